Background: an optimization exercise with open tools, aiming at small area and few clock cycles per item. Do not read the settings as production practice.
At most, simulation tests tie the RTL to the original design; equivalence was not proved.
The runs stand in the order in which they began. Some may have run side by side, so a run need not build on the results above it, and the first need not be the original design.
The series may have gaps, and a smaller design here may also do less where the tests do not look.
The RTL of run 3 was laid out without a check of its function.

### design/flow/run.sh
#!/bin/bash
# synth_recipe.tcl (not shown) runs the flow's synth.tcl, then flattens the netlist and writes it again
# the make line also repeats each setting of config.mk as NAME=value (left out here)
make -C /OpenROAD-flow-scripts/flow DESIGN_CONFIG=/design/flow/config.mk WORK_HOME=/design/flow/orfs CLKGATE_MAP_FILE= SYNTH_SCRIPT=/design/flow/synth_recipe.tcl finish
### design/flow/config.mk
export PLATFORM = sky130hd
export DESIGN_NAME = sprite_pair_collision_test_top
export DESIGN_NICKNAME = sprite_pair_collision_test_top
export VERILOG_FILES = /design/flow/design.v
export SDC_FILE = /design/flow/constraint.sdc
export NUM_CORES = 4
export LEC_CHECK = 0
export CAP_MARGIN = 20
export CORE_MARGIN = 2
export CORE_UTILIZATION = 40
export SLEW_MARGIN = 20
### design/flow/constraint.sdc
create_clock -name core_clock -period 11.0 [get_ports {clk}]
set_input_delay 2.2000 -clock core_clock [delete_from_list [all_inputs] [get_ports {clk}]]
set_output_delay 2.2000 -clock core_clock [all_outputs]
set_load 0.01 [all_outputs]
### design/flow/design.v
package spcol_pkg;
    localparam int COORD_W   = 16;               
    localparam int SIZE_W    = 12;               
    localparam int RAD_W     = 20;               
    localparam int FRAC_BITS = 4;
    localparam int HALF_W    = SIZE_W - 1;       
    localparam int EDGE_W    = COORD_W + 1;      
    localparam int DIST_W    = COORD_W;          
    localparam int PROD_W    = 2 * DIST_W;       
    localparam int DSQ_W     = PROD_W + 1;       
    localparam int HPROD_W   = 2 * HALF_W;       
    localparam int HSQ_W     = HPROD_W + 1;      
    localparam int SQ_IN_W   = 32;               
    localparam int ROOT_W    = SQ_IN_W / 2;
    localparam int REM_W     = ROOT_W + 2;
    localparam int SQ_STEPS  = 4;                
    localparam int SQ_STAGES = ROOT_W / SQ_STEPS;
    localparam int RSUM_W    = RAD_W + 1;
    localparam int RSQ_W     = 2 * RSUM_W;
    localparam int SIDE_W    = 2 + DSQ_W + 2 * RAD_W;
endpackage
import spcol_pkg::*;
module spcol_front
(
    input  logic                         clk,
    input  logic                         rst_n,
    input  logic                         adv,
    input  logic                         req_valid,
    input  logic                         req_use_circle,
    input  logic signed [spcol_pkg::COORD_W-1:0] req_first_x,
    input  logic signed [spcol_pkg::COORD_W-1:0] req_first_y,
    input  logic [spcol_pkg::SIZE_W-1:0] req_first_width,
    input  logic [spcol_pkg::SIZE_W-1:0] req_first_height,
    input  logic [spcol_pkg::RAD_W-1:0]  req_first_radius,
    input  logic signed [spcol_pkg::COORD_W-1:0] req_second_x,
    input  logic signed [spcol_pkg::COORD_W-1:0] req_second_y,
    input  logic [spcol_pkg::SIZE_W-1:0] req_second_width,
    input  logic [spcol_pkg::SIZE_W-1:0] req_second_height,
    input  logic [spcol_pkg::RAD_W-1:0]  req_second_radius,
    output logic                         valid,
    output logic [spcol_pkg::SIDE_W-1:0] side,
    output logic [spcol_pkg::HSQ_W-1:0]  first_sq,
    output logic [spcol_pkg::HSQ_W-1:0]  second_sq
);
    logic                       s1_valid_reg;
    logic                       s1_circle_reg;
    logic [DIST_W-1:0]          s1_ux_reg, s1_uy_reg;
    logic [HALF_W-1:0]          s1_ahw_reg, s1_ahh_reg, s1_bhw_reg, s1_bhh_reg;
    logic signed [EDGE_W-1:0]   s1_x0_reg, s1_x1_reg, s1_y0_reg, s1_y1_reg;
    logic signed [EDGE_W-1:0]   s1_bxl_reg, s1_bxh_reg, s1_byl_reg, s1_byh_reg;
    logic [RAD_W-1:0]           s1_ra_reg, s1_rb_reg;
    logic signed [EDGE_W-1:0]   ax, ay, bx, by, dx, dy;
    logic signed [EDGE_W-1:0]   ahw_e, ahh_e, bhw_e, bhh_e;
    logic [HALF_W-1:0]          ahw, ahh, bhw, bhh;
    logic                       s2_valid_reg;
    logic                       s2_circle_reg;
    logic                       s2_box_reg;
    logic [PROD_W-1:0]          s2_ux2_reg, s2_uy2_reg;
    logic [HPROD_W-1:0]         s2_ahw2_reg, s2_ahh2_reg, s2_bhw2_reg, s2_bhh2_reg;
    logic [RAD_W-1:0]           s2_ra_reg, s2_rb_reg;
    logic                       in_x0, in_x1, in_y0, in_y1;
    logic                       s3_valid_reg;
    logic [SIDE_W-1:0]          s3_side_reg;
    logic [HSQ_W-1:0]           s3_asq_reg, s3_bsq_reg;
    always_comb
    begin
        ax = {req_first_x[COORD_W-1], req_first_x};
        ay = {req_first_y[COORD_W-1], req_first_y};
        bx = {req_second_x[COORD_W-1], req_second_x};
        by = {req_second_y[COORD_W-1], req_second_y};
        dx = ax - bx;
        dy = ay - by;
        ahw = req_first_width[SIZE_W-1:1];
        ahh = req_first_height[SIZE_W-1:1];
        bhw = req_second_width[SIZE_W-1:1];
        bhh = req_second_height[SIZE_W-1:1];
        ahw_e = {{(EDGE_W-HALF_W){1'b0}}, ahw};
        ahh_e = {{(EDGE_W-HALF_W){1'b0}}, ahh};
        bhw_e = {{(EDGE_W-HALF_W){1'b0}}, bhw};
        bhh_e = {{(EDGE_W-HALF_W){1'b0}}, bhh};
    end
    always_ff @(posedge clk or negedge rst_n)
    begin
        if (!rst_n)
        begin
            s1_valid_reg <= 1'b0;
            s2_valid_reg <= 1'b0;
            s3_valid_reg <= 1'b0;
        end
        else if (adv)
        begin
            s1_valid_reg <= req_valid;
            s2_valid_reg <= s1_valid_reg;
            s3_valid_reg <= s2_valid_reg;
        end
    end
    always_ff @(posedge clk)
    begin
        if (adv)
        begin
            s1_circle_reg <= req_use_circle;
            s1_ux_reg  <= dx[EDGE_W-1] ? DIST_W'(-dx) : DIST_W'(dx);
            s1_uy_reg  <= dy[EDGE_W-1] ? DIST_W'(-dy) : DIST_W'(dy);
            s1_ahw_reg <= ahw;
            s1_ahh_reg <= ahh;
            s1_bhw_reg <= bhw;
            s1_bhh_reg <= bhh;
            s1_x0_reg  <= ax - ahw_e;
            s1_x1_reg  <= ax + ahw_e;
            s1_y0_reg  <= ay - ahh_e;
            s1_y1_reg  <= ay + ahh_e;
            s1_bxl_reg <= bx - bhw_e;
            s1_bxh_reg <= bx + bhw_e;
            s1_byl_reg <= by - bhh_e;
            s1_byh_reg <= by + bhh_e;
            s1_ra_reg  <= req_first_radius;
            s1_rb_reg  <= req_second_radius;
        end
    end
    always_comb
    begin
        in_x0 = (s1_x0_reg >= s1_bxl_reg) && (s1_x0_reg <= s1_bxh_reg);
        in_x1 = (s1_x1_reg >= s1_bxl_reg) && (s1_x1_reg <= s1_bxh_reg);
        in_y0 = (s1_y0_reg >= s1_byl_reg) && (s1_y0_reg <= s1_byh_reg);
        in_y1 = (s1_y1_reg >= s1_byl_reg) && (s1_y1_reg <= s1_byh_reg);
    end
    always_ff @(posedge clk)
    begin
        if (adv)
        begin
            s2_circle_reg <= s1_circle_reg;
            s2_box_reg    <= (in_x0 || in_x1) && (in_y0 || in_y1);
            s2_ux2_reg    <= PROD_W'(s1_ux_reg) * PROD_W'(s1_ux_reg);
            s2_uy2_reg    <= PROD_W'(s1_uy_reg) * PROD_W'(s1_uy_reg);
            s2_ahw2_reg   <= HPROD_W'(s1_ahw_reg) * HPROD_W'(s1_ahw_reg);
            s2_ahh2_reg   <= HPROD_W'(s1_ahh_reg) * HPROD_W'(s1_ahh_reg);
            s2_bhw2_reg   <= HPROD_W'(s1_bhw_reg) * HPROD_W'(s1_bhw_reg);
            s2_bhh2_reg   <= HPROD_W'(s1_bhh_reg) * HPROD_W'(s1_bhh_reg);
            s2_ra_reg     <= s1_ra_reg;
            s2_rb_reg     <= s1_rb_reg;
        end
    end
    always_ff @(posedge clk)
    begin
        if (adv)
        begin
            s3_side_reg <= {s2_circle_reg, s2_box_reg,
                            DSQ_W'(DSQ_W'(s2_ux2_reg) + DSQ_W'(s2_uy2_reg)),
                            s2_ra_reg, s2_rb_reg};
            s3_asq_reg <= HSQ_W'(s2_ahw2_reg) + HSQ_W'(s2_ahh2_reg);
            s3_bsq_reg <= HSQ_W'(s2_bhw2_reg) + HSQ_W'(s2_bhh2_reg);
        end
    end
    assign valid     = s3_valid_reg;
    assign side      = s3_side_reg;
    assign first_sq  = s3_asq_reg;
    assign second_sq = s3_bsq_reg;
endmodule
import spcol_pkg::*;
module spcol_sqrt
(
    input  logic                            clk,
    input  logic                            adv,
    input  logic [spcol_pkg::SQ_IN_W-1:0]   operand,
    output logic [spcol_pkg::ROOT_W-1:0]    root
);
    logic [REM_W-1:0]   rem_reg  [SQ_STAGES];
    logic [ROOT_W-1:0]  root_reg [SQ_STAGES];
    logic [SQ_IN_W-1:0] rest_reg [SQ_STAGES];
    genvar g;
    generate
        for (g = 0; g < SQ_STAGES; g++)
        begin : g_stage
            logic [REM_W-1:0]   rem_next;
            logic [ROOT_W-1:0]  root_next;
            logic [SQ_IN_W-1:0] rest_next;
            always_comb
            begin
                logic [REM_W+1:0] cur;
                logic [REM_W+1:0] trial;
                if (g == 0)
                begin
                    rem_next  = '0;
                    root_next = '0;
                    rest_next = operand;
                end
                else
                begin
                    rem_next  = rem_reg[(g == 0) ? 0 : g - 1];
                    root_next = root_reg[(g == 0) ? 0 : g - 1];
                    rest_next = rest_reg[(g == 0) ? 0 : g - 1];
                end
                for (int k = 0; k < SQ_STEPS; k++)
                begin
                    cur   = {rem_next, rest_next[SQ_IN_W-1 -: 2]};
                    trial = (REM_W + 2)'({root_next, 2'b01});
                    rest_next = {rest_next[SQ_IN_W-3:0], 2'b00};
                    if (cur >= trial)
                    begin
                        rem_next  = REM_W'(cur - trial);
                        root_next = {root_next[ROOT_W-2:0], 1'b1};
                    end
                    else
                    begin
                        rem_next  = REM_W'(cur);
                        root_next = {root_next[ROOT_W-2:0], 1'b0};
                    end
                end
            end
            always_ff @(posedge clk)
            begin
                if (adv)
                begin
                    rem_reg[g]  <= rem_next;
                    root_reg[g] <= root_next;
                    rest_reg[g] <= rest_next;
                end
            end
        end
    endgenerate
    assign root = root_reg[SQ_STAGES-1];
endmodule
import spcol_pkg::*;
module spcol_back
(
    input  logic                          clk,
    input  logic                          rst_n,
    input  logic                          adv,
    input  logic                          valid,
    input  logic [spcol_pkg::SIDE_W-1:0]  side,
    input  logic [spcol_pkg::ROOT_W-1:0]  first_root,
    input  logic [spcol_pkg::ROOT_W-1:0]  second_root,
    output logic                          rsp_valid,
    output logic                          rsp_collide
);
    logic                   b1_valid_reg, b2_valid_reg, out_valid_reg;
    logic                   b1_circle_reg, b2_circle_reg;
    logic                   b1_box_reg, b2_box_reg;
    logic [DSQ_W-1:0]       b1_dist_reg, b2_dist_reg;
    logic [RSUM_W-1:0]      b1_rsum_reg;
    logic [RSQ_W-1:0]       b2_rsq_reg;
    logic                   collide_reg;
    logic                   side_circle, side_box;
    logic [DSQ_W-1:0]       side_dist;
    logic [RAD_W-1:0]       side_ra, side_rb;
    logic [RAD_W-1:0]       ra, rb;
    logic [RSQ_W-1:0]       dist_scaled;
    assign {side_circle, side_box, side_dist, side_ra, side_rb} = side;
    always_comb
    begin
        ra = (side_ra != '0) ? side_ra : RAD_W'(first_root);
        rb = (side_rb != '0) ? side_rb : RAD_W'(second_root);
        dist_scaled = RSQ_W'({b2_dist_reg, {(2*FRAC_BITS){1'b0}}});
    end
    always_ff @(posedge clk or negedge rst_n)
    begin
        if (!rst_n)
        begin
            b1_valid_reg  <= 1'b0;
            b2_valid_reg  <= 1'b0;
            out_valid_reg <= 1'b0;
        end
        else if (adv)
        begin
            b1_valid_reg  <= valid;
            b2_valid_reg  <= b1_valid_reg;
            out_valid_reg <= b2_valid_reg;
        end
    end
    always_ff @(posedge clk)
    begin
        if (adv)
        begin
            b1_circle_reg <= side_circle;
            b1_box_reg    <= side_box;
            b1_dist_reg   <= side_dist;
            b1_rsum_reg   <= RSUM_W'(ra) + RSUM_W'(rb);
            b2_circle_reg <= b1_circle_reg;
            b2_box_reg    <= b1_box_reg;
            b2_dist_reg   <= b1_dist_reg;
            b2_rsq_reg    <= RSQ_W'(b1_rsum_reg) * RSQ_W'(b1_rsum_reg);
            collide_reg   <= b2_circle_reg ? (dist_scaled <= b2_rsq_reg)
                                           : b2_box_reg;
        end
    end
    assign rsp_valid   = out_valid_reg;
    assign rsp_collide = collide_reg;
endmodule
import spcol_pkg::*;
module sprite_pair_collision_test_top
(
    input  logic                                 clk,
    input  logic                                 rst_n,
    input  logic                                 req_valid,
    output logic                                 req_ready,
    input  logic                                 req_use_circle,
    input  logic signed [spcol_pkg::COORD_W-1:0] req_first_x,
    input  logic signed [spcol_pkg::COORD_W-1:0] req_first_y,
    input  logic [spcol_pkg::SIZE_W-1:0]         req_first_width,
    input  logic [spcol_pkg::SIZE_W-1:0]         req_first_height,
    input  logic [spcol_pkg::RAD_W-1:0]          req_first_radius,
    input  logic signed [spcol_pkg::COORD_W-1:0] req_second_x,
    input  logic signed [spcol_pkg::COORD_W-1:0] req_second_y,
    input  logic [spcol_pkg::SIZE_W-1:0]         req_second_width,
    input  logic [spcol_pkg::SIZE_W-1:0]         req_second_height,
    input  logic [spcol_pkg::RAD_W-1:0]          req_second_radius,
    output logic                                 rsp_valid,
    input  logic                                 rsp_ready,
    output logic                                 rsp_collide
);
    logic                   adv;
    logic                   front_valid;
    logic [SIDE_W-1:0]      front_side;
    logic [HSQ_W-1:0]       first_sq, second_sq;
    logic [ROOT_W-1:0]      first_root, second_root;
    logic [SQ_STAGES-1:0]   line_valid_reg;
    logic [SIDE_W-1:0]      line_reg [SQ_STAGES];
    assign adv       = !rsp_valid || rsp_ready;
    assign req_ready = adv;
    spcol_front u_front (
        .clk       (clk),
        .rst_n     (rst_n),
        .adv       (adv),
        .req_valid         (req_valid),
        .req_use_circle    (req_use_circle),
        .req_first_x       (req_first_x),
        .req_first_y       (req_first_y),
        .req_first_width   (req_first_width),
        .req_first_height  (req_first_height),
        .req_first_radius  (req_first_radius),
        .req_second_x      (req_second_x),
        .req_second_y      (req_second_y),
        .req_second_width  (req_second_width),
        .req_second_height (req_second_height),
        .req_second_radius (req_second_radius),
        .valid     (front_valid),
        .side      (front_side),
        .first_sq  (first_sq),
        .second_sq (second_sq)
    );
    spcol_sqrt u_sqrt_first (
        .clk     (clk),
        .adv     (adv),
        .operand (SQ_IN_W'({first_sq, {(2*FRAC_BITS){1'b0}}})),
        .root    (first_root)
    );
    spcol_sqrt u_sqrt_second (
        .clk     (clk),
        .adv     (adv),
        .operand (SQ_IN_W'({second_sq, {(2*FRAC_BITS){1'b0}}})),
        .root    (second_root)
    );
    always_ff @(posedge clk or negedge rst_n)
    begin
        if (!rst_n)
        begin
            line_valid_reg <= '0;
        end
        else if (adv)
        begin
            line_valid_reg <= {line_valid_reg[SQ_STAGES-2:0], front_valid};
        end
    end
    always_ff @(posedge clk)
    begin
        if (adv)
        begin
            line_reg[0] <= front_side;
            for (int i = 1; i < SQ_STAGES; i++)
            begin
                line_reg[i] <= line_reg[i-1];
            end
        end
    end
    spcol_back u_back (
        .clk         (clk),
        .rst_n       (rst_n),
        .adv         (adv),
        .valid       (line_valid_reg[SQ_STAGES-1]),
        .side        (line_reg[SQ_STAGES-1]),
        .first_root  (first_root),
        .second_root (second_root),
        .rsp_valid   (rsp_valid),
        .rsp_collide (rsp_collide)
    );
endmodule
==> results of run 1 <==
==> cells by family (layout without fill, tap and decap cells) <==
kind of cell    after synthesis  after routing  synth area share
compound gates             1641           1641            0.0991
xor+xnor                    714            714            0.0584
fa+ha+maj                  2121           2121             0.311
buf+inv                    1834           2148            0.0647
flops                      1237           1237             0.346
mux                          74             74           0.00754
other cells                   0              5                 0
simple gates               2423           2423             0.113
==> worst paths after layout <==
path                                               from                             to  slack [ps]  cells after the start
min reg2reg                      u_front.s3_bsq_reg[10]  u_sqrt_second.rest_reg[0][26]         400                      0
max in group asynchronous                         rst_n              line_valid_reg[1]        8970                      1
min                              u_front.s3_bsq_reg[10]  u_sqrt_second.rest_reg[0][26]         400                      0
min in group asynchronous                         rst_n           u_front.s2_valid_reg        1730                      1
max reg2reg                u_sqrt_second.root_reg[1][0]    u_sqrt_second.rem_reg[2][2]         670                     43
max                        u_sqrt_second.root_reg[1][0]    u_sqrt_second.rem_reg[2][2]         670                     43
==> layer usage <==
layer  global-route usage  routed length, um  vias up  part of all wire
li1                     -                  -    34490                 -
met1                0.235             106000    34611              0.46
met2                0.291             111000     1262              0.48
met3               0.0215               8870      296             0.038
met4               0.0401               4630        2             0.020
met5                    0                 16        -          0.000069
==> layout by cell type (no fill, tap or decap), drive strengths merged, types with 138 or more instances in the layout <==
cell,n
o21bai,138
fa,904
clkbuf,173
xnor2,519
and2,400
nor2,556
nand2,627
inv,1614
a21oi,518
a21o,235
clkdlybuf4s50,155
edfxtp,1227
o21ai,307
ha,1217
xor2,195
nor3,147
==> stage by stage <==
stage               setup TNS (ps)  cells  area (um2)   util  hold slack, ps
floorplan                        0  10044      107000      -             400
detailed placement               0  13651      113000  0.424             405
global placement                 0  13651      113000  0.424             401
global route               -0.0986  13911      118000  0.442             398
finish                           0  13915      118000  0.442             398
CTS                              0  13905      118000  0.442             398
==> worst max-delay path: cells and delay by family (launching register included) <==
kind            cells  cell delay (ps)
xor+xnor            1              130
simple gates       16             3280
mux                 1              300
flops               1              350
fa+ha+maj           4             1370
buf+inv             5             1120
compound gates     16             3550
==> timing repair <==
action / 4_1_cts / 5_1_grt
endpoints found under the hold margin: 0 / 0
endpoints found under the setup margin: 0 / 22
resized for setup: 0 / 23
setup buffers: 0 / 4
==> cell type report <==
type | instances | area (um2)
well taps | 3552 | 4440
repair inverters | 1 | 5.00
clock inverters | 81 | 936
repair buffers | 291 | 2630
diodes | 5 | 12.5
clock buffers | 173 | 3750
flip-flops and latches | 1237 | 37100
inverters | 1602 | 6020
fillers | 24820 | 149000
multi-input cells | 6973 | 63200
==> notes.md, run 1 <==
DRT Pass-1 Iters=5; Synth Area per Inst=10.7 um2; number of enable flip-flop cells after synthesis=~1.2k; Slew Viols, Final=0; 1st-iter DRT viols=3640; Yosys reg bits=1237; Syn-to-layout area delta=10.2%; I/O pin count=160; Vias per Instance=5.08; Die Width=between 500 and 600 um; most common cell in the synthesized netlist=inv_1; post-synth top area cell=edfxtp_1; Max Root-Sink Buffers=3; Post-Synthesis Cells=10.0k; clock sink total=1237; gr ovfl total=0; status=finished clean; # DRC=0; # rows=190; Final min period=10330 ps; setup ws final=671 ps; Detail Route Antenna Nets=0; clk latency of the worst-skew pair=810 ps; vias in the first global route=approximately 73k; initial antenna violation count=7; Mapped Nets=12.3k; number of I/O port buffers=155; core footprint=267000 um2; max-cap violation count=0; hold buffers post-CTS=0; sequential-to-total area share from yosys stat=0.346; via count=70.7k; nature of the critical path startpoint=flip-flop; setup violators final=0; htree depth=4; Final Skew=43.3 ps; CP Data Required Time=11560 ps; die footprint=~270000 um2; kind of critical path=flip-flop to flip-flop; Fmax=a little under 100 MHz; Worst-Margin Slew=1110 ps; CP most frequent cell=a21o_1; crit end category=flip-flop; top post-synthesis cells by area=edfxtp_1 34%, fa_1 17%, ha_1 14%, inv_1 5.6%, xnor2_1 4.2%; Die Ht=about 520 um; clk root buf=clkbuf_16; first-pass GRT wire length=between 300000 and 400000 um; share of cells above drive strength 1=0.0486; Wirelength per Cell=around 17 um; Hold Crit Class=flip-flop to flip-flop; distinct cell type count of the synthesized netlist=approximately 110; worst slack, placed=278 ps; gpl congestion=0.907; Slowest cell on crit path=or4_1; commonest cells in the netlist=1597 x inv_1, 1227 x edfxtp_1, 1217 x ha_1; Tcrit/Tclk final=0.939; Post-synth ARST share=0.00808; Slew HR=0.260; max incr delay on CP=580 ps; Netlist Area Pre-Place=107000 um2; drt total wl=231000 um; total CTS buffers=145; Yosys top cell area share=0.344; final hold vios=0; Yosys Warn Count=9; largest net degree at the start of global routing=207; Most used DFF post-synth=edfxtp_1; max reg flops=300; DP Wirelength=roughly 180000 um; Arr. time, crit path=10890 ps; CTS tree=built; final net count=between 10k and 15k; GRT Total Usage=0.172; Clock transition at path regs=60 ps; CP max FO=17; Initial Utilization=0.401
Testbench counts, summed over its fixed seeds: cycles 12,080, items 12,000.
Power of run 1 is not shown: default switching activity piles up to over one toggle a cycle in this logic, so the estimate is an artifact.
## Run 2: large edit since run 1, in outline
design/flow/design.v: 386 -> 3332 lines; modules unchanged: 0
  spcol_front: edited, 136 -> 853 lines, not shown
  spcol_sqrt_s0: new, 37 lines
  spcol_sqrt_s1: new, 111 lines
  spcol_sqrt_s2: new, 161 lines
  spcol_sqrt_s3: new, 133 lines
  spcol_dist: new, 912 lines, shown in part
  spcol_back: edited, 65 -> 828 lines, not shown
  sprite_pair_collision_test_top: edited, 97 -> 281 lines
  removed: spcol_sqrt
  code outside the modules changed too, not shown
==> module spcol_sqrt_s0 as of run 2 <==
module spcol_sqrt_s0
(
    input  logic [0:0] rt_i,
    input  logic [0:0] rm_i,
    input  logic [31:0] op_i,
    output logic [1:0] rt_o,
    output logic [2:0] rm_o
);
    logic [2:0] s_0;
    logic [2:0] s_1;
    logic [2:0] s_2;
    logic s_3;
    logic s_4;
    logic s_5;
    logic [3:0] s_6;
    logic [3:0] s_7;
    logic [3:0] s_8;
    logic s_9;
    logic s_10;
    logic s_11;
    logic s_12;
    assign s_0 = {rm_i[0], op_i[31], op_i[30]};
    assign s_1 = {1'b0, 1'b0, 1'b1};
    assign s_2 = s_0 - s_1;
    assign s_3 = s_0 >= s_1;
    assign s_4 = s_3 ? s_2[0] : op_i[30];
    assign s_5 = s_3 ? s_2[1] : op_i[31];
    assign s_6 = {s_5, s_4, op_i[29], op_i[28]};
    assign s_7 = {1'b0, s_3, 1'b0, 1'b1};
    assign s_8 = s_6 - s_7;
    assign s_9 = s_6 >= s_7;
    assign s_10 = s_9 ? s_8[0] : op_i[28];
    assign s_11 = s_9 ? s_8[1] : op_i[29];
    assign s_12 = s_9 ? s_8[2] : s_4;
    assign rt_o = {s_3, s_9};
    assign rm_o = {s_12, s_11, s_10};
endmodule
==> module spcol_sqrt_s1 as of run 2 <==
module spcol_sqrt_s1
(
    input  logic [1:0] rt_i,
    input  logic [2:0] rm_i,
    input  logic [31:0] op_i,
    output logic [6:0] rt_o,
    output logic [7:0] rm_o
);
    logic [4:0] s_0;
    logic [4:0] s_1;
    logic [4:0] s_2;
    logic s_3;
    logic s_4;
    logic s_5;
    logic s_6;
    logic s_7;
    logic [5:0] s_8;
    logic [5:0] s_9;
    logic [5:0] s_10;
    logic s_11;
    logic s_12;
    logic s_13;
    logic s_14;
    logic s_15;
    logic s_16;
    logic [6:0] s_17;
    logic [6:0] s_18;
    logic [6:0] s_19;
    logic s_20;
    logic s_21;
    logic s_22;
    logic s_23;
    logic s_24;
    logic s_25;
    logic s_26;
    logic [7:0] s_27;
    logic [7:0] s_28;
    logic [7:0] s_29;
    logic s_30;
    logic s_31;
    logic s_32;
    logic s_33;
    logic s_34;
    logic s_35;
    logic s_36;
    logic s_37;
    logic [8:0] s_38;
    logic [8:0] s_39;
    logic [8:0] s_40;
    logic s_41;
    logic s_42;
    logic s_43;
    logic s_44;
    logic s_45;
    logic s_46;
    logic s_47;
    logic s_48;
    logic s_49;
    assign s_0 = {rm_i[2], rm_i[1], rm_i[0], op_i[27], op_i[26]};
    assign s_1 = {1'b0, rt_i[1], rt_i[0], 1'b0, 1'b1};
    assign s_2 = s_0 - s_1;
    assign s_3 = s_0 >= s_1;
    assign s_4 = s_3 ? s_2[0] : op_i[26];
    assign s_5 = s_3 ? s_2[1] : op_i[27];
    assign s_6 = s_3 ? s_2[2] : rm_i[0];
    assign s_7 = s_3 ? s_2[3] : rm_i[1];
    assign s_8 = {s_7, s_6, s_5, s_4, op_i[25], op_i[24]};
    assign s_9 = {1'b0, rt_i[1], rt_i[0], s_3, 1'b0, 1'b1};
    assign s_10 = s_8 - s_9;
    assign s_11 = s_8 >= s_9;
    assign s_12 = s_11 ? s_10[0] : op_i[24];
    assign s_13 = s_11 ? s_10[1] : op_i[25];
    assign s_14 = s_11 ? s_10[2] : s_4;
    assign s_15 = s_11 ? s_10[3] : s_5;
    assign s_16 = s_11 ? s_10[4] : s_6;
    assign s_17 = {s_16, s_15, s_14, s_13, s_12, op_i[23], op_i[22]};
    assign s_18 = {1'b0, rt_i[1], rt_i[0], s_3, s_11, 1'b0, 1'b1};
    assign s_19 = s_17 - s_18;
    assign s_20 = s_17 >= s_18;
    assign s_21 = s_20 ? s_19[0] : op_i[22];
    assign s_22 = s_20 ? s_19[1] : op_i[23];
    assign s_23 = s_20 ? s_19[2] : s_12;
    assign s_24 = s_20 ? s_19[3] : s_13;
    assign s_25 = s_20 ? s_19[4] : s_14;
    assign s_26 = s_20 ? s_19[5] : s_15;
    assign s_27 = {s_26, s_25, s_24, s_23, s_22, s_21, op_i[21], op_i[20]};
    assign s_28 = {1'b0, rt_i[1], rt_i[0], s_3, s_11, s_20, 1'b0, 1'b1};
    assign s_29 = s_27 - s_28;
    assign s_30 = s_27 >= s_28;
    assign s_31 = s_30 ? s_29[0] : op_i[20];
    assign s_32 = s_30 ? s_29[1] : op_i[21];
    assign s_33 = s_30 ? s_29[2] : s_21;
    assign s_34 = s_30 ? s_29[3] : s_22;
    assign s_35 = s_30 ? s_29[4] : s_23;
    assign s_36 = s_30 ? s_29[5] : s_24;
    assign s_37 = s_30 ? s_29[6] : s_25;
    assign s_38 = {s_37, s_36, s_35, s_34, s_33, s_32, s_31, op_i[19], op_i[18]};
    assign s_39 = {1'b0, rt_i[1], rt_i[0], s_3, s_11, s_20, s_30, 1'b0, 1'b1};
    assign s_40 = s_38 - s_39;
    assign s_41 = s_38 >= s_39;
    assign s_42 = s_41 ? s_40[0] : op_i[18];
    assign s_43 = s_41 ? s_40[1] : op_i[19];
    assign s_44 = s_41 ? s_40[2] : s_31;
    assign s_45 = s_41 ? s_40[3] : s_32;
    assign s_46 = s_41 ? s_40[4] : s_33;
    assign s_47 = s_41 ? s_40[5] : s_34;
    assign s_48 = s_41 ? s_40[6] : s_35;
    assign s_49 = s_41 ? s_40[7] : s_36;
    assign rt_o = {rt_i[1], rt_i[0], s_3, s_11, s_20, s_30, s_41};
    assign rm_o = {s_49, s_48, s_47, s_46, s_45, s_44, s_43, s_42};
endmodule
==> module spcol_sqrt_s2 as of run 2 <==
module spcol_sqrt_s2
(
    input  logic [6:0] rt_i,
    input  logic [7:0] rm_i,
    input  logic [31:0] op_i,
    output logic [11:0] rt_o,
    output logic [12:0] rm_o
);
    logic [9:0] s_0;
    logic [9:0] s_1;
    logic [9:0] s_2;
    logic s_3;
    logic s_4;
    logic s_5;
    logic s_6;
    logic s_7;
    logic s_8;
    logic s_9;
    logic s_10;
    logic s_11;
    logic s_12;
    logic [10:0] s_13;
    logic [10:0] s_14;
    logic [10:0] s_15;
    logic s_16;
    logic s_17;
    logic s_18;
    logic s_19;
    logic s_20;
    logic s_21;
    logic s_22;
    logic s_23;
    logic s_24;
    logic s_25;
    logic s_26;
    logic [11:0] s_27;
    logic [11:0] s_28;
    logic [11:0] s_29;
    logic s_30;
    logic s_31;
    logic s_32;
    logic s_33;
    logic s_34;
    logic s_35;
    logic s_36;
    logic s_37;
    logic s_38;
    logic s_39;
    logic s_40;
    logic s_41;
    logic [12:0] s_42;
    logic [12:0] s_43;
    logic [12:0] s_44;
    logic s_45;
    logic s_46;
    logic s_47;
    logic s_48;
    logic s_49;
    logic s_50;
    logic s_51;
    logic s_52;
    logic s_53;
    logic s_54;
    logic s_55;
    logic s_56;
    logic s_57;
    logic [13:0] s_58;
    logic [13:0] s_59;
    logic [13:0] s_60;
    logic s_61;
    logic s_62;
    logic s_63;
    logic s_64;
    logic s_65;
    logic s_66;
    logic s_67;
    logic s_68;
    logic s_69;
    logic s_70;
    logic s_71;
    logic s_72;
    logic s_73;
    logic s_74;
    assign s_0 = {rm_i[7], rm_i[6], rm_i[5], rm_i[4], rm_i[3], rm_i[2], rm_i[1], rm_i[0], op_i[17], op_i[16]};
    assign s_1 = {1'b0, rt_i[6], rt_i[5], rt_i[4], rt_i[3], rt_i[2], rt_i[1], rt_i[0], 1'b0, 1'b1};
    assign s_2 = s_0 - s_1;
    assign s_3 = s_0 >= s_1;
    assign s_4 = s_3 ? s_2[0] : op_i[16];
    assign s_5 = s_3 ? s_2[1] : op_i[17];
    assign s_6 = s_3 ? s_2[2] : rm_i[0];
    assign s_7 = s_3 ? s_2[3] : rm_i[1];
    assign s_8 = s_3 ? s_2[4] : rm_i[2];
    assign s_9 = s_3 ? s_2[5] : rm_i[3];
    assign s_10 = s_3 ? s_2[6] : rm_i[4];
    assign s_11 = s_3 ? s_2[7] : rm_i[5];
    assign s_12 = s_3 ? s_2[8] : rm_i[6];
    assign s_13 = {s_12, s_11, s_10, s_9, s_8, s_7, s_6, s_5, s_4, op_i[15], op_i[14]};
    assign s_14 = {1'b0, rt_i[6], rt_i[5], rt_i[4], rt_i[3], rt_i[2], rt_i[1], rt_i[0], s_3, 1'b0, 1'b1};
    assign s_15 = s_13 - s_14;
    assign s_16 = s_13 >= s_14;
    assign s_17 = s_16 ? s_15[0] : op_i[14];
    assign s_18 = s_16 ? s_15[1] : op_i[15];
    assign s_19 = s_16 ? s_15[2] : s_4;
    assign s_20 = s_16 ? s_15[3] : s_5;
    assign s_21 = s_16 ? s_15[4] : s_6;
    assign s_22 = s_16 ? s_15[5] : s_7;
    assign s_23 = s_16 ? s_15[6] : s_8;
    assign s_24 = s_16 ? s_15[7] : s_9;
    assign s_25 = s_16 ? s_15[8] : s_10;
    assign s_26 = s_16 ? s_15[9] : s_11;
    assign s_27 = {s_26, s_25, s_24, s_23, s_22, s_21, s_20, s_19, s_18, s_17, op_i[13], op_i[12]};
    assign s_28 = {1'b0, rt_i[6], rt_i[5], rt_i[4], rt_i[3], rt_i[2], rt_i[1], rt_i[0], s_3, s_16, 1'b0, 1'b1};
    assign s_29 = s_27 - s_28;
    assign s_30 = s_27 >= s_28;
    assign s_31 = s_30 ? s_29[0] : op_i[12];
    assign s_32 = s_30 ? s_29[1] : op_i[13];
    assign s_33 = s_30 ? s_29[2] : s_17;
    assign s_34 = s_30 ? s_29[3] : s_18;
    assign s_35 = s_30 ? s_29[4] : s_19;
    assign s_36 = s_30 ? s_29[5] : s_20;
    assign s_37 = s_30 ? s_29[6] : s_21;
    assign s_38 = s_30 ? s_29[7] : s_22;
    assign s_39 = s_30 ? s_29[8] : s_23;
    assign s_40 = s_30 ? s_29[9] : s_24;
    assign s_41 = s_30 ? s_29[10] : s_25;
    assign s_42 = {s_41, s_40, s_39, s_38, s_37, s_36, s_35, s_34, s_33, s_32, s_31, op_i[11], op_i[10]};
    assign s_43 = {1'b0, rt_i[6], rt_i[5], rt_i[4], rt_i[3], rt_i[2], rt_i[1], rt_i[0], s_3, s_16, s_30, 1'b0, 1'b1};
    assign s_44 = s_42 - s_43;
    assign s_45 = s_42 >= s_43;
    assign s_46 = s_45 ? s_44[0] : op_i[10];
    assign s_47 = s_45 ? s_44[1] : op_i[11];
    assign s_48 = s_45 ? s_44[2] : s_31;
    assign s_49 = s_45 ? s_44[3] : s_32;
    assign s_50 = s_45 ? s_44[4] : s_33;
    assign s_51 = s_45 ? s_44[5] : s_34;
    assign s_52 = s_45 ? s_44[6] : s_35;
    assign s_53 = s_45 ? s_44[7] : s_36;
    assign s_54 = s_45 ? s_44[8] : s_37;
    assign s_55 = s_45 ? s_44[9] : s_38;
    assign s_56 = s_45 ? s_44[10] : s_39;
    assign s_57 = s_45 ? s_44[11] : s_40;
    assign s_58 = {s_57, s_56, s_55, s_54, s_53, s_52, s_51, s_50, s_49, s_48, s_47, s_46, op_i[9], op_i[8]};
    assign s_59 = {1'b0, rt_i[6], rt_i[5], rt_i[4], rt_i[3], rt_i[2], rt_i[1], rt_i[0], s_3, s_16, s_30, s_45, 1'b0, 1'b1};
    assign s_60 = s_58 - s_59;
    assign s_61 = s_58 >= s_59;
    assign s_62 = s_61 ? s_60[0] : op_i[8];
    assign s_63 = s_61 ? s_60[1] : op_i[9];
    assign s_64 = s_61 ? s_60[2] : s_46;
    assign s_65 = s_61 ? s_60[3] : s_47;
    assign s_66 = s_61 ? s_60[4] : s_48;
    assign s_67 = s_61 ? s_60[5] : s_49;
    assign s_68 = s_61 ? s_60[6] : s_50;
    assign s_69 = s_61 ? s_60[7] : s_51;
    assign s_70 = s_61 ? s_60[8] : s_52;
    assign s_71 = s_61 ? s_60[9] : s_53;
    assign s_72 = s_61 ? s_60[10] : s_54;
    assign s_73 = s_61 ? s_60[11] : s_55;
    assign s_74 = s_61 ? s_60[12] : s_56;
    assign rt_o = {rt_i[6], rt_i[5], rt_i[4], rt_i[3], rt_i[2], rt_i[1], rt_i[0], s_3, s_16, s_30, s_45, s_61};
    assign rm_o = {s_74, s_73, s_72, s_71, s_70, s_69, s_68, s_67, s_66, s_65, s_64, s_63, s_62};
endmodule
==> module spcol_sqrt_s3 as of run 2 <==
module spcol_sqrt_s3
(
    input  logic [11:0] rt_i,
    input  logic [12:0] rm_i,
    input  logic [31:0] op_i,
    output logic [15:0] rt_o,
    output logic [16:0] rm_o
);
    logic [14:0] s_0;
    logic [14:0] s_1;
    logic [14:0] s_2;
    logic s_3;
    logic s_4;
    logic s_5;
    logic s_6;
    logic s_7;
    logic s_8;
    logic s_9;
    logic s_10;
    logic s_11;
    logic s_12;
    logic s_13;
    logic s_14;
    logic s_15;
    logic s_16;
    logic s_17;
    logic [15:0] s_18;
    logic [15:0] s_19;
    logic [15:0] s_20;
    logic s_21;
    logic s_22;
    logic s_23;
    logic s_24;
    logic s_25;
    logic s_26;
    logic s_27;
    logic s_28;
    logic s_29;
    logic s_30;
    logic s_31;
    logic s_32;
    logic s_33;
    logic s_34;
    logic s_35;
    logic s_36;
    logic [16:0] s_37;
    logic [16:0] s_38;
    logic [16:0] s_39;
    logic s_40;
    logic s_41;
    logic s_42;
    logic s_43;
    logic s_44;
    logic s_45;
    logic s_46;
    logic s_47;
    logic s_48;
    logic s_49;
    logic s_50;
    logic s_51;
    logic s_52;
    logic s_53;
    logic s_54;
    logic s_55;
    logic s_56;
    logic [17:0] s_57;
    logic [17:0] s_58;
    logic [17:0] s_59;
    logic s_60;
    assign s_0 = {rm_i[12], rm_i[11], rm_i[10], rm_i[9], rm_i[8], rm_i[7], rm_i[6], rm_i[5], rm_i[4], rm_i[3], rm_i[2], rm_i[1], rm_i[0], op_i[7], op_i[6]};
    assign s_1 = {1'b0, rt_i[11], rt_i[10], rt_i[9], rt_i[8], rt_i[7], rt_i[6], rt_i[5], rt_i[4], rt_i[3], rt_i[2], rt_i[1], rt_i[0], 1'b0, 1'b1};
    assign s_2 = s_0 - s_1;
    assign s_3 = s_0 >= s_1;
    assign s_4 = s_3 ? s_2[0] : op_i[6];
    assign s_5 = s_3 ? s_2[1] : op_i[7];
    assign s_6 = s_3 ? s_2[2] : rm_i[0];
    assign s_7 = s_3 ? s_2[3] : rm_i[1];
    assign s_8 = s_3 ? s_2[4] : rm_i[2];
    assign s_9 = s_3 ? s_2[5] : rm_i[3];
    assign s_10 = s_3 ? s_2[6] : rm_i[4];
    assign s_11 = s_3 ? s_2[7] : rm_i[5];
    assign s_12 = s_3 ? s_2[8] : rm_i[6];
    assign s_13 = s_3 ? s_2[9] : rm_i[7];
    assign s_14 = s_3 ? s_2[10] : rm_i[8];
    assign s_15 = s_3 ? s_2[11] : rm_i[9];
    assign s_16 = s_3 ? s_2[12] : rm_i[10];
    assign s_17 = s_3 ? s_2[13] : rm_i[11];
    assign s_18 = {s_17, s_16, s_15, s_14, s_13, s_12, s_11, s_10, s_9, s_8, s_7, s_6, s_5, s_4, op_i[5], op_i[4]};
    assign s_19 = {1'b0, rt_i[11], rt_i[10], rt_i[9], rt_i[8], rt_i[7], rt_i[6], rt_i[5], rt_i[4], rt_i[3], rt_i[2], rt_i[1], rt_i[0], s_3, 1'b0, 1'b1};
    assign s_20 = s_18 - s_19;
    assign s_21 = s_18 >= s_19;
    assign s_22 = s_21 ? s_20[0] : op_i[4];
    assign s_23 = s_21 ? s_20[1] : op_i[5];
    assign s_24 = s_21 ? s_20[2] : s_4;
    assign s_25 = s_21 ? s_20[3] : s_5;
    assign s_26 = s_21 ? s_20[4] : s_6;
    assign s_27 = s_21 ? s_20[5] : s_7;
    assign s_28 = s_21 ? s_20[6] : s_8;
    assign s_29 = s_21 ? s_20[7] : s_9;
    assign s_30 = s_21 ? s_20[8] : s_10;
    assign s_31 = s_21 ? s_20[9] : s_11;
    assign s_32 = s_21 ? s_20[10] : s_12;
    assign s_33 = s_21 ? s_20[11] : s_13;
    assign s_34 = s_21 ? s_20[12] : s_14;
    assign s_35 = s_21 ? s_20[13] : s_15;
    assign s_36 = s_21 ? s_20[14] : s_16;
    assign s_37 = {s_36, s_35, s_34, s_33, s_32, s_31, s_30, s_29, s_28, s_27, s_26, s_25, s_24, s_23, s_22, op_i[3], op_i[2]};
    assign s_38 = {1'b0, rt_i[11], rt_i[10], rt_i[9], rt_i[8], rt_i[7], rt_i[6], rt_i[5], rt_i[4], rt_i[3], rt_i[2], rt_i[1], rt_i[0], s_3, s_21, 1'b0, 1'b1};
    assign s_39 = s_37 - s_38;
    assign s_40 = s_37 >= s_38;
    assign s_41 = s_40 ? s_39[0] : op_i[2];
    assign s_42 = s_40 ? s_39[1] : op_i[3];
    assign s_43 = s_40 ? s_39[2] : s_22;
    assign s_44 = s_40 ? s_39[3] : s_23;
    assign s_45 = s_40 ? s_39[4] : s_24;
    assign s_46 = s_40 ? s_39[5] : s_25;
    assign s_47 = s_40 ? s_39[6] : s_26;
    assign s_48 = s_40 ? s_39[7] : s_27;
    assign s_49 = s_40 ? s_39[8] : s_28;
    assign s_50 = s_40 ? s_39[9] : s_29;
    assign s_51 = s_40 ? s_39[10] : s_30;
    assign s_52 = s_40 ? s_39[11] : s_31;
    assign s_53 = s_40 ? s_39[12] : s_32;
    assign s_54 = s_40 ? s_39[13] : s_33;
    assign s_55 = s_40 ? s_39[14] : s_34;
    assign s_56 = s_40 ? s_39[15] : s_35;
    assign s_57 = {s_56, s_55, s_54, s_53, s_52, s_51, s_50, s_49, s_48, s_47, s_46, s_45, s_44, s_43, s_42, s_41, op_i[1], op_i[0]};
    assign s_58 = {1'b0, rt_i[11], rt_i[10], rt_i[9], rt_i[8], rt_i[7], rt_i[6], rt_i[5], rt_i[4], rt_i[3], rt_i[2], rt_i[1], rt_i[0], s_3, s_21, s_40, 1'b0, 1'b1};
    assign s_59 = s_57 - s_58;
    assign s_60 = s_57 >= s_58;
    assign rt_o = {rt_i[11], rt_i[10], rt_i[9], rt_i[8], rt_i[7], rt_i[6], rt_i[5], rt_i[4], rt_i[3], rt_i[2], rt_i[1], rt_i[0], s_3, s_21, s_40, s_60};
    assign rm_o = '0;
endmodule
==> module spcol_dist as of run 2, first 108 of 912 lines <==
module spcol_dist
(
    input  logic [spcol_pkg::DIST_W-1:0]  ux,
    input  logic [spcol_pkg::DIST_W-1:0]  uy,
    output logic [spcol_pkg::DSQ_W-1:0]   dsq
);
    logic d_0;
    logic d_1;
    logic d_2;
    logic d_3;
    logic d_4;
    logic d_5;
    logic d_6;
    logic d_7;
    logic d_8;
    logic d_9;
    logic d_10;
    logic d_11;
    logic d_12;
    logic d_13;
    logic d_14;
    logic d_15;
    logic d_16;
    logic d_17;
    logic d_18;
    logic d_19;
    logic d_20;
    logic d_21;
    logic d_22;
    logic d_23;
    logic d_24;
    logic d_25;
    logic d_26;
    logic d_27;
    logic d_28;
    logic d_29;
    logic d_30;
    logic d_31;
    logic d_32;
    logic d_33;
    logic d_34;
    logic d_35;
    logic d_36;
    logic d_37;
    logic d_38;
    logic d_39;
    logic d_40;
    logic d_41;
    logic d_42;
    logic d_43;
    logic d_44;
    logic d_45;
    logic d_46;
    logic d_47;
    logic d_48;
    logic d_49;
    logic d_50;
    logic d_51;
    logic d_52;
    logic d_53;
    logic d_54;
    logic d_55;
    logic d_56;
    logic d_57;
    logic d_58;
    logic d_59;
    logic d_60;
    logic d_61;
    logic d_62;
    logic d_63;
    logic d_64;
    logic d_65;
    logic d_66;
    logic d_67;
    logic d_68;
    logic d_69;
    logic d_70;
    logic d_71;
    logic d_72;
    logic d_73;
    logic d_74;
    logic d_75;
    logic d_76;
    logic d_77;
    logic d_78;
    logic d_79;
    logic d_80;
    logic d_81;
    logic d_82;
    logic d_83;
    logic d_84;
    logic d_85;
    logic d_86;
    logic d_87;
    logic d_88;
    logic d_89;
    logic d_90;
    logic d_91;
    logic d_92;
    logic d_93;
    logic d_94;
    logic d_95;
    logic d_96;
    logic d_97;
    logic d_98;
    logic d_99;
    logic d_100;
    logic d_101;
==> module sprite_pair_collision_test_top as of run 2 <==
module sprite_pair_collision_test_top
(
    input  logic                                 clk,
    input  logic                                 rst_n,
    input  logic                                 req_valid,
    output logic                                 req_ready,
    input  logic                                 req_use_circle,
    input  logic signed [spcol_pkg::COORD_W-1:0] req_first_x,
    input  logic signed [spcol_pkg::COORD_W-1:0] req_first_y,
    input  logic [spcol_pkg::SIZE_W-1:0]         req_first_width,
    input  logic [spcol_pkg::SIZE_W-1:0]         req_first_height,
    input  logic [spcol_pkg::RAD_W-1:0]          req_first_radius,
    input  logic signed [spcol_pkg::COORD_W-1:0] req_second_x,
    input  logic signed [spcol_pkg::COORD_W-1:0] req_second_y,
    input  logic [spcol_pkg::SIZE_W-1:0]         req_second_width,
    input  logic [spcol_pkg::SIZE_W-1:0]         req_second_height,
    input  logic [spcol_pkg::RAD_W-1:0]          req_second_radius,
    output logic                                 rsp_valid,
    input  logic                                 rsp_ready,
    output logic                                 rsp_collide
);
    localparam int VL    = 4;    
    localparam int DEPTH = 5;    
    logic [DIST_W-1:0]  ux, uy;
    logic               box_hit;
    logic [HSQ_W-1:0]   a_q, b_q;
    logic [RSUM_W-1:0]  given_sum;
    logic [ROOT_W-1:0]  a_root, b_root;
    spcol_front u_front (
        .first_x       (req_first_x),
        .first_y       (req_first_y),
        .first_width   (req_first_width),
        .first_height  (req_first_height),
        .first_radius  (req_first_radius),
        .second_x      (req_second_x),
        .second_y      (req_second_y),
        .second_width  (req_second_width),
        .second_height (req_second_height),
        .second_radius (req_second_radius),
        .ux            (ux),
        .uy            (uy),
        .box_hit       (box_hit),
        .first_q       (a_q),
        .second_q      (b_q),
        .given_sum     (given_sum)
    );
    logic [31:0] a_op0, b_op0;
    assign a_op0 = {1'b0, a_q, 8'b0};
    assign b_op0 = {1'b0, b_q, 8'b0};
    logic [1:0] a_rt_c0;
    logic [2:0] a_rm_c0;
    spcol_sqrt_s0 u_a_sq0 (
        .rt_i (1'b0),
        .rm_i (1'b0),
        .op_i (a_op0),
        .rt_o (a_rt_c0),
        .rm_o (a_rm_c0)
    );
    logic [1:0] a_rt_r1;
    logic [2:0] a_rm_r1;
    logic [31:0] a_op_r1;
    always_ff @(posedge clk)
    begin
        a_rt_r1 <= a_rt_c0;
        a_rm_r1 <= a_rm_c0;
        a_op_r1 <= a_op0;
    end
    logic [6:0] a_rt_c1;
    logic [7:0] a_rm_c1;
    spcol_sqrt_s1 u_a_sq1 (
        .rt_i (a_rt_r1),
        .rm_i (a_rm_r1),
        .op_i (a_op_r1),
        .rt_o (a_rt_c1),
        .rm_o (a_rm_c1)
    );
    logic [6:0] a_rt_r2;
    logic [7:0] a_rm_r2;
    logic [31:0] a_op_r2;
    always_ff @(posedge clk)
    begin
        a_rt_r2 <= a_rt_c1;
        a_rm_r2 <= a_rm_c1;
        a_op_r2 <= a_op_r1;
    end
    logic [11:0] a_rt_c2;
    logic [12:0] a_rm_c2;
    spcol_sqrt_s2 u_a_sq2 (
        .rt_i (a_rt_r2),
        .rm_i (a_rm_r2),
        .op_i (a_op_r2),
        .rt_o (a_rt_c2),
        .rm_o (a_rm_c2)
    );
    logic [11:0] a_rt_r3;
    logic [12:0] a_rm_r3;
    logic [31:0] a_op_r3;
    always_ff @(posedge clk)
    begin
        a_rt_r3 <= a_rt_c2;
        a_rm_r3 <= a_rm_c2;
        a_op_r3 <= a_op_r2;
    end
    logic [15:0] a_rt_c3;
    logic [16:0] a_rm_c3;
    spcol_sqrt_s3 u_a_sq3 (
        .rt_i (a_rt_r3),
        .rm_i (a_rm_r3),
        .op_i (a_op_r3),
        .rt_o (a_rt_c3),
        .rm_o (a_rm_c3)
    );
    assign a_root = a_rt_c3;
    logic [1:0] b_rt_c0;
    logic [2:0] b_rm_c0;
    spcol_sqrt_s0 u_b_sq0 (
        .rt_i (1'b0),
        .rm_i (1'b0),
        .op_i (b_op0),
        .rt_o (b_rt_c0),
        .rm_o (b_rm_c0)
    );
    logic [1:0] b_rt_r1;
    logic [2:0] b_rm_r1;
    logic [31:0] b_op_r1;
    always_ff @(posedge clk)
    begin
        b_rt_r1 <= b_rt_c0;
        b_rm_r1 <= b_rm_c0;
        b_op_r1 <= b_op0;
    end
    logic [6:0] b_rt_c1;
    logic [7:0] b_rm_c1;
    spcol_sqrt_s1 u_b_sq1 (
        .rt_i (b_rt_r1),
        .rm_i (b_rm_r1),
        .op_i (b_op_r1),
        .rt_o (b_rt_c1),
        .rm_o (b_rm_c1)
    );
    logic [6:0] b_rt_r2;
    logic [7:0] b_rm_r2;
    logic [31:0] b_op_r2;
    always_ff @(posedge clk)
    begin
        b_rt_r2 <= b_rt_c1;
        b_rm_r2 <= b_rm_c1;
        b_op_r2 <= b_op_r1;
    end
    logic [11:0] b_rt_c2;
    logic [12:0] b_rm_c2;
    spcol_sqrt_s2 u_b_sq2 (
        .rt_i (b_rt_r2),
        .rm_i (b_rm_r2),
        .op_i (b_op_r2),
        .rt_o (b_rt_c2),
        .rm_o (b_rm_c2)
    );
    logic [11:0] b_rt_r3;
    logic [12:0] b_rm_r3;
    logic [31:0] b_op_r3;
    always_ff @(posedge clk)
    begin
        b_rt_r3 <= b_rt_c2;
        b_rm_r3 <= b_rm_c2;
        b_op_r3 <= b_op_r2;
    end
    logic [15:0] b_rt_c3;
    logic [16:0] b_rm_c3;
    spcol_sqrt_s3 u_b_sq3 (
        .rt_i (b_rt_r3),
        .rm_i (b_rm_r3),
        .op_i (b_op_r3),
        .rt_o (b_rt_c3),
        .rm_o (b_rm_c3)
    );
    assign b_root = b_rt_c3;
    logic s0_circle, s0_box;
    logic [DIST_W-1:0] s0_ux, s0_uy;
    logic [RSUM_W-1:0] s0_given;
    assign s0_circle = req_use_circle;
    assign s0_box = box_hit;
    assign s0_ux = ux;
    assign s0_uy = uy;
    assign s0_given = given_sum;
    logic s1_circle, s1_box;
    logic [RSUM_W-1:0] s1_given;
    logic [DIST_W-1:0] s1_ux, s1_uy;
    always_ff @(posedge clk)
    begin
        s1_circle <= s0_circle;
        s1_box <= s0_box;
        s1_given <= s0_given;
        s1_ux <= s0_ux;
        s1_uy <= s0_uy;
    end
    logic [DSQ_W-1:0] s1_dsq;
    spcol_dist u_dist (
        .ux  (s1_ux),
        .uy  (s1_uy),
        .dsq (s1_dsq)
    );
    logic s2_circle, s2_box;
    logic [RSUM_W-1:0] s2_given;
    logic [DSQ_W-1:0] s2_dsq;
    always_ff @(posedge clk)
    begin
        s2_circle <= s1_circle;
        s2_box <= s1_box;
        s2_given <= s1_given;
        s2_dsq <= s1_dsq;
    end
    logic s3_circle, s3_box;
    logic [RSUM_W-1:0] s3_given;
    logic [DSQ_W-1:0] s3_dsq;
    always_ff @(posedge clk)
    begin
        s3_circle <= s2_circle;
        s3_box <= s2_box;
        s3_given <= s2_given;
        s3_dsq <= s2_dsq;
    end
    logic               f_circle, f_box;
    logic [DSQ_W-1:0]   f_dsq;
    logic [RSUM_W-1:0]  f_rsum, f_given;
    logic [ROOT_W-1:0]  f_a_root, f_b_root;
    always_ff @(posedge clk)
    begin
        f_circle <= s3_circle;
        f_box    <= s3_box;
        f_dsq    <= s3_dsq;
        f_given  <= s3_given;
        f_a_root <= a_root;
        f_b_root <= b_root;
    end
    assign f_rsum = f_given + RSUM_W'(f_a_root) + RSUM_W'(f_b_root);
    logic collide;
    spcol_back u_back (
        .use_circle (f_circle),
        .box_hit    (f_box),
        .dsq        (f_dsq),
        .rsum       (f_rsum),
        .collide    (collide)
    );
    logic               accept, take;
    logic [VL-1:0]      vline;       
    logic [2:0]         wr_ptr, rd_ptr;
    logic [2:0]         fifo_cnt, outstanding;
    logic [DEPTH-1:0]   fifo;
    assign accept      = req_valid && req_ready;
    assign take        = rsp_valid && rsp_ready;
    assign rsp_valid   = (fifo_cnt != '0);
    assign rsp_collide = fifo[rd_ptr];
    assign req_ready   = (outstanding != 3'(DEPTH)) || take;
    always_ff @(posedge clk or negedge rst_n)
    begin
        if (!rst_n)
        begin
            vline       <= '0;
            wr_ptr      <= '0;
            rd_ptr      <= '0;
            fifo_cnt    <= '0;
            outstanding <= '0;
        end
        else
        begin
            vline <= VL'({vline, accept});
            if (vline[VL-1])
                wr_ptr <= (wr_ptr == 3'(DEPTH - 1)) ? '0 : wr_ptr + 3'(1);
            if (take)
                rd_ptr <= (rd_ptr == 3'(DEPTH - 1)) ? '0 : rd_ptr + 3'(1);
            fifo_cnt    <= fifo_cnt + 3'(vline[VL-1]) - 3'(take);
            outstanding <= outstanding + 3'(accept) - 3'(take);
        end
    end
    always_ff @(posedge clk)
    begin
        if (vline[VL-1])
            fifo[wr_ptr] <= collide;
    end
endmodule
--- a/design/flow/config.mk
+++ b/design/flow/config.mk
@@ -7,2 +7,3 @@
 export LEC_CHECK = 0
+export ABC_AREA = 1
 export CAP_MARGIN = 20
==> run 2 against run 1 <==
  * Still clean
  * Synthesized area decreased by 52%
  * Register-to-register slack better by 340 ps
  * Flip-flop and latch count fell by 811
  * Non-clock buffer count decreased by 100
  * Clock skew is 14 ps higher
  * Setup slack gained 340 ps
  * Critical path depth up 8
  * First-iteration DRC count decreased by 37%
  * Global-route usage is 3.2 points higher
  * Critical path type unchanged
  * Critical endpoint is now a_rm_r3[5]
==> notes.md, run 2 <==
1st-iter DRT viols=2302 (-37%); crit end category=flip-flop; CTS tree=built; total CTS buffers=51 (-65%); CP max FO=20 (+3); gpl congestion=0.922 (+1.7%); clock sink total=426 (-66%); number of enable flip-flop cells after synthesis=5 (-99.6%); placed insts=8350 (-39%); Cell Area, Placed=54600 um2 (-52%); Clock transition at path regs=70 ps (about the same); share of cells above drive strength 1=0.0377 (-0.0108); most common cell in the synthesized netlist=inv_1; Die Width=362 um (-31%); GRT Total Usage=0.205 (+0.0323); CP startpoint=a_rt_r2[4]; drt total wl=133000 um (-42%); Post-Synthesis Cells=6605 (-34%); Syn-to-layout area delta=10.3%; Total Negative Setup Slacks=0 ps (unchanged); Arr. time, crit path=10590 ps (-300 ps); Most used DFF post-synth=dfxtp_1; post-synth top area cell=fa_1; Final Skew=57.6 ps (+14.4 ps); Min Hold Slack=297 ps (-102 ps); Slew HR=0.246 (-0.0139); commonest cells in the netlist=1306 x inv_1, 1257 x nand2_1, 643 x ha_1; metal2 WL=62100 um (-44%); nature of the critical path startpoint=flip-flop; Hold Startpoint=b_op_r1[11]; final hold vios=0 (unchanged); Yosys reg bits=426 (-66%); I/O pin count=160 (unchanged); htree depth=2 (-2); Netlist Area Pre-Place=51100 um2 (-52%); clk latency of the worst-skew pair=670 ps (-140 ps); Worst R2R Start=a_rt_r2[4]; Synth Area per Inst=7.74 um2 (-27%); Tcrit/Tclk final=0.908 (-0.0310); max incr delay on CP=470 ps (-110 ps); # rows=131 (-31%); antenna diode count=0 (-5); fin area=56400 um2 (-52%); die footprint=131000 um2 (-52%); setup violators final=0 (unchanged); commonest non-fill, non-tap cell in the layout=inv_1; final net count=8095 (-35%); final non-filler cell total=8446 (-39%); Worst-Margin Slew=1120 ps (+10.5 ps); DP Wirelength=109000 um (-40%); distinct cell type count of the synthesized netlist=68 (-36%); top post-synthesis cells by area=fa_1 22%, dfxtp_1 16%, ha_1 16%, inv_1 9.6%, nand2_1 9.2%; CTS resizes=0 (unchanged); via count=41.8k (-41%); kind of critical path=flip-flop to flip-flop; Post-synth ARST share=0.0376 (+0.0295); Yosys top cell area share=0.217 (-0.127); initial antenna violation count=1 (-6); vias in the first global route=42.0k (-43%); Slowest cell on crit path=inv_1; Detail Route Antenna Nets=0 (unchanged); met3 routed WL=7090 um (-20%); unrepaired setup endpoints after global routing=false; Setup Buffers After CTS=0 (unchanged); multi-input logic area=37100 um2 (-41%); Mapped Nets=7959 (-35%); sequential cell area=8660 um2 (-77%); DRT Pass-1 Iters=6 (+1); WL met1=60700 um (-43%); first-pass GRT wire length=215000 um (-43%); status=finished clean; number of I/O port buffers=155 (unchanged); delay-heaviest family, CP=simple AND/OR/NAND/NOR gates; most frequent cells in the layout=1306 x inv_1, 1257 x nand2_1, 643 x ha_1; largest net degree at the start of global routing=27 (-87%); gr ovfl total=0 (unchanged); # DRC=0 (unchanged); CP Data Required Time=11600 ps (+40 ps); Initial Utilization=0.402 (+0.000988); # fillers=12.7k (-49%); Slew Viols, Final=0 (unchanged); core footprint=127000 um2 (-52%); Max Root-Sink Buffers=3 (unchanged); clk root buf=clkbuf_16; Die Ht=362 um (-31%); sequential-to-total area share from yosys stat=0.169 (-0.177); Top Layer Used=met4; hold buffers post-CTS=0 (unchanged); Fmax=100 MHz (+3.4%); Final min period=9990 ps (-341 ps); CP Buf/Inv Count=11 (+6); Vias per Instance=4.95 (-2.4%); max-cap violation count=0 (unchanged); Wirelength per Cell=15.8 um (-4.8%); Yosys Warn Count=2 (-7); Hold Crit Class=flip-flop to flip-flop
==> run 2: cell count changes after synthesis, sizes merged, moves of 101 or more <==
cell    previous run  this run
a21o             235        25
a21oi            518       373
and2             400        17
dfxtp              0       405
edfxtp          1227         5
fa               904       554
ha              1217       643
inv             1601      1320
nand2            627      1307
nor2b            101         0
nor3             147        28
o21bai           138        33
xnor2            519       129
==> run 2: metrics by stage <==
step	worst slack, ps	util
4_1_cts	1080	0.444
5_1_grt	27.7	0.444
3_5_place_dp	874	0.429
2_1_floorplan	2620	-
3_3_place_gp	884	0.429
6_report	1010	0.444
==> run 2: routing by layer <==
metal	track usage	vias up
li1	-	20888
met1	0.274	19786
met2	0.348	983
met3	0.0246	189
met4	0.0564	0
met5	0	-
==> run 2: final timing paths <==
| path | endpoint | slack, ps | cells after the start |
|---|---|---|---|
| min in group asynchronous | wr_ptr[2] | 1980 | 1 |
| hold reg to reg | b_op_r2[11] | 300 | 0 |
| max in group asynchronous | rd_ptr[2] | 8590 | 1 |
| setup reg to reg | a_rm_r3[5] | 1010 | 51 |
| setup / recovery | a_rm_r3[5] | 1010 | 51 |
| hold / removal | b_op_r2[11] | 300 | 0 |
==> run 2: logic make-up (layout without fill, tap and decap cells) <==
logic type | count (synthesis) | in the layout | share of synthesized area
AO/OA/AOI/OAI | 879 | 879 | 0.0959
XOR/XNOR | 385 | 385 | 0.0665
adder cells (fa/ha/maj) | 1197 | 1197 | 0.374
buffers and inverters | 1439 | 1618 | 0.106
flip-flops | 426 | 426 | 0.169
multiplexers | 7 | 7 | 0.00137
AND/OR/NAND/NOR | 2272 | 2272 | 0.186
==> run 2: layout make-up <==
| type | count | share of cell area |
|---|---|---|
| multi-input cells | 4740 | 0.657 |
| flip-flops and latches | 426 | 0.153 |
| inverters | 1331 | 0.0886 |
| well taps | 1662 | 0.0369 |
| repair buffers | 191 | 0.0323 |
| clock buffers | 59 | 0.0242 |
| clock inverters | 37 | 0.00803 |
==> run 2: worst register-to-register path, delay by kind of cell, from the launching register on <==
family	cells	cell delay, ps
and+or+nand+nor	21	2700
adders and majority gates	5	1920
DFF	1	420
buffers and inverters	11	2050
muxes	1	210
AOI/OAI and AO/OA	13	2620
Testbench counts for the RTL of run 2, summed over its fixed seeds: cycles 12,040, items 12,000.
Power of run 2 is left out for the same reason.
==> run 3: too many edits to list; what changed since run 2 <==
design/flow/design.v: 3332 -> 3349 lines; modules unchanged: 0
  spcol_fa: new, 11 lines
  spcol_ha: new, 10 lines
  sprite_pair_collision_test_top: edited, 281 -> 3315 lines, shown in part
  removed: spcol_front, spcol_sqrt_s0, spcol_sqrt_s1, spcol_sqrt_s2, spcol_sqrt_s3, spcol_dist, spcol_back
  code outside the modules changed too, not shown
==> module spcol_fa as of run 3 <==
module spcol_fa
(
    input  logic a,
    input  logic b,
    input  logic c,
    output logic s,
    output logic co
);
    assign s  = a ^ b ^ c;
    assign co = (a & b) | (a & c) | (b & c);
endmodule
==> module spcol_ha as of run 3 <==
module spcol_ha
(
    input  logic a,
    input  logic b,
    output logic s,
    output logic co
);
    assign s  = a ^ b;
    assign co = a & b;
endmodule
==> module sprite_pair_collision_test_top, changes in run 3, first 55 of 3480 lines <==
@@ -21,188 +21,3227 @@
 );
-    localparam int VL    = 4;    
-    localparam int DEPTH = 5;    
-    logic [DIST_W-1:0]  ux, uy;
-    logic               box_hit;
-    logic [HSQ_W-1:0]   a_q, b_q;
-    logic [RSUM_W-1:0]  given_sum;
-    logic [ROOT_W-1:0]  a_root, b_root;
-    spcol_front u_front (
-        .first_x       (req_first_x),
-        .first_y       (req_first_y),
-        .first_width   (req_first_width),
-        .first_height  (req_first_height),
-        .first_radius  (req_first_radius),
-        .second_x      (req_second_x),
-        .second_y      (req_second_y),
-        .second_width  (req_second_width),
-        .second_height (req_second_height),
-        .second_radius (req_second_radius),
-        .ux            (ux),
-        .uy            (uy),
-        .box_hit       (box_hit),
-        .first_q       (a_q),
-        .second_q      (b_q),
-        .given_sum     (given_sum)
-    );
-    logic [31:0] a_op0, b_op0;
-    assign a_op0 = {1'b0, a_q, 8'b0};
-    assign b_op0 = {1'b0, b_q, 8'b0};
-    logic [1:0] a_rt_c0;
-    logic [2:0] a_rm_c0;
-    spcol_sqrt_s0 u_a_sq0 (
-        .rt_i (1'b0),
-        .rm_i (1'b0),
-        .op_i (a_op0),
-        .rt_o (a_rt_c0),
-        .rm_o (a_rm_c0)
-    );
+    logic signed [COORD_W:0] dx, dy;
+    logic [DIST_W-1:0]       ux, uy;
+    logic [HALF_W-1:0]       qhw, qhh, held_hw, held_hh;
+    logic                    in_x, in_y, box_hit;
+    logic                    a_derive, b_derive, pair, phase2;
+    logic [RSUM_W-1:0]       given_sum;
+    logic [HSQ_W-1:0]        a_q;
+    logic [DSQ_W-1:0]        dsq;
+    logic [RSUM_W-1:0]       rsum;
+    logic                    collide;
+    logic qa_0;
+    logic qa_1;
+    logic qa_2;
+    logic qa_3;
+    logic qa_4;
+    logic qa_5;
--- a/design/flow/config.mk
+++ b/design/flow/config.mk
@@ -12 +12,2 @@
 export SLEW_MARGIN = 20
+export SYNTH_HIERARCHICAL = 1
==> run 3 against run 2 <==
  * Still clean
  * Critical path depth shrank 25
  * Final cell count shrank 31%
  * Register-to-register slack gained 650 ps
  * Synthesized cell count shrank 33%
  * Count of clock-buffer cells in the layout shrank 5
  * Setup slack gained 620 ps
  * Non-clock buffer count shrank 19
  * Design area shrank 25%
  * Hold slack gained 18 ps
  * First-iteration DRC count shrank 41%
  * Critical endpoint is now a_rm_r1[2]
  * Largest cell class unchanged
  * Highest routed layer is now met5
==> notes.md, run 3 <==
status=finished clean; # DRC=0 (unchanged); Synth Area per Inst=8.61 um2 (+11%); max-cap violation count=0 (unchanged); htree depth=2 (unchanged); vias in the first global route=28.9k (-31%); CTS resizes=0 (unchanged); CP max FO=12 (-40%); gpl congestion=0.865 (-6.1%); Yosys Warn Count=7 (+5); CP Data Required Time=11460 ps (-140 ps); top post-synthesis cells by area=fa_1 26%, dfxtp_1 16%, ha_1 14%, nand2_1 9.4%, inv_1 7.4%; Yosys reg bits=364 (-15%); # rows=113 (-14%); commonest cells in the netlist=963 x nand2_1, 756 x inv_1, 499 x fa_1; initial antenna violation count=1 (unchanged); Tcrit/Tclk final=0.851 (-0.0565); Total Negative Setup Slacks=0 ps (unchanged); Die Ht=314 um (-13%); post-synth top area cell=fa_1; Die Width=314 um (-13%); Vias per Instance=4.82 (-2.7%); setup violators final=0 (unchanged); drt total wl=88100 um (-34%); Netlist Area Pre-Place=38300 um2 (-25%); DRT Pass-1 Iters=5 (-1); distinct cell type count of the synthesized netlist=53 (-22%); Worst-Margin Slew=840 ps (-281 ps); Wirelength per Cell=15.1 um (-4.7%); Syn-to-layout area delta=10.9%; Initial Utilization=0.403 (+0.00118); nature of the critical path startpoint=primary input; gr ovfl total=0 (unchanged); Setup Buffers After CTS=0 (unchanged); final net count=5622 (-31%); delay-heaviest family, CP=adder cells; CP most frequent cell=o21ai_0; Clock transition at path regs=60 ps (about the same); Most used DFF post-synth=dfxtp_1; Final Skew=39.9 ps (-17.7 ps); unrepaired setup endpoints after global routing=false; commonest non-fill, non-tap cell in the layout=nand2_1; most common cell in the synthesized netlist=nand2_1; total CTS buffers=41 (-20%); DP Wirelength=71200 um (-35%); max incr delay on CP=680 ps (+210 ps); Reg-to-Reg End=a_rm_r3[11]; # fillers=9359 (-26%); Mapped Nets=5524 (-31%); Slowest cell on crit path=nand3b_1; Fmax=107 MHz (+6.6%); hold buffers post-CTS=0 (unchanged); die footprint=98300 um2 (-25%); worst reg2reg path depth=55 (+7.8%); most frequent cells in the layout=963 x nand2_1, 755 x inv_1, 499 x fa_1; Arr. time, crit path=9830 ps (-760 ps); core footprint=95000 um2 (-25%); CP Buf/Inv Count=3 (-8); kind of critical path=primary input to flip-flop; I/O pin count=160 (unchanged); largest net degree at the start of global routing=78 (+190%); via count=28.2k (-33%); flop2flop setup slack=1660 ps (+650 ps); Hold Crit Class=flip-flop to flip-flop; clk root buf=clkbuf_16; Slew Viols, Final=0 (unchanged); Yosys top cell area share=0.261 (+0.0439); Max Root-Sink Buffers=3 (unchanged); Post-Synthesis Cells=4452 (-33%); 1st-iter DRT viols=1354 (-41%); number of I/O port buffers=155 (unchanged); share of cells above drive strength 1=0.0257 (-0.0120); Hold Startpoint=s2_dsq[31]; crit end category=flip-flop; final hold vios=0 (unchanged); first-pass GRT wire length=147000 um (-32%); cell depth of the worst hold path=0 (unchanged); Post-synth ARST share=0.0549 (+0.0174); number of enable flip-flop cells after synthesis=40 (+35); clock sink total=364 (-15%); Final min period=9370 ps (-622 ps); GRT Total Usage=0.184 (-0.0209); Worst R2R Start=a_rm_r2[9]; Hold Crit Endpoint=s3_dsq[31]; Slew HR=0.440 (+0.194); sequential-to-total area share from yosys stat=0.203 (+0.0339); CTS tree=built; Detail Route Antenna Nets=0 (unchanged); clk latency of the worst-skew pair=580 ps (-90 ps)
run 3: worst max-delay path by stage:
stage	from	endpoint	slack, ps	cells after the start
global placement	req_second_radius[17]	a_rm_r1[2]	1100	26
detailed placement	req_second_radius[17]	a_rm_r1[2]	1080	26
global route	a_rm_r2[9]	a_rm_r3[11]	610	55
floorplan	a_rm_r2[9]	a_rm_r3[11]	2880	56
finish	req_second_radius[17]	a_rm_r1[2]	1630	26
CTS	a_rm_r2[9]	a_rm_r3[11]	1520	55
run 3: modules after synthesis (local to each module, per instance):
module                          cells inside  copies in the design
sprite_pair_collision_test_top          3967                     1
spcol_fa                                   1                   485
run 3: cells by family (layout without fill, tap and decap cells):
logic type | count (synthesis) | count (layout) | share of synthesized area
xor gates and xnor gates | 372 | 372 | 0.0872
other | 0 | 1 | 0
buffers and inverters | 893 | 1024 | 0.0878
adders and majority gates | 915 | 915 | 0.397
AOI/OAI and AO/OA | 564 | 564 | 0.0825
and+or+nand+nor | 1343 | 1343 | 0.143
muxes | 1 | 1 | 0.000261
DFF | 364 | 364 | 0.203
run 3: layout make-up:
| cell class | count | area [um2] | area share |
|---|---|---|---|
| diodes | 1 | 2.50 | 0.0000589 |
| clock buffers | 54 | 1150 | 0.0270 |
| clock inverters | 22 | 210 | 0.00495 |
| inverters | 776 | 2910 | 0.0685 |
| multi-input cells | 3195 | 27200 | 0.640 |
| flip-flops and latches | 364 | 7790 | 0.183 |
| well taps | 1265 | 1580 | 0.0372 |
| repair buffers | 172 | 1670 | 0.0394 |
run 3: routing by layer:
metal,share of wire,global-route usage
met5,0.00015,0
met1,0.46,0.253
met3,0.055,0.0218
met4,0.017,0.0369
met2,0.47,0.312
run 3: worst reg2reg max path, delay by kind of cell, from the launching register on:
kind | cells | cell delay (ps)
DFF | 1 | 620
AOI/OAI and AO/OA | 25 | 4260
adders and majority gates | 4 | 1500
xor gates and xnor gates | 6 | 1390
and+or+nand+nor | 13 | 1040
buffers and inverters | 7 | 430
run 3: stage by stage:
step           instances  cell area [um2]   util  hold WS [ps]  worst slack [ps]
6_report            5849            42500  0.447           314              1630
3_3_place_gp        5772            41100  0.433           310              1100
2_1_floorplan       4452            38300      -           310              2880
4_1_cts             5848            42500  0.447           310              1520
5_1_grt             5848            42500  0.447           315               606
3_5_place_dp        5772            41100  0.433           312              1080
Power of run 3 is left out for the same reason.
==> inputs of run 4 (changes only) <==
--- a/design/flow/design.v
+++ b/design/flow/design.v
@@ -2189,3 +2189,3 @@
     spcol_fa u_qa_341 (.a(qa_301), .b(qa_302), .c(qa_76), .s(qa_341), .co(qa_342));
-    assign a_q = {1'b0, ~qa_342, ~qa_340, ~qa_338, ~qa_336, ~qa_334, ~qa_332, ~qa_330, ~qa_328, ~qa_326, ~qa_324, ~qa_322, ~qa_320, ~qa_318, ~qa_316, ~qa_314, ~qa_312, ~qa_310, ~qa_307, qa_305, qa_304, 1'b0, ~qa_0} + {1'b0, ~qa_303, ~qa_341, ~qa_339, ~qa_337, ~qa_335, ~qa_333, ~qa_331, ~qa_329, ~qa_327, ~qa_325, ~qa_323, ~qa_321, ~qa_319, ~qa_317, ~qa_315, ~qa_313, ~qa_311, ~qa_309, ~qa_306, ~qa_67, 1'b0, ~qa_66};
+    assign a_q = ~({1'b1, qa_342, qa_340, qa_338, qa_336, qa_334, qa_332, qa_330, qa_328, qa_326, qa_324, qa_322, qa_320, qa_318, qa_316, qa_314, qa_312, qa_310, qa_307, ~qa_305, ~qa_304, 1'b1, qa_0} + {1'b1, qa_303, qa_341, qa_339, qa_337, qa_335, qa_333, qa_331, qa_329, qa_327, qa_325, qa_323, qa_321, qa_319, qa_317, qa_315, qa_313, qa_311, qa_309, qa_306, qa_67, 1'b1, qa_66} + 23'd1);
     assign a_op0 = {1'b0, a_q, 8'b0};
@@ -2790,3 +2790,3 @@
     spcol_fa u_d_1149 (.a(d_1089), .b(d_1090), .c(d_564), .s(d_1149), .co(d_1150));
-    assign dsq = {1'b0, ~d_1150, ~d_1148, ~d_1146, ~d_1144, ~d_1142, ~d_1140, ~d_1138, ~d_1136, ~d_1134, ~d_1132, ~d_1130, ~d_1128, ~d_1126, ~d_1124, ~d_1122, ~d_1120, ~d_1118, ~d_1116, ~d_1114, ~d_1112, ~d_1110, ~d_1108, ~d_1106, ~d_1104, ~d_1102, ~d_1100, ~d_1098, ~d_1095, d_1093, d_1092, 1'b0, ~d_413} + {1'b0, ~d_1091, ~d_1149, ~d_1147, ~d_1145, ~d_1143, ~d_1141, ~d_1139, ~d_1137, ~d_1135, ~d_1133, ~d_1131, ~d_1129, ~d_1127, ~d_1125, ~d_1123, ~d_1121, ~d_1119, ~d_1117, ~d_1115, ~d_1113, ~d_1111, ~d_1109, ~d_1107, ~d_1105, ~d_1103, ~d_1101, ~d_1099, ~d_1097, ~d_1094, ~d_550, 1'b0, ~d_549};
+    assign dsq = ~({1'b1, d_1150, d_1148, d_1146, d_1144, d_1142, d_1140, d_1138, d_1136, d_1134, d_1132, d_1130, d_1128, d_1126, d_1124, d_1122, d_1120, d_1118, d_1116, d_1114, d_1112, d_1110, d_1108, d_1106, d_1104, d_1102, d_1100, d_1098, d_1095, ~d_1093, ~d_1092, 1'b1, d_413} + {1'b1, d_1091, d_1149, d_1147, d_1145, d_1143, d_1141, d_1139, d_1137, d_1135, d_1133, d_1131, d_1129, d_1127, d_1125, d_1123, d_1121, d_1119, d_1117, d_1115, d_1113, d_1111, d_1109, d_1107, d_1105, d_1103, d_1101, d_1099, d_1097, d_1094, d_550, 1'b1, d_549} + 33'd1);
     assign rsum = f_acc + RSUM_W'(f_root);
@@ -3262,3 +3262,3 @@
     spcol_fa u_c_1804 (.a(c_1381), .b(c_1171), .c(f_dsq[32]), .s(c_1804), .co(c_1805));
-    assign cdiff = {1'b1, ~c_1805, ~c_1803, ~c_1801, ~c_1799, ~c_1797, ~c_1795, ~c_1793, ~c_1791, ~c_1789, ~c_1787, ~c_1785, ~c_1783, ~c_1781, ~c_1779, ~c_1777, ~c_1775, ~c_1773, ~c_1771, ~c_1769, ~c_1767, ~c_1765, ~c_1763, ~c_1761, ~c_1759, ~c_1757, ~c_1755, ~c_1753, ~c_1751, ~c_1749, ~c_1747, ~c_1745, ~c_1743, c_1741, ~c_1739, ~c_1736, ~c_1733, ~c_1731, c_1730, ~c_1173, ~c_1172, 1'b0, ~c_1151} + {1'b0, 1'b1, ~c_1804, ~c_1802, ~c_1800, ~c_1798, ~c_1796, ~c_1794, ~c_1792, ~c_1790, ~c_1788, ~c_1786, ~c_1784, ~c_1782, ~c_1780, ~c_1778, ~c_1776, ~c_1774, ~c_1772, ~c_1770, ~c_1768, ~c_1766, ~c_1764, ~c_1762, ~c_1760, ~c_1758, ~c_1756, ~c_1754, ~c_1752, ~c_1750, ~c_1748, ~c_1746, ~c_1744, ~c_1742, c_1740, ~c_1738, ~c_1735, c_1732, ~c_1153, 1'b0, ~c_1152, 1'b0, 1'b0};
+    assign cdiff = ~({1'b0, c_1805, c_1803, c_1801, c_1799, c_1797, c_1795, c_1793, c_1791, c_1789, c_1787, c_1785, c_1783, c_1781, c_1779, c_1777, c_1775, c_1773, c_1771, c_1769, c_1767, c_1765, c_1763, c_1761, c_1759, c_1757, c_1755, c_1753, c_1751, c_1749, c_1747, c_1745, c_1743, ~c_1741, c_1739, c_1736, c_1733, c_1731, ~c_1730, c_1173, c_1172, 1'b1, c_1151} + {1'b1, 1'b0, c_1804, c_1802, c_1800, c_1798, c_1796, c_1794, c_1792, c_1790, c_1788, c_1786, c_1784, c_1782, c_1780, c_1778, c_1776, c_1774, c_1772, c_1770, c_1768, c_1766, c_1764, c_1762, c_1760, c_1758, c_1756, c_1754, c_1752, c_1750, c_1748, c_1746, c_1744, c_1742, ~c_1740, c_1738, c_1735, ~c_1732, c_1153, 1'b1, c_1152, 1'b1, 1'b1} + 43'd1);
     assign collide = f_circle ? ~cdiff[42] : f_box;
@@ -3289,3 +3289,3 @@
         f_circle <= sec_3 ? f_circle : s3_circle;
-        f_box <= sec_3 ? f_box : s3_box;
+        f_box <= s3_box;
         f_dsq <= sec_3 ? f_dsq : s3_dsq;
@@ -3295,3 +3295,3 @@
     localparam int VL    = 4;    
-    localparam int DEPTH = 5;    
+    localparam int DEPTH = 6;    
     logic               accept, take;
@@ -3305,6 +3305,11 @@
     assign rsp_collide = fifo[rd_ptr];
-    assign req_ready   = !phase2 && ((outstanding != 3'(DEPTH)) || take);
-    logic               v0;
-    assign v0    = (accept && !pair) || phase2;
+    assign req_ready   = (!phase2 || !req_use_circle) && ((outstanding != 3'(DEPTH)) || take);
+    logic               v0, w0;
+    logic [VL-1:0]      wline;       
+    assign w0 = phase2 && accept;
+    assign v0    = (accept && !pair && !phase2) || phase2;
     assign sec_0 = phase2;
+    logic [2:0] wr_ptr1, wr_ptr2;
+    assign wr_ptr1 = (wr_ptr == 3'(DEPTH - 1)) ? 3'(0) : wr_ptr + 3'(1);
+    assign wr_ptr2 = (wr_ptr1 == 3'(DEPTH - 1)) ? 3'(0) : wr_ptr1 + 3'(1);
     always_ff @(posedge clk or negedge rst_n)
@@ -3314,2 +3319,3 @@
             vline       <= '0;
+            wline       <= '0;
             phase2      <= 1'b0;
@@ -3326,2 +3332,3 @@
             vline <= VL'({vline, v0});
+            wline <= VL'({wline, w0});
             phase2 <= accept && pair;
@@ -3330,7 +3337,6 @@
             sec_3 <= sec_2;
-            if (vline[VL-1])
-                wr_ptr <= (wr_ptr == 3'(DEPTH - 1)) ? '0 : wr_ptr + 3'(1);
+            wr_ptr <= wline[VL-1] ? wr_ptr2 : vline[VL-1] ? wr_ptr1 : wr_ptr;
             if (take)
                 rd_ptr <= (rd_ptr == 3'(DEPTH - 1)) ? '0 : rd_ptr + 3'(1);
-            fifo_cnt    <= fifo_cnt + 3'(vline[VL-1]) - 3'(take);
+            fifo_cnt    <= fifo_cnt + 3'(vline[VL-1]) + 3'(wline[VL-1]) - 3'(take);
             outstanding <= outstanding + 3'(accept) - 3'(take);
@@ -3342,2 +3348,4 @@
             fifo[wr_ptr] <= collide;
+        if (wline[VL-1])
+            fifo[wr_ptr1] <= f_box;
     end
==> run 4 against run 3 <==
  * Global-route usage up 0.42 points
  * Clock skew down 13 ps
  * Setup slack worse by 600 ps
  * Count of clock-buffer cells in the layout down 3
  * Flip-flop and latch count up 5
  * Register-to-register slack worse by 630 ps
  * Critical endpoint is now a_rm_r2[9]
  * Largest cell class unchanged
==> notes.md, run 4 <==
delay-heaviest family, CP=XOR/XNOR gates; DP Wirelength=72500 um (+1.9%); clock sink total=369 (+1.4%); Die Ht=313 um (about the same); Clock transition at path regs=60 ps (about the same); Total Negative Setup Slacks=0 ps (unchanged); number of enable flip-flop cells after synthesis=34 (-15%); Fmax=100 MHz (-6.1%); placed insts=5719 (-0.92%); Vias per Instance=4.92 (+2.1%); 1st-iter DRT viols=1277 (-5.7%); initial antenna violation count=7 (+6); CP most frequent cell=nand2_1; Max Root-Sink Buffers=3 (unchanged); Yosys top cell area share=0.261 (+0.000608); CP Buf/Inv Count=7 (+4); Arr. time, crit path=10450 ps (+620 ps); Tcrit/Tclk final=0.906 (+0.0550); number of I/O port buffers=155 (unchanged); I/O pin count=160 (unchanged); share of cells above drive strength 1=0.0291 (+0.00337); total CTS buffers=42 (+2.4%); Hold Crit Endpoint=a_cur379[1]; max-cap violation count=0 (unchanged); DRT Pass-1 Iters=5 (unchanged); Post-synth ARST share=0.0650 (+0.0101); commonest non-fill, non-tap cell in the layout=nand2_1; commonest cells in the netlist=978 x nand2_1, 618 x inv_1, 500 x fa_1; most frequent cells in the layout=978 x nand2_1, 617 x inv_1, 500 x fa_1; Synth Area per Inst=8.71 um2 (+1.2%); Yosys Warn Count=7 (unchanged); crit end category=flip-flop; Worst-Margin Slew=1050 ps (+213 ps); Final Skew=26.6 ps (-13.4 ps); Reg-to-Reg End=a_rm_r2[9]; Netlist Area Pre-Place=38300 um2 (about the same); Hold Startpoint=a_op_r1[15]; Wirelength per Cell=15.5 um (+3.2%); post-synth top area cell=fa_1; most common cell in the synthesized netlist=nand2_1; core footprint=95000 um2 (unchanged); setup violators final=0 (unchanged); Hold Crit Class=flip-flop to flip-flop; CP startpoint=a_rt_r1[0]; worst reg2reg path depth=52 (-5.5%); htree depth=2 (unchanged); clk root buf=clkbuf_16; Most used DFF post-synth=dfxtp_1; max incr delay on CP=530 ps (-150 ps); gpl congestion=0.892 (+3.1%); CTS tree=built; gr ovfl total=0 (unchanged); Slowest cell on crit path=dfxtp_1; Slew Viols, Final=0 (unchanged); die footprint=98300 um2 (about the same); Detail Route Antenna Nets=0 (unchanged); Final min period=9970 ps (+605 ps); Slew HR=0.298 (-0.142); sequential-to-total area share from yosys stat=0.205 (+0.00163); vias in the first global route=29.5k (+2.2%); # rows=113 (unchanged); flop2flop setup slack=1030 ps (-630 ps); hold buffers post-CTS=0 (unchanged); Yosys reg bits=369 (+1.4%); # DRC=0 (unchanged); cell depth of the worst hold path=0 (unchanged); clk latency of the worst-skew pair=580 ps (about the same); final net count=5574 (-0.85%); final non-filler cell total=5800 (-0.84%); CP Data Required Time=11480 ps (+20 ps); first-pass GRT wire length=150000 um (+2.1%); nature of the critical path startpoint=flip-flop; Die Width=313 um (about the same); Worst R2R Start=a_rt_r1[0]; final hold vios=0 (unchanged); Syn-to-layout area delta=11.3%; unrepaired setup endpoints after global routing=false; GRT Total Usage=0.188 (+0.00421); kind of critical path=flip-flop to flip-flop; top post-synthesis cells by area=fa_1 26%, dfxtp_1 16%, ha_1 14%, nand2_1 9.6%, inv_1 6.1%; Mapped Nets=5470 (-0.98%); Post-Synthesis Cells=4397 (-1.2%); largest net degree at the start of global routing=77 (-1.3%); distinct cell type count of the synthesized netlist=54 (+1.9%); via count=28.5k (+1.2%); drt total wl=90100 um (+2.3%); CP max FO=6 (-6); status=finished clean; Initial Utilization=0.403 (about the same)
run 4: cell count changes after synthesis, moves of 6 or more:
cell	change
inv_1	-138
xor2_1	-31
nor2_1	+30
xnor2_1	+27
nand2_1	+15
a21oi_1	+14
nand3_1	+10
o21ai_1	+8
dfxtp_1	+7
o211ai_1	+7
edfxtp_1	-6
run 4: cell families (layout without fill, tap and decap cells):
group / count (synthesis) / after routing / share of synthesized area
other: 0 / 1 / 0
and+or+nand+nor: 1395 / 1395 / 0.148
adders and majority gates: 916 / 916 / 0.397
DFF: 369 / 369 / 0.205
muxes: 1 / 1 / 0.000261
xor gates and xnor gates: 371 / 371 / 0.0893
AOI/OAI and AO/OA: 587 / 587 / 0.0863
buffers and inverters: 758 / 895 / 0.0745
run 4: worst reg2reg max path: cells and delay by family, from the launching register on:
kind,cells,cell delay [ps]
DFF,1,530
AOI/OAI and AO/OA,16,2930
buffers and inverters,7,530
adders and majority gates,6,1950
and+or+nand+nor,9,660
xor gates and xnor gates,14,3280
run 4: stage by stage:
stage / utilization / worst slack, ps / cell area, um2 / hold WS [ps]
after floorplan: - / 1560 / 38300 / 310
after global placement: 0.433 / 754 / 41200 / 310
after detailed placement: 0.433 / 517 / 41200 / 312
after CTS: 0.449 / 492 / 42600 / 324
after global routing: 0.449 / 47.0 / 42600 / 328
final: 0.449 / 1030 / 42600 / 322
run 4: worst max-delay path by stage:
stage                 end  cells past startpoint
3_3_place_gp   a_rm_r2[9]                     52
5_1_grt        a_rm_r2[9]                     52
3_5_place_dp   a_rm_r2[9]                     52
2_1_floorplan  a_rm_r2[9]                     53
4_1_cts        a_rm_r2[9]                     52
6_report       a_rm_r2[9]                     52
run 4: layout make-up:
class	count	area, um2
flip-flops and latches	369	7850
well taps	1265	1580
clock buffers	51	1140
fillers	9337	52400
repair buffers	177	1720
multi-input cells	3270	27600
diodes	1	2.50
clock inverters	26	327
inverters	641	2410
run 4: modules after synthesis, one instance, submodules excluded:
module | copies in the design | area [um2]
spcol_fa | 485 | 20.0
sprite_pair_collision_test_top | 1 | 28600
run 4: layer usage:
metal	part of all wire	vias to the layer above	GRT usage
met5	0.00063	-	0
met4	0.020	10	0.0420
met3	0.060	111	0.0309
met2	0.46	667	0.319
met1	0.46	13617	0.251
li1	-	14130	-
run 4: timing repair:
| action | 4_1_cts | 5_1_grt |
|---|---|---|
| setup endpoints to repair | 0 | 2 |
| gates resized for setup | 0 | 1 |
| setup buffers | 0 | 3 |
Testbench counts for the RTL of run 4, summed over its fixed seeds: cycles 12,839, items 12,000.
Power of run 4 is left out for the same reason.

==> afterwards: timing with drivers on the ports <==
The results above use ideal ports. As a check the final layouts listed here were re-extracted and re-timed, cells and wires unchanged. Step 1: set_driving_cell puts a clkbuf_16 on clk and a buf_2 on each other input, an assumption about the parent block. Step 2 times the ports against the registers' clock, not the clock port: input delays grow and output delays shrink by t, the midpoint of the rising clock arrivals with the driver on. Slacks: no drivers / after step 1 / after step 2; pairs: no drivers / after step 1.
run	t (ns)	slack for setup (ns)	worst hold slack (ns)	clock arrival spread, ns	worst data-port slew with drivers (ns)
run 1	0.871	0.671 / 0.671 / 0.671	0.398 / 0.398 / 0.398	0.060 / 0.060	0.08
run 2	0.717	1.012 / 1.012 / 0.804	0.297 / 0.297 / 0.297	0.067 / 0.067	0.07
run 3	0.622	1.634 / 1.664 / 1.052	0.314 / 0.314 / 0.314	0.044 / 0.044	0.14
run 4	0.633	1.029 / 1.029 / 1.029	0.322 / 0.322 / 0.322	0.037 / 0.037	0.13
After both steps setup and hold are still met in every run listed. The setup slack of run 3, which loses most, moves by +0.030 ns with the drivers and by -0.582 ns with both steps.
